Context: an optimization exercise on an open-source flow, tuned for small area and a short achievable clock period. The choices shown serve that exercise and are no tape-out recipe. Where RTL was checked, it was by simulation tests only, not by an equivalence proof against the original. Order is by start time. A run may have started before the one above it ended, and the first run may already hold edits. Not every run is shown, and edits may drop behaviour that the tests do not exercise. Function not checked in runs 6 and 8: the RTL went through the layout flow alone.

File: run.sh
#!/bin/bash
# synth_recipe.tcl (not shown) runs the flow's synth.tcl, then flattens the netlist and writes it again
# the make line also repeats each setting of config.mk as NAME=value (left out here)
make -C /OpenROAD-flow-scripts/flow DESIGN_CONFIG=/design/flow/config.mk WORK_HOME=/design/flow/orfs CLKGATE_MAP_FILE= SYNTH_SCRIPT=/design/flow/synth_recipe.tcl finish
File: config.mk
export PLATFORM = sky130hd
export DESIGN_NAME = instruction_fetch_unit
export DESIGN_NICKNAME = instruction_fetch_unit
export VERILOG_FILES = /design/flow/design.v
export SDC_FILE = /design/flow/constraint.sdc
export NUM_CORES = 4
export LEC_CHECK = 0
export CAP_MARGIN = 20
export CORE_MARGIN = 2
export CORE_UTILIZATION = 50
export SLEW_MARGIN = 20
File: constraint.sdc
create_clock -name core_clock -period 5.0 [get_ports {clk}]
set_input_delay 1.0000 -clock core_clock [delete_from_list [all_inputs] [get_ports {clk}]]
set_output_delay 1.0000 -clock core_clock [all_outputs]
set_load 0.01 [all_outputs]
File: design.v
module instruction_fetch_unit #(
  parameter int MEM_DEPTH = 64,
  parameter int ADDR_W    = 6
) (
  input  logic              clk,
  input  logic              reset,
  input  logic              Load_En,
  input  logic [31:0]       Load_Data,
  input  logic              Start,
  input  logic              Stall,
  output logic [31:0]       Instruction_Code,
  output logic [ADDR_W-1:0] Instr_Addr,
  output logic              Instr_Valid,
  output logic [ADDR_W:0]   Prog_Len,
  output logic              Load_Full,
  output logic              Done
);
  typedef enum logic [1:0] {IDLE, RUN, DONE} state_t;
  localparam logic [ADDR_W:0]   LEN_ONE  = (ADDR_W+1)'(1);
  localparam logic [ADDR_W:0]   LEN_FULL = (ADDR_W+1)'(MEM_DEPTH);
  localparam logic [ADDR_W-1:0] ADDR_ONE = ADDR_W'(1);
  logic [31:0]       mem [MEM_DEPTH];
  state_t            state_q, state_d;
  logic [ADDR_W:0]   prog_len_q, prog_len_d;
  logic [31:0]       code_p0, code_d;
  logic [ADDR_W-1:0] addr_p0, addr_d;
  logic              vld_p0, vld_d;
  logic              mem_we;
  logic              at_last;
  logic              full;
  logic [ADDR_W-1:0] addr_inc;
  assign full     = (prog_len_q == LEN_FULL);
  assign addr_inc = addr_p0 + ADDR_ONE;
  assign at_last  = ({1'b0, addr_p0} == (prog_len_q - LEN_ONE));
  always_comb begin
    state_d    = state_q;
    prog_len_d = prog_len_q;
    code_d     = code_p0;
    addr_d     = addr_p0;
    vld_d      = vld_p0;
    mem_we     = 1'b0;
    case (state_q)
      IDLE: begin
        if (Load_En) begin
          if (!full) begin
            mem_we     = 1'b1;
            prog_len_d = prog_len_q + LEN_ONE;
          end
        end else if (Start && (prog_len_q != '0)) begin
          state_d = RUN;
          addr_d  = '0;
          code_d  = mem[0];
          vld_d   = 1'b1;
        end
      end
      RUN: begin
        if (!Stall) begin
          if (at_last) begin
            state_d = DONE;
            code_d  = '0;
            vld_d   = 1'b0;
          end else begin
            addr_d = addr_inc;
            code_d = mem[addr_inc];
          end
        end
      end
      DONE: begin
        if (Start) begin
          state_d = RUN;
          addr_d  = '0;
          code_d  = mem[0];
          vld_d   = 1'b1;
        end
      end
      default: begin
        state_d = IDLE;
        code_d  = '0;
        vld_d   = 1'b0;
      end
    endcase
  end
  always_ff @(posedge clk) begin
    if (reset) begin
      state_q    <= IDLE;
      prog_len_q <= '0;
      code_p0    <= '0;
      addr_p0    <= '0;
      vld_p0     <= 1'b0;
    end else begin
      state_q    <= state_d;
      prog_len_q <= prog_len_d;
      code_p0    <= code_d;
      addr_p0    <= addr_d;
      vld_p0     <= vld_d;
    end
  end
  always_ff @(posedge clk) begin
    if (mem_we && !reset) begin
      mem[prog_len_q[ADDR_W-1:0]] <= Load_Data;
    end
  end
  assign Instruction_Code = code_p0;
  assign Instr_Addr       = addr_p0;
  assign Instr_Valid      = vld_p0;
  assign Prog_Len         = prog_len_q;
  assign Load_Full        = full;
  assign Done             = (state_q == DONE);
endmodule
==> metrics.csv, run 1 <==
metric;value;unit
status;finished clean;
drtPass1Iterations;5;
ctsHoldBuffers;0;
regArea;62500;um2
cp-end-kind;register;
relSlewSlack;0.246;
timing.rr.end;code_p0[21];
ys_warn_count;1;
yosys.area.top_type;edfxtp_1;
synth-seq-cells;2096;
critPathRequiredTime;5.70;ns
fp.dieW;406;um
placement_rows;147;
r2r-start;addr_p0[0];
grt.total_usage;0.260;
grt_max_degree;93;
clk_pin_slew;0.06;ns
die_height;406;um
regToRegSetupSlack;1.11;ns
critPathMaxStageDelay;0.74;ns
remaining_drc_errors;0;
layout-drive-gt1-share;0.253;
startpoint_type;register;
ys_types;72;
cts_tree;built;
timing.setup.tns;0;ns
grt_antenna_before_repair;13;
gp_congestion;0.900;
antenna_left;0;
syn_inst;3753;
portBuffers;84;
clock_sinks;2096;
nets;4063;
start_util;0.503;
cp.arrival;4.59;ns
pin_count;85;
wl_per_cell;33.4;um
synth_area_leaders;edfxtp_1, mux4_2, mux2i_1;
postRouteWirelength;212;mm
grt_pass1_wl;298;mm
startpoint;addr_p0[0];
cts_buffers;207;
hold_class;in2reg;
cp_slowest_cell;ha_4;
path_class;reg2reg;
yosysSeqAreaShare;0.774;
dominantRegCellSynth;edfxtp_1;
worst_slew_pin_slew;1.13;ns
dieArea;165000;um2
path_buf_inv;2;
finalSetupViolations;0;
synth_top_area_share;0.762;
cts_setup_buffers;0;
syn_area_per_cell;21.5;um2
core_area;160000;um2
crit_cells;8;
crit_fanout;31;
fin_skew;0.0383;ns
max_freq;257;MHz
root_buffer;clkbuf_16;
place_ws;1.17;ns
drv_cap;0;
hpwlAfterDp;129;mm
grt_pass1_vias;38200;
num_vias;39800;
multi_input_area;17700;um2
drt-initial-drc-count;5219;
worst_path_dominant_cell_family;multiplexers;
fin_ws;1.11;ns
fin_crit_sh;0.778;
routed_via_density;6.26;
utilization;0.573;
syn-cell-area;80700;um2
fill_cells;11900;
insertion_delay;0.85;ns
grt.overflow.total;0;
postCtsResizedCells;0;
cp-endpoint;code_p0[21];
timing_hold_violations_final;0;
synth_edf_count;2048;
area_delta_synth_final;14.0;%
ctsHtreeMaxLevel;4;
synthTopCellsByCount;edfxtp_1, mux4_2, mux2i_1, nor2_1, nand2_1;
rsz0062_at_grt;no;
clockBufferDepth;3;
fin_crit;3.89;ns
path_cells;ha_4, buf_12, buf_4, mux4_2, mux2i_1, o22ai_1, nor4_1, o21ai_1;
synthArstFlopShare;0;
reg2regPathDepth;8;
maxSlewViolCount;0;
synth.most_common_cell;edfxtp_1;
## logic make-up (layout without fill, tap and decap cells)
logic type                 count (synthesis)  count (layout)  synth area share
DFF                                     2096            2096             0.774
muxes                                    700             700             0.161
AOI/OAI and AO/OA                        287             287            0.0235
buffers and inverters                    217             653            0.0137
adders and majority gates                  4               4          0.000620
and+or+nand+nor                          432             432            0.0247
other                                      0               5                 0
xor gates and xnor gates                  17              17           0.00226
## layer usage
| layer | global-route usage | up-vias | share of wire |
|---|---|---|---|
| met2 | 0.388 | 1707 | 0.46 |
| met4 | 0.0778 | 4 | 0.029 |
| met1 | 0.395 | 21500 | 0.43 |
| li1 | - | 16300 | - |
| met3 | 0.0489 | 291 | 0.084 |
| met5 | 0 | - | 0.00016 |
## worst min path at each step
stage	startpoint	end	slack, ns	depth (start not counted)
final	Load_Data[2]	mem[16][2]	0.48	1
after global routing	Load_Data[21]	mem[33][21]	0.45	1
after CTS	Load_Data[2]	mem[21][2]	0.41	1
after detailed placement	vld_p0	vld_p0	0.49	2
after global placement	vld_p0	vld_p0	0.48	2
after floorplan	mem[0][1]	code_p0[1]	0.46	2
## sequential cells by signal, indices dropped and copies added (netlist names)
| register | flops |
|---|---|
| prog_len_q | 7 |
| state_q | 2 |
| vld_p0 | 1 |
| mem | 2048 |
| addr_p0 | 6 |
| code_p0 | 32 |
## per-stage QoR
stage	hold WS, ns	std cells	cell area (um2)
detailed placement	0.490	5973	85500
floorplan	0.461	3753	80700
CTS	0.411	6349	92000
finish	0.480	6354	92000
global placement	0.480	5973	85500
global route	0.451	6349	92000
## final cells by class
cell class	count	area share
diodes	5	0.000136
clock buffers	285	0.0608
clock inverters	91	0.00973
inverters	9	0.000367
multi-input cells	1440	0.192
flip-flops and latches	2096	0.679
well taps	2160	0.0294
repair buffers	268	0.0282
## layout by cell type, fill, tap and decap left out, drive strengths merged, types with 37 or more instances in the layout
master         count
buf              216
o21ai             50
clkdlybuf4s50     52
o22ai            101
nand2            132
nor2             155
mux2i            210
edfxtp          2048
dfxtp             48
clkbuf           285
nand3             37
clkinv            68
mux4             477
Power of run 1 is not shown: the default activity estimate is doubtful for this run.
==> inputs of run 2 (changes only) <==
==> design.v (replaced) <==
module instruction_fetch_unit #(
  parameter int MEM_DEPTH = 64,
  parameter int ADDR_W    = 6
) (
  input  logic              clk,
  input  logic              reset,
  input  logic              Load_En,
  input  logic [31:0]       Load_Data,
  input  logic              Start,
  input  logic              Stall,
  output logic [31:0]       Instruction_Code,
  output logic [ADDR_W-1:0] Instr_Addr,
  output logic              Instr_Valid,
  output logic [ADDR_W:0]   Prog_Len,
  output logic              Load_Full,
  output logic              Done
);
  logic              run_q, done_q;
  logic [ADDR_W:0]   len_q;
  logic              nz_q;      
  logic [ADDR_W-1:0] addr_q;
  logic [ADDR_W-1:0] ptr_q;     
  logic              last_q;    
  logic [31:0]       code_q;
  logic [31:0]       mem [MEM_DEPTH];
  logic idle, full, load, start, adv, fin, hold, take;
  assign idle  = !run_q && !done_q;
  assign full  = len_q[ADDR_W];
  assign load  = idle && Load_En && !full;
  assign start = !reset && ((idle && !Load_En && Start && nz_q) || (done_q && Start));
  assign adv   = !reset && run_q && !Stall && !last_q;
  assign fin   = run_q && !Stall && last_q;
  assign hold  = !reset && run_q && Stall;
  assign take  = start || adv;
  logic [MEM_DEPTH-1:0] keep, wr;
  always_comb begin
    for (int i = 0; i < MEM_DEPTH; i++) begin
      keep[i] = (len_q > (ADDR_W+1)'(i));
      wr[i]   = load && (len_q[ADDR_W-1:0] == ADDR_W'(i));
    end
  end
  always_ff @(posedge clk) begin
    for (int i = 0; i < MEM_DEPTH; i++)
      mem[i] <= ({32{keep[i]}} & mem[i]) | ({32{wr[i]}} & Load_Data);
  end
  logic [31:0] rd;
  always_comb begin
    rd = '0;
    for (int i = 0; i < MEM_DEPTH; i++)
      rd = rd | ({32{ptr_q == ADDR_W'(i)}} & mem[i]);
  end
  logic [ADDR_W-1:0] ptr_inc;
  assign ptr_inc = ptr_q + ADDR_W'(1);
  always_ff @(posedge clk) begin
    code_q <= ({32{take}} & rd) | ({32{hold}} & code_q);
    if (reset) begin
      run_q  <= 1'b0;
      done_q <= 1'b0;
      len_q  <= '0;
      nz_q   <= 1'b0;
      addr_q <= '0;
      ptr_q  <= '0;
      last_q <= 1'b0;
    end else begin
      if (load) begin
        len_q <= len_q + (ADDR_W+1)'(1);
        nz_q  <= 1'b1;
      end
      if (start) begin
        run_q  <= 1'b1;
        done_q <= 1'b0;
        addr_q <= '0;
        ptr_q  <= ADDR_W'(1);
        last_q <= (len_q == (ADDR_W+1)'(1));
      end else if (adv) begin
        addr_q <= ptr_q;
        ptr_q  <= ptr_inc;
        last_q <= (({1'b0, ptr_q} + (ADDR_W+1)'(1)) == len_q);
      end else if (fin) begin
        run_q  <= 1'b0;
        done_q <= 1'b1;
        ptr_q  <= '0;
      end
    end
  end
  assign Instruction_Code = code_q;
  assign Instr_Addr       = addr_q;
  assign Instr_Valid      = run_q;
  assign Prog_Len         = len_q;
  assign Load_Full        = full;
  assign Done             = done_q;
endmodule
==> metrics.csv, run 2 <==
metric;value;unit;change
die_height;396;um;-2.4%
final_cell_mix;a22o_1, dfxtp_1, a221oi_1, buf_4, a22oi_1;;
maxSlewViolCount;0;;unchanged
finalSetupViolations;0;;unchanged
critPathRequiredTime;5.72;ns;+0.02 ns
start_util;0.504;;+0.00107
layout-drive-gt1-share;0.124;;-0.129
path_class;reg2reg;;
synthAdderAreaFrac;0.00130;;+0.000684
clk_pin_slew;0.06;ns;about the same
cts_setup_buffers;0;;unchanged
drtPass1Iterations;8;;+3
synth_compound_area_frac;0.358;;+0.334
fin_skew;0.0452;ns;+0.00689 ns
placement_rows;143;;-2.7%
fp.dieW;396;um;-2.4%
grt.total_usage;0.425;;+0.165
dominantRegCellSynth;dfxtp_1;;
clock_sinks;2103;;+0.33%
cp-end-kind;register;;
path_cells;inv_1, ha_4, nand3b_1, nor2_2, buf_12, buf_4, a22oi_1, nand4_1, or4_1, nor4_1, o21ai_1;;
final_common_cell;a22o_1;;
synthMuxAreaShare;0.00787;;-0.153
cts_tree;built;;
use_met3;0.162;;+0.113
num_vias;66400;;+67%
dieArea;157000;um2;-4.8%
portBuffers;84;;unchanged
hold_end;addr_q[1];;
synth_xor_area_frac;0.00137;;-0.000895
cp_slowest_cell;or4_1;;
min_from;addr_q[1];;
synth_area_leaders;dfxtp_1, a22o_1, a221oi_1;;
whs_path_depth;2;;+1
fin_crit_sh;0.918;;+0.140
insertion_delay;0.86;ns;about the same
r2r-start;ptr_q[0];;
fill_cells;12800;;+7.7%
grt-busiest-layer;met2;;
synthArstFlopShare;0;;unchanged
synth_comb_area_leader;compound AO/OA/AOI/OAI gates;;
yosys.area.top_type;dfxtp_1;;
gp_congestion;1.08;;+20%
synth_top_area_share;0.548;;-0.214
utilization;0.571;;-0.00259
syn-cell-area;76800;um2;-4.9%
ys_warn_count;2;;+1
routed_via_density;7.49;;+20%
hpwlAfterDp;209;mm;+63%
max_freq;218;MHz;-15%
synth-seq-cells;2103;;+0.33%
grt.overflow.total;0;;unchanged
grt_use_met2;0.576;;+0.188
rsz0062_at_grt;no;;
hold_class;reg2reg;;
fin_crit;4.59;ns;+0.702 ns
timing_hold_violations_final;0;;unchanged
timing.rr.end;code_q[20];;
remaining_drc_errors;0;;unchanged
nets;6677;;+64%
root_buffer;clkbuf_16;;
ctsHtreeMaxLevel;4;;unchanged
timing.setup.tns;0;ns;unchanged
antenna_left;0;;unchanged
grt_max_degree;68;;-27%
wl_per_cell;38.9;um;+16%
syn_area_per_cell;11.1;um2;-48%
post_dp_cell_area;79600;um2;-6.9%
ctsHoldBuffers;0;;unchanged
grt_pass1_wl;481;mm;+62%
pin_count;85;;unchanged
cts_buffers;211;;+1.9%
postCtsResizedCells;0;;unchanged
synthSimpleGateAreaFrac;0.0375;;+0.0128
critPathMaxStageDelay;1.00;ns;+0.26 ns
crit_fanout;45;;+45%
cp.arrival;5.32;ns;+0.73 ns
final_cell_area;86900;um2;-5.5%
status;finished clean;;
core_area;152000;um2;-5.1%
synthTopCellsByCount;a22o_1, dfxtp_1, clkbuf_1, a221oi_1, a22oi_1;;
relSlewSlack;0.146;;-0.100
grt_util_met1;0.570;;+0.175
grt_pass1_vias;60500;;+58%
area_delta_synth_final;13.2;%;
startpoint_type;register;;
reg2regPathDepth;11;;+3
synth_edf_count;0;;-100%
worst_slew_pin_slew;1.27;ns;+0.145 ns
regToRegSetupSlack;0.41;ns;-0.70 ns
postRouteWirelength;345;mm;+62%
synth.most_common_cell;a22o_1;;
largest_reg_flops;2048;;unchanged
grt_antenna_before_repair;32;;+19
drv_cap;0;;unchanged
clockBufferDepth;3;;unchanged
yosysSeqAreaShare;0.548;;-0.226
drt-initial-drc-count;10000;;+92%
ys_types;60;;-17%
syn_inst;6921;;+84%
## run 2: cell count changes after synthesis, moves of 34 or more
cell | before | now
a22o_1 | 7 | 2383
dfxtp_1 | 48 | 2103
edfxtp_1 | 2048 | 0
clkbuf_1 | 55 | 722
mux4_2 | 477 | 0
a221oi_1 | 2 | 332
a22oi_1 | 25 | 220
mux2i_1 | 210 | 57
nand4_1 | 7 | 132
a21oi_1 | 34 | 78
o22ai_1 | 101 | 62
o21ai_0 | 25 | 63
buf_1 | 22 | 56
## run 2: worst max-delay path, delay by kind of cell (launching register included)
family	cells	cell delay, ns
fa+ha+maj	1	0.37
buf+inv	3	0.62
flops	1	0.55
simple gates	5	2.53
compound gates	2	0.27
## run 2: per-stage QoR
step                hold slack [ns]  cells  worst slack [ns]
floorplan                     0.432   6921              2.42
global placement              0.446   8442             0.273
detailed placement            0.448   8445             0.710
CTS                           0.456   8836             0.690
global route                  0.480   8840             0.406
finish                        0.454   8858             0.408
## run 2: worst max path at each step
stage              from     endpoint  slack, ns
6_report       ptr_q[0]   code_q[20]       0.41
5_1_grt        ptr_q[0]   code_q[20]       0.41
4_1_cts        ptr_q[0]    code_q[2]       0.69
3_5_place_dp   ptr_q[0]    code_q[2]       0.71
3_3_place_gp   ptr_q[0]    code_q[8]       0.27
2_1_floorplan   Load_En  mem[13][10]       2.42
## run 2: final cells by class
cell class              instances  area (um2)  share of cell area
diodes                         18        45.0            0.000518
clock buffers                 320        6410              0.0737
clock inverters                71         853             0.00982
inverters                       6        22.5            0.000259
multi-input cells            3925       31800               0.365
flip-flops and latches       2103       42100               0.484
well taps                    2030        2540              0.0292
repair buffers                385        3200              0.0368
## run 2: cells by family (layout without fill, tap and decap cells)
family | after synthesis | in the layout
fa+ha+maj | 8 | 8
buf+inv | 893 | 782
mux | 60 | 60
simple gates | 588 | 588
xor+xnor | 12 | 12
other cells | 0 | 18
compound gates | 3257 | 3257
flops | 2103 | 2103
## run 2: layer usage
layer	up-vias	share of wire
li1	26900	-
met5	-	0.00070
met2	5085	0.40
met4	30	0.068
met1	33300	0.39
met3	1105	0.14
Power of run 2 is not shown: the default activity estimate is doubtful for this run.
==> inputs of run 3 (changes only) <==
--- a/design.v
+++ b/design.v
@@ -21,3 +21,3 @@
   logic [ADDR_W-1:0] addr_q;
-  logic [ADDR_W-1:0] ptr_q;     
+  logic [7:0]        plo_q, phi_q;
   logic              last_q;    
@@ -49,6 +49,4 @@
     for (int i = 0; i < MEM_DEPTH; i++)
-      rd = rd | ({32{ptr_q == ADDR_W'(i)}} & mem[i]);
+      rd = rd | ({32{plo_q[i%8] & phi_q[i/8]}} & mem[i]);
   end
-  logic [ADDR_W-1:0] ptr_inc;
-  assign ptr_inc = ptr_q + ADDR_W'(1);
   always_ff @(posedge clk) begin
@@ -61,3 +59,4 @@
       addr_q <= '0;
-      ptr_q  <= '0;
+      plo_q  <= 8'd1;
+      phi_q  <= 8'd1;
       last_q <= 1'b0;
@@ -72,8 +71,10 @@
         addr_q <= '0;
-        ptr_q  <= ADDR_W'(1);
+        plo_q  <= 8'd2;
+        phi_q  <= 8'd1;
         last_q <= (len_q == (ADDR_W+1)'(1));
       end else if (adv) begin
-        addr_q <= ptr_q;
-        ptr_q  <= ptr_inc;
-        last_q <= (({1'b0, ptr_q} + (ADDR_W+1)'(1)) == len_q);
+        addr_q <= addr_q + ADDR_W'(1);
+        plo_q  <= {plo_q[6:0], plo_q[7]};
+        if (plo_q[7]) phi_q <= {phi_q[6:0], phi_q[7]};
+        last_q <= (({1'b0, addr_q} + (ADDR_W+1)'(2)) == len_q);
       end else if (fin) begin
@@ -81,3 +82,4 @@
         done_q <= 1'b1;
-        ptr_q  <= '0;
+        plo_q  <= 8'd1;
+        phi_q  <= 8'd1;
       end
==> metrics.csv, run 3 <==
metric;value;unit;change
final_cell_mix;a22o_1, dfxtp_1, a22oi_1, buf_4, clkbuf_16;;
synth_area_leaders;dfxtp_1, a22o_1, a22oi_1;;
hold_class;reg2reg;;
synthSimpleGateAreaFrac;0.0319;;-0.00564
cts_setup_buffers;0;;unchanged
clockBufferDepth;3;;unchanged
area_delta_synth_final;11.7;%;
synth_top_area_share;0.540;;-0.00840
grt_antenna_before_repair;11;;-66%
utilization;0.561;;-0.00953
drtPass1Iterations;7;;-1
timing_hold_violations_final;0;;unchanged
synthAdderAreaFrac;0.000958;;-0.000346
pin_count;85;;unchanged
fin_crit;3.77;ns;-0.820 ns
synth-seq-cells;2113;;+0.48%
core_area;156000;um2;+2.4%
fp.dieW;400;um;+1.0%
ys_types;62;;+3.3%
path_buf_inv;1;;-2
largest_reg_flops;2048;;unchanged
syn-cell-area;78300;um2;+2.0%
yosysSeqAreaShare;0.540;;-0.00840
synthTopCellsByCount;a22o_1, dfxtp_1, a22oi_1, clkbuf_1, buf_2;;
grt_pass1_wl;429;mm;-11%
ctsHoldBuffers;0;;unchanged
clk_pin_slew;0.06;ns;about the same
timing.setup.tns;0;ns;unchanged
cp_slowest_cell;o41ai_2;;
syn_inst;7127;;+3.0%
insertion_delay;0.84;ns;-0.02 ns
status;finished clean;;
start_util;0.503;;-0.00154
num_vias;63900;;-3.7%
nets;6758;;+1.2%
fin_skew;0.0217;ns;-0.0234 ns
critPathRequiredTime;5.66;ns;-0.06 ns
path_cells;buf_4, a22o_1, o21ai_0, o2111ai_1, o41ai_2, nand3_1;;
grt.overflow.total;0;;unchanged
crit_fanout;51;;+13%
synth_compound_area_frac;0.375;;+0.0168
fin_crit_sh;0.754;;-0.164
worst_slew_pin_slew;1.26;ns;-0.0148 ns
hpwlAfterDp;173;mm;-17%
rsz0062_at_grt;no;;
critPathMaxStageDelay;1.10;ns;+0.10 ns
gp_congestion;0.956;;-12%
remaining_drc_errors;0;;unchanged
postCtsResizedCells;0;;unchanged
grt.total_usage;0.361;;-0.0643
dp.cells;8556;;+1.3%
startpoint_type;register;;
cts_buffers;212;;+0.47%
antenna_left;0;;unchanged
placement_rows;145;;+1.4%
drt-initial-drc-count;8602;;-14%
routed_via_density;7.14;;-4.7%
cp.arrival;4.43;ns;-0.89 ns
postRouteWirelength;298;mm;-14%
synth.most_common_cell;a22o_1;;
maxSlewViolCount;0;;unchanged
synthMuxAreaShare;0.000128;;-0.00774
path_class;reg2reg;;
portBuffers;84;;unchanged
relSlewSlack;0.154;;+0.00846
finalSetupViolations;0;;unchanged
finalNonFillerCells;8948;;+1.0%
die_height;400;um;+1.0%
grt_max_degree;105;;+54%
drv_cap;0;;unchanged
max_freq;265;MHz;+22%
layout-drive-gt1-share;0.107;;-0.0167
syn_area_per_cell;11.0;um2;-0.91%
root_buffer;clkbuf_16;;
grt_pass1_vias;59500;;-1.6%
clock_sinks;2113;;+0.48%
final_common_cell;a22o_1;;
synthArstFlopShare;0;;unchanged
synth_xor_area_frac;0.00201;;+0.000644
ctsHtreeMaxLevel;4;;unchanged
synth_comb_area_leader;compound AO/OA/AOI/OAI gates;;
dieArea;160000;um2;+2.0%
cts_tree;built;;
wl_per_cell;33.3;um;-15%
synth_edf_count;0;;unchanged
worst_path_dominant_cell_family;compound AO/OA/AOI/OAI gates;;
ys_warn_count;2;;unchanged
cp-end-kind;register;;
yosys.area.top_type;dfxtp_1;;
dominantRegCellSynth;dfxtp_1;;
[run 3: changes by cell type in the layout (fill, tap and decap cells not counted), moves of 37 or more]
cell,change
a222oi_1,+63
o22ai_1,-60
buf_4,-62
mux2i_1,-56
a22oi_1,+413
nand3_1,+99
nor2_2,-42
a221oi_1,-330
o21ai_0,+37
nand4_1,-98
[run 3: cells by family (layout without fill, tap and decap cells)]
group	count (synthesis)	count (layout)
AO/OA/AOI/OAI	3544	3544
other	0	1
buffers and inverters	956	718
adder cells (fa/ha/maj)	6	6
AND/OR/NAND/NOR	489	489
XOR/XNOR	18	18
multiplexers	1	1
flip-flops	2113	2113
[run 3: final cells by class]
type / instances / area (um2)
Timing Repair Buffer: 314 / 2680
Clock buffer: 325 / 6520
Sequential cell: 2113 / 42400
Fill cell: 13200 / 68400
Clock inverter: 63 / 860
Inverter: 16 / 60.1
Antenna cell: 1 / 2.50
Tap cell: 2058 / 2570
Multi-Input combinational cell: 4058 / 32400
[run 3: layer usage]
layer | part of all wire | track usage
met2 | 0.42 | 0.524
met4 | 0.061 | 0.200
met3 | 0.10 | 0.0724
met1 | 0.41 | 0.501
met5 | 0.00017 | 0
[run 3: through the flow]
| stage | setup WS (ns) | hold slack, ns | cell area (um2) |
|---|---|---|---|
| finish | 1.23 | 0.474 | 87500 |
| global route | 1.29 | 0.483 | 87500 |
| CTS | 1.32 | 0.476 | 87400 |
| detailed placement | 1.13 | 0.455 | 80000 |
| global placement | 1.21 | 0.456 | 80000 |
| floorplan | 2.62 | 0.432 | 78300 |
[run 3: worst paths after layout]
path	from	end	slack, ns	depth (start not counted)
max	plo_q[3]	code_q[22]	1.23	6
min	mem[43][31]	mem[43][31]	0.47	1
max reg2reg	plo_q[3]	code_q[22]	1.23	6
min reg2reg	mem[43][31]	mem[43][31]	0.47	1
Power of run 3 is not shown: the default activity estimate is doubtful for this run.
==> inputs of run 4 (changes only) <==
--- a/design.v
+++ b/design.v
@@ -21,6 +21,6 @@
   logic [ADDR_W-1:0] addr_q;
-  logic [7:0]        plo_q, phi_q;
   logic              last_q;    
+  logic              phase_q;   
   logic [31:0]       code_q;
-  logic [31:0]       mem [MEM_DEPTH];
+  logic [MEM_DEPTH-1:0][31:0] ring;
   logic idle, full, load, start, adv, fin, hold, take;
@@ -34,21 +34,26 @@
   assign take  = start || adv;
-  logic [MEM_DEPTH-1:0] keep, wr;
+  logic [31:0] wdata;
+  assign wdata = (idle && Load_En) ? (Load_Data ^ {32{phase_q}}) : ring[0];
+  logic [MEM_DEPTH-1:0] wr, sh, hd;
   always_comb begin
-    for (int i = 0; i < MEM_DEPTH; i++) begin
-      keep[i] = (len_q > (ADDR_W+1)'(i));
-      wr[i]   = load && (len_q[ADDR_W-1:0] == ADDR_W'(i));
+    for (int p = 0; p < MEM_DEPTH; p++) begin
+      wr[p] = (load && (len_q[ADDR_W-1:0] == ADDR_W'(p))) ||
+              (take && (len_q == (ADDR_W+1)'(p + 1)));
+      sh[p] = take && (len_q > (ADDR_W+1)'(p + 1));
+      hd[p] = !(wr[p] || sh[p]);
     end
   end
+  logic [MEM_DEPTH-1:0][31:0] ring_n, ring_d;
+  assign ring_n = {32'b0, ring[MEM_DEPTH-1:1]};
+  for (genvar g = 0; g < MEM_DEPTH; g++) begin : g_slot
+    ifu_slot_gate u_gate (
+      .hd(hd[g]), .sh(sh[g]), .wr(wr[g]),
+      .q(ring[g]), .n(ring_n[g]), .w(wdata),
+      .d(ring_d[g])
+    );
+  end
+  always_ff @(posedge clk) ring <= ring_d;
   always_ff @(posedge clk) begin
-    for (int i = 0; i < MEM_DEPTH; i++)
-      mem[i] <= ({32{keep[i]}} & mem[i]) | ({32{wr[i]}} & Load_Data);
-  end
-  logic [31:0] rd;
-  always_comb begin
-    rd = '0;
-    for (int i = 0; i < MEM_DEPTH; i++)
-      rd = rd | ({32{plo_q[i%8] & phi_q[i/8]}} & mem[i]);
-  end
-  always_ff @(posedge clk) begin
-    code_q <= ({32{take}} & rd) | ({32{hold}} & code_q);
+    phase_q <= reset ? 1'b0 : !phase_q;
+    code_q  <= ({32{take}} & (ring[0] ^ {32{phase_q}})) | ({32{hold}} & code_q);
     if (reset) begin
@@ -59,4 +64,2 @@
       addr_q <= '0;
-      plo_q  <= 8'd1;
-      phi_q  <= 8'd1;
       last_q <= 1'b0;
@@ -71,4 +74,2 @@
         addr_q <= '0;
-        plo_q  <= 8'd2;
-        phi_q  <= 8'd1;
         last_q <= (len_q == (ADDR_W+1)'(1));
@@ -76,4 +77,2 @@
         addr_q <= addr_q + ADDR_W'(1);
-        plo_q  <= {plo_q[6:0], plo_q[7]};
-        if (plo_q[7]) phi_q <= {phi_q[6:0], phi_q[7]};
         last_q <= (({1'b0, addr_q} + (ADDR_W+1)'(2)) == len_q);
@@ -82,4 +81,2 @@
         done_q <= 1'b1;
-        plo_q  <= 8'd1;
-        phi_q  <= 8'd1;
       end
@@ -94 +91,12 @@
 endmodule
+module ifu_slot_gate (
+  input  logic        hd,
+  input  logic        sh,
+  input  logic        wr,
+  input  logic [31:0] q,
+  input  logic [31:0] n,
+  input  logic [31:0] w,
+  output logic [31:0] d
+);
+  assign d = ~(({32{hd}} & q) | ({32{sh}} & n) | ({32{wr}} & w));
+endmodule
--- a/config.mk
+++ b/config.mk
@@ -7,2 +7,3 @@
 export LEC_CHECK = 0
+export ABC_CLOCK_PERIOD_IN_PS = 2400
 export CAP_MARGIN = 20
@@ -10,2 +11,4 @@
 export CORE_UTILIZATION = 50
+export SETUP_SLACK_MARGIN = 2.6
 export SLEW_MARGIN = 20
+export SYNTH_HIERARCHICAL = 1
==> metrics.csv, run 4 <==
metric;value;unit;change
status;finished clean;;
maxSlewViolCount;0;;unchanged
grt_use_met2;0.501;;-0.0227
portBuffers;84;;unchanged
wl_per_cell;34.4;um;+3.3%
grt_pass1_wl;369;mm;-14%
largest_reg_flops;2048;;unchanged
dieArea;148000;um2;-7.5%
antenna_left;0;;unchanged
cp.arrival;3.45;ns;-0.98 ns
synthTopCellsByCount;dfxtp_1, a222oi_1, buf_6, buf_2, nor2_1;;
synth_top_area_share;0.580;;+0.0399
yosysSeqAreaShare;0.580;;+0.0399
grt-busiest-layer;met2;;
relSlewSlack;0.287;;+0.133
grt.overflow.total;0;;unchanged
dominantRegCellSynth;dfxtp_1;;
regArea;42100;um2;-0.66%
yosys.area.top_type;dfxtp_1;;
fin_crit_sh;0.553;;-0.201
syn_inst;5563;;-22%
root_buffer;clkbuf_16;;
grt_max_degree;65;;-38%
fin_crit;2.77;ns;-1.01 ns
cp-end-kind;register;;
synthArstFlopShare;0;;unchanged
grt_antenna_before_repair;4;;-7
ctsHtreeMaxLevel;4;;unchanged
timing.setup.tns;0;ns;unchanged
cts_tree;built;;
hold_class;reg2reg;;
fill_cells;11000;;-17%
core_area;144000;um2;-7.8%
cts_buffers;204;;-3.8%
routed_via_density;7.97;;+12%
insertion_delay;0.85;ns;about the same
num_antenna_cells;0;;-1
critPathRequiredTime;5.68;ns;+0.02 ns
synth_edf_count;0;;unchanged
drt-initial-drc-count;18300;;+110%
remaining_drc_errors;0;;unchanged
postRouteWirelength;274;mm;-7.9%
ctsHoldBuffers;0;;unchanged
dp.cells;7156;;-16%
use_met3;0.0724;;about the same
area_delta_synth_final;22.6;%;
synth_area_leaders;dfxtp_1, a222oi_1, buf_6;;
clockBufferDepth;3;;unchanged
gp_congestion;0.937;;-2.0%
fp.dieW;385;um;-3.8%
crit_fanout;32;;-37%
worst_slew_pin_slew;1.07;ns;-0.191 ns
syn-cell-area;72400;um2;-7.5%
rsz0062_at_grt;yes;;
drtPass1Iterations;29;;+22
synth.most_common_cell;dfxtp_1;;
finalNonFillerCells;7980;;-11%
ys_types;62;;unchanged
clk_pin_slew;0.06;ns;about the same
layout-drive-gt1-share;0.240;;+0.133
finalSetupViolations;0;;unchanged
drv_cap;0;;unchanged
grt_pass1_vias;57700;;-3.0%
multi_input_area;28200;um2;-13%
pin_count;85;;unchanged
startpoint_type;register;;
start_util;0.504;;+0.00151
nets;5950;;-12%
grt.total_usage;0.319;;-0.0416
timing_hold_violations_final;0;;unchanged
syn_area_per_cell;13.0;um2;+18%
die_height;385;um;-3.8%
max_freq;361;MHz;+36%
hpwlAfterDp;132;mm;-24%
fin_skew;0.0267;ns;+0.00496 ns
num_vias;63600;;-0.52%
ys_warn_count;7;;+5
clock_sinks;2098;;-0.71%
grt_util_met1;0.424;;-0.0763
synth-seq-cells;2098;;-0.71%
final_common_cell;dfxtp_1;;
path_class;reg2reg;;
final_cell_mix;dfxtp_1, a222oi_1, buf_4, clkbuf_16, buf_12;;
placement_rows;139;;-4.1%
[run 4: Yosys stat by module, one instance, submodules excluded]
module,copies in the design,cell area (um2)
instruction_fetch_unit,1,46600
ifu_slot_gate,64,403
[run 4: through the flow]
stage / cell area [um2] / util / hold slack (ns) / setup slack (ns)
4_1_cts: 84400 / 0.587 / 0.438 / 2.49
5_1_grt: 88800 / 0.618 / 0.445 / 2.32
6_report: 88800 / 0.618 / 0.443 / 2.23
2_1_floorplan: 73400 / - / 0.419 / 2.08
3_3_place_gp: 73500 / 0.512 / 0.426 / 0.634
3_5_place_dp: 73700 / 0.513 / 0.429 / 0.632
[run 4: timing repair]
| action | CTS | global route |
|---|---|---|
| resized for setup | 613 | 420 |
| endpoints found under the setup margin | 2132 | 2008 |
| cloned | 46 | 75 |
| pin swaps | 74 | 262 |
| setup buffers | 186 | 141 |
[run 4: cell type report]
class,count,area share
clock buffer,325,0.0695
timing repair buffer,732,0.105
inverter,6,0.000310
clock inverter,51,0.00706
multi-input combinational,2865,0.317
tap,1903,0.0268
sequential,2098,0.474
[run 4: final timing paths]
path / startpoint / depth (start not counted) / endpoint / slack, ns
hold / removal: ring[1854] / 1 / ring[1822] / 0.44
setup reg to reg: run_q / 10 / ring[766] / 2.23
setup / recovery: run_q / 10 / ring[766] / 2.23
hold reg to reg: ring[1854] / 1 / ring[1822] / 0.44
[run 4: kinds of logic (layout without fill, tap and decap cells)]
family / count (synthesis) / after routing / synth area share
XOR/XNOR: 79 / 79 / 0.00966
flip-flops: 2098 / 2098 / 0.580
AND/OR/NAND/NOR: 399 / 415 / 0.0255
AO/OA/AOI/OAI: 2310 / 2333 / 0.305
adder cells (fa/ha/maj): 6 / 6 / 0.00104
other: 1 / 32 / 0.0000518
buffers and inverters: 670 / 1114 / 0.0787
[run 4: worst max-delay path, stage by stage, from the launching register on]
cell	delay (ns)
dfxtp_4	0.39
buf_6	0.12
nor3b_4	0.25
nand2_4	0.15
buf_6	0.16
o21ai_4	0.08
buf_12	0.16
nand2_1	0.32
o32ai_4	0.42
buf_6	0.39
a222oi_1	0.15
[run 4: metal layers]
metal,up-vias,wire length (um)
li1,26000,-
met1,32100,104000
met2,4611,124000
met3,873,32800
met4,8,13900
met5,-,52
Power of run 4 is not shown: the default activity estimate is doubtful for this run.
==> inputs of run 5 (changes only) <==
==> design.v: back to that of run 3 <==
--- a/config.mk
+++ b/config.mk
@@ -13,2 +13 @@
 export SLEW_MARGIN = 20
-export SYNTH_HIERARCHICAL = 1
==> metrics.csv, run 5 <==
metric;value;unit;change
status;finished clean;;
final_cell_area;93000;um2;+4.7%
syn_area_per_cell;11.0;um2;-16%
nets;6951;;+17%
dieArea;160000;um2;+8.1%
grt_use_met2;0.551;;+0.0501
synth.most_common_cell;a22o_1;;
num_vias;66100;;+4.0%
drtPass1Iterations;9;;-69%
synth_top_area_share;0.540;;-0.0399
fin_crit_sh;0.517;;-0.0364
synthTopCellsByCount;a22o_1, dfxtp_1, a22oi_1, clkbuf_1, buf_2;;
timing.rr.end;code_q[22];;
crit_cells;8;;-2
largest_reg_flops;2048;;unchanged
worst_slew_pin_slew;1.16;ns;+0.0881 ns
start_util;0.503;;-0.00151
antenna_left;0;;unchanged
timing_hold_violations_final;0;;unchanged
core_area;156000;um2;+8.5%
syn_inst;7127;;+28%
fin_crit;2.58;ns;-0.182 ns
startpoint;phi_q[0];;
dominantRegCellSynth;dfxtp_1;;
critPathMaxStageDelay;0.70;ns;+0.28 ns
post_dp_cell_area;80000;um2;+8.6%
grt_max_degree;87;;+34%
fp.dieW;400;um;+4.0%
worst_path_dominant_cell_family;compound AO/OA/AOI/OAI gates;;
timing.setup.tns;0;ns;unchanged
cp-end-kind;register;;
synth_edf_count;0;;unchanged
dp.cells;8556;;+20%
final_cell_mix;a22o_1, dfxtp_1, a22oi_1, buf_4, clkbuf_16;;
grt-busiest-layer;met2;;
use_met3;0.0867;;+0.0142
ctsHoldBuffers;0;;unchanged
reg2regPathDepth;8;;-2
drv_cap;0;;unchanged
synth_area_leaders;dfxtp_1, a22o_1, a22oi_1;;
routed_via_density;7.24;;-9.2%
final_common_cell;a22o_1;;
ys_warn_count;2;;-5
cts_tree;built;;
die_height;400;um;+4.0%
path_cells;buf_12, buf_12, and2_4, buf_12, a22oi_1, nand4_1, o41ai_4, nand3_1;;
pin_count;85;;unchanged
maxSlewViolCount;0;;unchanged
synth-seq-cells;2113;;+0.71%
clk_pin_slew;0.06;ns;about the same
startpoint_type;register;;
layout-drive-gt1-share;0.181;;-0.0593
grt_util_met1;0.528;;+0.104
ys_types;62;;unchanged
drt-initial-drc-count;9304;;-49%
crit_fanout;34;;+6.3%
hpwlAfterDp;173;mm;+31%
regToRegSetupSlack;2.42;ns;+0.18 ns
finalSetupViolations;0;;unchanged
synthArstFlopShare;0;;unchanged
area_delta_synth_final;18.7;%;
grt_pass1_vias;60900;;+5.5%
grt_pass1_wl;451;mm;+22%
root_buffer;clkbuf_16;;
yosysSeqAreaShare;0.540;;-0.0399
wl_per_cell;35.1;um;+2.1%
hold_class;reg2reg;;
grt_antenna_before_repair;9;;+5
critPathRequiredTime;5.67;ns;about the same
grt.overflow.total;0;;unchanged
cp-endpoint;code_q[22];;
clock_sinks;2113;;+0.71%
remaining_drc_errors;0;;unchanged
path_buf_inv;3;;-1
rsz0062_at_grt;yes;;
r2r-start;phi_q[0];;
gp_congestion;0.956;;+2.1%
portBuffers;84;;unchanged
cp_slowest_cell;o41ai_4;;
finalNonFillerCells;9141;;+15%
placement_rows;145;;+4.3%
path_class;reg2reg;;
yosys.area.top_type;dfxtp_1;;
max_freq;387;MHz;+7.0%
crit_top_cell;buf_12;;
postRouteWirelength;321;mm;+17%
syn-cell-area;78300;um2;+8.2%
ctsHtreeMaxLevel;4;;unchanged
insertion_delay;0.84;ns;about the same
relSlewSlack;0.230;;-0.0571
grt.total_usage;0.384;;+0.0648
fin_skew;0.0239;ns;-0.00282 ns
cp.arrival;3.25;ns;-0.20 ns
clockBufferDepth;3;;unchanged
cts_buffers;212;;+3.9%
run 5: cell count changes after synthesis, moves of 102 or more:
cell | before | now
a22o_1 | 3 | 2403
nand3_1 | 23 | 125
clkbuf_1 | 42 | 616
a222oi_1 | 2048 | 66
buf_6 | 386 | 5
a22oi_1 | 6 | 634
run 5: kinds of logic after synthesis:
family | count (synthesis) | synth area share
multiplexers | 1 | 0.000128
flip-flops | 2113 | 0.540
AO/OA/AOI/OAI | 3544 | 0.375
XOR/XNOR | 18 | 0.00201
adder cells (fa/ha/maj) | 6 | 0.000958
buffers and inverters | 956 | 0.0504
AND/OR/NAND/NOR | 489 | 0.0319
run 5: per-stage QoR:
step / worst slack, ns / utilization / hold slack [ns]
2_1_floorplan: 2.62 / - / 0.432
3_3_place_gp: 1.21 / 0.513 / 0.456
3_5_place_dp: 1.13 / 0.513 / 0.455
4_1_cts: 2.40 / 0.587 / 0.470
5_1_grt: 2.41 / 0.597 / 0.483
6_report: 2.42 / 0.597 / 0.459
run 5: worst min path at each step:
stage,start,end,slack (ns),cells after the start
global placement,mem[50][30],mem[50][30],0.46,1
finish,code_q[14],code_q[14],0.46,2
CTS,code_q[17],code_q[17],0.47,2
global route,mem[47][12],mem[47][12],0.48,1
detailed placement,mem[55][22],mem[55][22],0.45,1
floorplan,nz_q,nz_q,0.43,2
run 5: area by class of cell:
type                            count  area, um2
Clock buffer                      325       6520
Inverter                           16       81.3
Tap cell                         2058       2570
Timing Repair Buffer              499       5710
Antenna cell                        1       2.50
Sequential cell                  2113      42500
Timing Repair inverter              1       5.00
Multi-Input combinational cell   4065      34700
Clock inverter                     63        860
Fill cell                       12600      62800
run 5: tightest hold or removal path, cell delays in order, from the launching register on:
cell and delay, ns:
dfxtp_2 0.33, nand2_1 0.05, nand3_1 0.05
run 5: routing by layer:
| layer | up-vias | part of all wire |
|---|---|---|
| li1 | 27700 | - |
| met1 | 33500 | 0.40 |
| met2 | 4256 | 0.42 |
| met3 | 725 | 0.11 |
| met4 | 8 | 0.066 |
| met5 | - | 0.00017 |
run 5: what timing repair did:
item	in CTS	in global routing
resized for setup	757	232
gates cloned	20	12
pin swaps	66	79
setup endpoints to repair	2124	1758
setup buffers	120	43
Power of run 5 is not shown: the default activity estimate is doubtful for this run.
==> inputs of run 6 (changes only) <==
==> design.v (replaced) <==
module instruction_fetch_unit #(
  parameter int MEM_DEPTH = 64,
  parameter int ADDR_W    = 6
) (
  input  logic              clk,
  input  logic              reset,
  input  logic              Load_En,
  input  logic [31:0]       Load_Data,
  input  logic              Start,
  input  logic              Stall,
  output logic [31:0]       Instruction_Code,
  output logic [ADDR_W-1:0] Instr_Addr,
  output logic              Instr_Valid,
  output logic [ADDR_W:0]   Prog_Len,
  output logic              Load_Full,
  output logic              Done
);
  logic              run_q, done_q;
  logic [ADDR_W:0]   len_q;
  logic              nz_q;      
  logic [ADDR_W-1:0] addr_q;
  logic              last_q;    
  logic              phase_q;   
  logic [31:0]       code_q;
  logic [MEM_DEPTH-1:0][31:0] ring;
  logic              vld_o, done_o;
  logic [ADDR_W:0]   len_o;
  logic [ADDR_W-1:0] addr_o;
  logic idle, full, load, start, adv, fin, hold, take;
  assign idle  = !run_q && !done_q;
  assign full  = len_q[ADDR_W];
  assign load  = idle && Load_En && !full;
  assign start = !reset && ((idle && !Load_En && Start && nz_q) || (done_q && Start));
  assign adv   = !reset && run_q && !Stall && !last_q;
  assign fin   = run_q && !Stall && last_q;
  assign hold  = !reset && run_q && Stall;
  assign take  = start || adv;
  logic [31:0] wdata;
  assign wdata = (idle && Load_En) ? (Load_Data ^ {32{phase_q}}) : ring[0];
  logic [MEM_DEPTH-1:0] eq, eq1, gt, ge1;
  always_comb begin
    for (int p = 0; p < MEM_DEPTH; p++) begin
      eq[p]  = (len_q == (ADDR_W+1)'(p));
      eq1[p] = (len_q == (ADDR_W+1)'(p + 1));
      gt[p]  = (len_q >  (ADDR_W+1)'(p + 1));
      ge1[p] = (len_q >  (ADDR_W+1)'(p));
    end
  end
  logic [MEM_DEPTH-1:0][31:0] ring_n, ring_d;
  assign ring_n = {32'b0, ring[MEM_DEPTH-1:1]};
  for (genvar g = 0; g < MEM_DEPTH; g++) begin : g_slot
    logic hd, sh, wr;
    ifu_slot_ctrl u_ctrl (
      .load(load), .take(take), .eq(eq[g]), .eq1(eq1[g]), .gt(gt[g]), .ge1(ge1[g]),
      .hd(hd), .sh(sh), .wr(wr)
    );
    ifu_slot_gate u_gate (
      .hd(hd), .sh(sh), .wr(wr),
      .q(ring[g]), .n(ring_n[g]), .w(wdata),
      .d(ring_d[g])
    );
  end
  always_ff @(posedge clk) ring <= ring_d;
  always_ff @(posedge clk) begin
    phase_q <= reset ? 1'b0 : !phase_q;
    code_q  <= ({32{take}} & (ring[0] ^ {32{phase_q}})) | ({32{hold}} & code_q);
    if (reset) begin
      run_q  <= 1'b0;
      done_q <= 1'b0;
      len_q  <= '0;
      nz_q   <= 1'b0;
      addr_q <= '0;
      last_q <= 1'b0;
      vld_o  <= 1'b0;
      done_o <= 1'b0;
      len_o  <= '0;
      addr_o <= '0;
    end else begin
      if (load) begin
        len_q <= len_q + (ADDR_W+1)'(1);
        len_o <= len_o + (ADDR_W+1)'(1);
        nz_q  <= 1'b1;
      end
      if (start) begin
        run_q  <= 1'b1;
        done_q <= 1'b0;
        vld_o  <= 1'b1;
        done_o <= 1'b0;
        addr_q <= '0;
        addr_o <= '0;
        last_q <= (len_q == (ADDR_W+1)'(1));
      end else if (adv) begin
        addr_q <= addr_q + ADDR_W'(1);
        addr_o <= addr_o + ADDR_W'(1);
        last_q <= (({1'b0, addr_q} + (ADDR_W+1)'(2)) == len_q);
      end else if (fin) begin
        run_q  <= 1'b0;
        done_q <= 1'b1;
        vld_o  <= 1'b0;
        done_o <= 1'b1;
      end
    end
  end
  assign Instruction_Code = code_q;
  assign Instr_Addr       = addr_o;
  assign Instr_Valid      = vld_o;
  assign Prog_Len         = len_o;
  assign Load_Full        = len_o[ADDR_W];
  assign Done             = done_o;
endmodule
module ifu_slot_ctrl (
  input  logic load,
  input  logic take,
  input  logic eq,
  input  logic eq1,
  input  logic gt,
  input  logic ge1,
  output logic hd,
  output logic sh,
  output logic wr
);
  assign wr = (load & eq) | (take & eq1);
  assign sh = take & gt;
  assign hd = !((load & eq) | (take & ge1));
endmodule
module ifu_slot_gate (
  input  logic        hd,
  input  logic        sh,
  input  logic        wr,
  input  logic [31:0] q,
  input  logic [31:0] n,
  input  logic [31:0] w,
  output logic [31:0] d
);
  assign d = ~(({32{hd}} & q) | ({32{sh}} & n) | ({32{wr}} & w));
endmodule
--- a/config.mk
+++ b/config.mk
@@ -7,7 +7,11 @@
 export LEC_CHECK = 0
-export ABC_CLOCK_PERIOD_IN_PS = 2400
+export ABC_CLOCK_PERIOD_IN_PS = 2300
 export CAP_MARGIN = 20
+export CELL_PAD_IN_SITES_DETAIL_PLACEMENT = 1
 export CORE_MARGIN = 2
-export CORE_UTILIZATION = 50
+export CORE_UTILIZATION = 45
+export CTS_CLUSTER_DIAMETER = 80
+export CTS_CLUSTER_SIZE = 24
 export SETUP_SLACK_MARGIN = 2.6
 export SLEW_MARGIN = 20
+export SYNTH_HIERARCHICAL = 1
==> metrics.csv, run 6 <==
metric;value;unit;change
syn_inst;5512;;-23%
timing.rr.end;ring[1846];;
grt_antenna_before_repair;1;;-8
crit_fanout;12;;-65%
critPathRequiredTime;5.66;ns;about the same
portBuffers;84;;unchanged
clk_pin_slew;0.11;ns;+0.05 ns
synthArstFlopShare;0;;unchanged
num_antenna_cells;0;;-1
placement_rows;147;;+1.4%
postRouteWirelength;236;mm;-26%
synthTopCellsByCount;dfxtp_1, a222oi_1, buf_6, buf_2, nor2_1;;
final_cell_area;80200;um2;-14%
reg2regPathDepth;9;;+1
routed_via_density;7.65;;+5.7%
worst_slew_pin_slew;0.831;ns;-0.325 ns
finalSetupViolations;0;;unchanged
syn_area_per_cell;13.2;um2;+20%
regToRegSetupSlack;2.43;ns;about the same
synth.most_common_cell;dfxtp_1;;
maxSlewViolCount;0;;unchanged
synth_top_area_share;0.579;;+0.0394
min_from;ring[822];;
remaining_drc_errors;0;;unchanged
status;finished clean;;
root_buffer;clkbuf_16;;
grt_pass1_vias;57500;;-5.6%
whs;0.433;ns;-0.0270 ns
pin_count;85;;unchanged
cp-end-kind;register;;
grt.total_usage;0.255;;-0.129
grt_max_degree;65;;-25%
drv_cap;0;;unchanged
hold_end;ring[790];;
yosys.area.top_type;dfxtp_1;;
syn-cell-area;72900;um2;-6.9%
synth_edf_count;0;;unchanged
fin_skew;0.0530;ns;+0.0292 ns
max_freq;389;MHz;+0.47%
fp.dieW;407;um;+1.7%
post_dp_cell_area;73500;um2;-8.2%
drt-initial-drc-count;13800;;+48%
ctsHtreeMaxLevel;3;;-1
hold_class;reg2reg;;
startpoint_type;register;;
drtPass1Iterations;14;;+5
r2r-start;len_q[1];;
final_common_cell;dfxtp_1;;
dominantRegCellSynth;dfxtp_1;;
synth-seq-cells;2111;;-0.095%
cp.arrival;3.23;ns;-0.02 ns
area_delta_synth_final;10.0;%;
start_util;0.454;;-0.0489
fin_crit_sh;0.514;;-0.00240
ys_types;56;;-9.7%
fin_crit;2.57;ns;-0.0120 ns
grt.overflow.total;0;;unchanged
wl_per_cell;30.8;um;-12%
timing_hold_violations_final;0;;unchanged
nets;5519;;-21%
fill_cells;16000;;+26%
die_height;407;um;+1.7%
path_class;reg2reg;;
timing.setup.tns;0;ns;unchanged
antenna_left;0;;unchanged
clock_sinks;2111;;-0.095%
dieArea;165000;um2;+3.4%
cts_buffers;102;;-52%
relSlewSlack;0.446;;+0.217
num_vias;58700;;-11%
core_area;161000;um2;+3.1%
ys_warn_count;7;;+5
gp_congestion;0.851;;-11%
cts_tree;built;;
ctsHoldBuffers;0;;unchanged
hpwlAfterDp;129;mm;-25%
yosysSeqAreaShare;0.579;;+0.0394
layout-drive-gt1-share;0.159;;-0.0225
final_cell_mix;dfxtp_1, a222oi_1, buf_4, clkbuf_16, buf_6;;
rsz0062_at_grt;yes;;
whs_path_depth;1;;-1
utilization;0.499;;-0.0976
insertion_delay;0.79;ns;-0.05 ns
clockBufferDepth;3;;unchanged
grt_pass1_wl;343;mm;-24%
synth_area_leaders;dfxtp_1, a222oi_1, buf_6;;
largest_reg_flops;2048;;unchanged
[run 6: cell types whose count changed after synthesis, sizes merged, moves of 38 or more]
cell | previous run | this run
nand2 | 156 | 54
a22oi | 634 | 65
and2 | 22 | 71
nor2 | 89 | 138
o21ai | 125 | 35
a222oi | 66 | 2048
clkbuf | 616 | 34
nand3 | 127 | 11
a22o | 2403 | 96
xor2 | 8 | 46
buf | 324 | 601
[run 6: logic make-up after synthesis]
kind of cell,count (synthesis),share of synthesized area
simple gates,343,0.0244
fa+ha+maj,8,0.00137
mux,3,0.000412
compound gates,2312,0.307
xor+xnor,89,0.0107
other cells,1,0.0000514
flops,2111,0.579
buf+inv,645,0.0766
[run 6: how the worst max path moves through the flow]
stage / slack, ns / start / endpoint
after floorplan: 2.16 / Load_En / ring[100]
after global placement: 0.76 / Load_En / ring[1246]
after detailed placement: 0.65 / Load_En / ring[1246]
after CTS: 2.58 / len_q[6] / ring[1115]
after global routing: 2.37 / len_q[3] / ring[1197]
final: 2.43 / len_q[1] / ring[1846]
[run 6: what timing repair did]
item                        CTS  global route
cloned                       12            39
setup endpoints to repair  2108          1979
resized for setup           398           281
setup buffers                88            64
pin swaps                    21            91
[run 6: area by class of cell]
class                   instances  area (um2)  area share
flip-flops and latches       2111       42300       0.528
multi-input cells            2797       26600       0.331
repair buffers                452        5560      0.0692
well taps                    2160        2700      0.0337
clock buffers                 117        2700      0.0337
clock inverters                22         308     0.00384
inverters                      10        47.5    0.000593
[run 6: Yosys stat by module, one instance, submodules excluded]
module	area, um2	times used	flip-flops and latches
instruction_fetch_unit	45600	1	2111
ifu_slot_ctrl	23.8	64	0
ifu_slot_gate	403	64	0
[run 6: routing by layer]
metal | global-route usage | share of wire | vias to the layer above
met2 | 0.434 | 0.49 | 2866
met5 | 0 | 0 | -
li1 | - | - | 24900
met4 | 0.0864 | 0.032 | 0
met3 | 0.0363 | 0.075 | 490
met1 | 0.331 | 0.41 | 30400
[run 6: through the flow]
stage	instances	setup slack, ns
2_1_floorplan	5543	2.16
3_3_place_gp	7314	0.762
3_5_place_dp	7327	0.652
4_1_cts	7566	2.58
5_1_grt	7669	2.37
6_report	7669	2.43
[run 6: critical path, cell delays in order, from the launching register on]
cell      delay [ns]
dfxtp_2         0.42
inv_2           0.11
ha_4            0.25
nor2_1          0.26
nor2_4          0.11
o21ai_1         0.39
a22oi_2         0.17
buf_6           0.19
buf_4           0.15
a222oi_1        0.40
Power of run 6 is not shown: the default activity estimate is doubtful for this run.
==> inputs of run 7 (changes only) <==
==> design.v: back to that of run 4 <==
--- a/config.mk
+++ b/config.mk
@@ -7,10 +7,9 @@
 export LEC_CHECK = 0
-export ABC_CLOCK_PERIOD_IN_PS = 2300
+export ABC_CLOCK_PERIOD_IN_PS = 2400
 export CAP_MARGIN = 20
-export CELL_PAD_IN_SITES_DETAIL_PLACEMENT = 1
 export CORE_MARGIN = 2
-export CORE_UTILIZATION = 45
+export CORE_UTILIZATION = 42
 export CTS_CLUSTER_DIAMETER = 80
 export CTS_CLUSTER_SIZE = 24
-export SETUP_SLACK_MARGIN = 2.6
+export SETUP_SLACK_MARGIN = 2.4
 export SLEW_MARGIN = 20
==> metrics.csv, run 7 <==
metric;value;unit;change
clockBufferDepth;3;;unchanged
pin_count;85;;unchanged
layout-drive-gt1-share;0.167;;+0.00843
max_freq;376;MHz;-3.2%
final_common_cell;dfxtp_1;;
drt-initial-drc-count;15500;;+13%
fin_crit_sh;0.531;;+0.0169
synthTopCellsByCount;dfxtp_1, a222oi_1, buf_6, buf_2, nor2_1;;
hpwlAfterDp;124;mm;-4.0%
synth_edf_count;0;;unchanged
critPathMaxStageDelay;0.41;ns;about the same
dominantRegCellSynth;dfxtp_1;;
ys_types;62;;+11%
yosysSeqAreaShare;0.580;;about the same
core_area;172000;um2;+6.7%
dieArea;176000;um2;+6.3%
ys_warn_count;7;;unchanged
grt_util_met1;0.331;;about the same
synth_area_leaders;dfxtp_1, a222oi_1, buf_6;;
timing.setup.tns;0;ns;unchanged
synth-seq-cells;2098;;-0.62%
hold_end;ring[556];;
yosys.area.top_type;dfxtp_1;;
rsz0062_at_grt;yes;;
ctsHoldBuffers;0;;unchanged
grt.overflow.total;0;;unchanged
fp.dieW;419;um;+3.1%
regToRegSetupSlack;2.34;ns;-0.08 ns
min_from;ring[588];;
fin_crit;2.66;ns;+0.0846 ns
synthArstFlopShare;0;;unchanged
timing_hold_violations_final;0;;unchanged
postRouteWirelength;230;mm;-2.6%
nets;5616;;+1.8%
grt_antenna_before_repair;2;;+1
reg2regPathDepth;10;;+1
grt_max_degree;65;;unchanged
clk_pin_slew;0.09;ns;-0.02 ns
syn_area_per_cell;13.0;um2;-1.6%
cp-end-kind;register;;
status;finished clean;;
worst_path_dominant_cell_family;compound AO/OA/AOI/OAI gates;;
drv_cap;0;;unchanged
remaining_drc_errors;0;;unchanged
crit_top_cell;buf_4;;
syn-cell-area;72400;um2;-0.71%
num_antenna_cells;0;;unchanged
cp_slowest_cell;o32a_4;;
path_buf_inv;4;;+1
largest_reg_flops;2048;;unchanged
fin_ws;2.34;ns;-0.0846 ns
finalSetupViolations;0;;unchanged
maxSlewViolCount;0;;unchanged
fin_skew;0.0581;ns;+0.00503 ns
use_met3;0.0353;;-0.00108
drtPass1Iterations;14;;unchanged
clock_sinks;2098;;-0.62%
placement_rows;152;;+3.4%
wl_per_cell;29.1;um;-5.6%
routed_via_density;7.42;;-3.0%
insertion_delay;0.78;ns;about the same
final_cell_mix;dfxtp_1, a222oi_1, buf_4, clkbuf_16, nand2_1;;
crit_fanout;16;;+4
synth.most_common_cell;dfxtp_1;;
cts_buffers;103;;+0.98%
die_height;419;um;+3.1%
ctsHtreeMaxLevel;3;;unchanged
root_buffer;clkbuf_16;;
cts_tree;built;;
portBuffers;84;;unchanged
grt_pass1_wl;341;mm;-0.39%
startpoint_type;register;;
cp.arrival;3.27;ns;+0.04 ns
grt.total_usage;0.242;;-0.0136
hold_class;reg2reg;;
antenna_left;0;;unchanged
r2r-start;len_q[5];;
path_cells;buf_4, buf_4, or3b_2, nor2_4, buf_4, a21oi_1, nor2_4, buf_12, o32a_4, a222oi_1;;
worst_slew_pin_slew;1.05;ns;+0.224 ns
place_ws;0.523;ns;-0.129 ns
whs_path_depth;1;;unchanged
grt-busiest-layer;met2;;
syn_inst;5563;;+0.93%
relSlewSlack;0.297;;-0.149
path_class;reg2reg;;
area_delta_synth_final;11.9;%;
synth_top_area_share;0.580;;about the same
gp_congestion;0.902;;+6.0%
num_vias;58700;;+0.078%
timing.rr.end;ring[1586];;
grt_pass1_vias;56000;;-2.5%
grt_use_met2;0.393;;-0.0412
critPathRequiredTime;5.61;ns;-0.05 ns
start_util;0.422;;-0.0315
==> run 7: timing repair <==
action,in CTS,in global routing
pin swaps,53,51
cloned,32,19
hold endpoints to repair,0,0
resized for setup,339,145
endpoints found under the setup margin,2099,1825
setup buffers,102,72
==> run 7: worst max-delay path by stage <==
stage	cells after the start	startpoint	slack, ns	end
4_1_cts	10	Load_En	2.16	ring[591]
5_1_grt	9	len_q[4]	2.33	ring[1503]
2_1_floorplan	10	reset	2.08	ring[1879]
6_report	10	len_q[5]	2.34	ring[1586]
3_3_place_gp	7	reset	0.65	ring[1598]
3_5_place_dp	7	reset	0.52	ring[1586]
==> run 7: per-module statistics from Yosys (local to each module, per instance) <==
module / flops+latches / cells
instruction_fetch_unit: 2098 / 2939
ifu_slot_gate: 0 / 41
==> run 7: final cells by class <==
cell class              count  area (um2)
clock inverters            18         269
clock buffers             116        2730
fillers                 15300       90500
repair buffers            506        5420
flip-flops and latches   2098       42000
multi-input cells        2858       27600
inverters                   6        25.0
well taps                2310        2890
==> run 7: logic make-up after synthesis <==
group / Yosys count / synth area share
AOI/OAI and AO/OA: 2310 / 0.305
xor gates and xnor gates: 79 / 0.00966
adders and majority gates: 6 / 0.00104
DFF: 2098 / 0.580
buffers and inverters: 670 / 0.0787
other: 1 / 0.0000518
and+or+nand+nor: 399 / 0.0255
==> run 7: per-stage QoR <==
step / hold WS [ns] / util / instance area (um2) / instances
global route: 0.459 / 0.472 / 81000 / 7912
finish: 0.438 / 0.472 / 81000 / 7912
global placement: 0.424 / 0.430 / 73800 / 7550
detailed placement: 0.430 / 0.430 / 73800 / 7553
CTS: 0.434 / 0.463 / 79400 / 7821
floorplan: 0.419 / - / 73400 / 5594
==> run 7: layer usage <==
layer	vias to the layer above	routed length (um)
li1	25100	-
met1	30100	95700
met2	3096	107000
met3	423	21000
met4	2	6590
met5	-	8
==> run 7: worst register-to-register path: stages (launching register included) <==
cell	delay, ns
dfxtp_4	0.38
buf_4	0.15
buf_4	0.17
or3b_2	0.25
nor2_4	0.05
buf_4	0.14
a21oi_1	0.32
nor2_4	0.07
buf_12	0.15
o32a_4	0.42
a222oi_1	0.40
Power of run 7 is not shown: the default activity estimate is doubtful for this run.
==> inputs of run 8 (changes only) <==
--- a/design.v
+++ b/design.v
@@ -23,4 +23,10 @@
   logic              phase_q;   
+  logic              load_q;    
+  logic              rot_q;     
+  logic [31:0]       data_q;    
   logic [31:0]       code_q;
   logic [MEM_DEPTH-1:0][31:0] ring;
+  logic              vld_o, done_o;
+  logic [ADDR_W:0]   len_o;
+  logic [ADDR_W-1:0] addr_o;
   logic idle, full, load, start, adv, fin, hold, take;
@@ -35,12 +41,21 @@
   logic [31:0] wdata;
-  assign wdata = (idle && Load_En) ? (Load_Data ^ {32{phase_q}}) : ring[0];
-  logic [MEM_DEPTH-1:0] wr, sh, hd;
+  assign wdata = load_q ? (data_q ^ {32{phase_q}}) : ring[0];
+  logic [31:0] head;
+  always_comb begin
+    if (load_q && (len_q == (ADDR_W+1)'(1)))
+      head = data_q;
+    else if (rot_q)
+      head = ring[1] ^ {32{phase_q}};
+    else
+      head = ring[0] ^ {32{phase_q}};
+  end
+  logic [MEM_DEPTH-1:0] eq1, gt;
   always_comb begin
     for (int p = 0; p < MEM_DEPTH; p++) begin
-      wr[p] = (load && (len_q[ADDR_W-1:0] == ADDR_W'(p))) ||
-              (take && (len_q == (ADDR_W+1)'(p + 1)));
-      sh[p] = take && (len_q > (ADDR_W+1)'(p + 1));
-      hd[p] = !(wr[p] || sh[p]);
+      eq1[p] = (len_q == (ADDR_W+1)'(p + 1));
+      gt[p]  = (len_q >  (ADDR_W+1)'(p + 1));
     end
   end
+  logic act_q;
+  assign act_q = load_q || rot_q;
   logic [MEM_DEPTH-1:0][31:0] ring_n, ring_d;
@@ -48,4 +63,9 @@
   for (genvar g = 0; g < MEM_DEPTH; g++) begin : g_slot
+    logic hd, sh, wr;
+    ifu_slot_ctrl u_ctrl (
+      .act(act_q), .rot(rot_q), .eq1(eq1[g]), .gt(gt[g]),
+      .hd(hd), .sh(sh), .wr(wr)
+    );
     ifu_slot_gate u_gate (
-      .hd(hd[g]), .sh(sh[g]), .wr(wr[g]),
+      .hd(hd), .sh(sh), .wr(wr),
       .q(ring[g]), .n(ring_n[g]), .w(wdata),
@@ -57,3 +77,6 @@
     phase_q <= reset ? 1'b0 : !phase_q;
-    code_q  <= ({32{take}} & (ring[0] ^ {32{phase_q}})) | ({32{hold}} & code_q);
+    code_q  <= ({32{take}} & head) | ({32{hold}} & code_q);
+    load_q  <= load && !reset;
+    rot_q   <= take;
+    data_q  <= Load_Data;
     if (reset) begin
@@ -65,2 +88,6 @@
       last_q <= 1'b0;
+      vld_o  <= 1'b0;
+      done_o <= 1'b0;
+      len_o  <= '0;
+      addr_o <= '0;
     end else begin
@@ -68,2 +95,3 @@
         len_q <= len_q + (ADDR_W+1)'(1);
+        len_o <= len_o + (ADDR_W+1)'(1);
         nz_q  <= 1'b1;
@@ -73,3 +101,6 @@
         done_q <= 1'b0;
+        vld_o  <= 1'b1;
+        done_o <= 1'b0;
         addr_q <= '0;
+        addr_o <= '0;
         last_q <= (len_q == (ADDR_W+1)'(1));
@@ -77,2 +108,3 @@
         addr_q <= addr_q + ADDR_W'(1);
+        addr_o <= addr_o + ADDR_W'(1);
         last_q <= (({1'b0, addr_q} + (ADDR_W+1)'(2)) == len_q);
@@ -81,2 +113,4 @@
         done_q <= 1'b1;
+        vld_o  <= 1'b0;
+        done_o <= 1'b1;
       end
@@ -85,7 +119,20 @@
   assign Instruction_Code = code_q;
-  assign Instr_Addr       = addr_q;
-  assign Instr_Valid      = run_q;
-  assign Prog_Len         = len_q;
-  assign Load_Full        = full;
-  assign Done             = done_q;
+  assign Instr_Addr       = addr_o;
+  assign Instr_Valid      = vld_o;
+  assign Prog_Len         = len_o;
+  assign Load_Full        = len_o[ADDR_W];
+  assign Done             = done_o;
+endmodule
+module ifu_slot_ctrl (
+  input  logic act,
+  input  logic rot,
+  input  logic eq1,
+  input  logic gt,
+  output logic hd,
+  output logic sh,
+  output logic wr
+);
+  assign wr = act & eq1;
+  assign sh = rot & gt;
+  assign hd = !(wr | sh);
 endmodule
--- a/config.mk
+++ b/config.mk
@@ -7,9 +7,10 @@
 export LEC_CHECK = 0
-export ABC_CLOCK_PERIOD_IN_PS = 2400
+export ABC_CLOCK_PERIOD_IN_PS = 2300
 export CAP_MARGIN = 20
+export CELL_PAD_IN_SITES_DETAIL_PLACEMENT = 1
 export CORE_MARGIN = 2
-export CORE_UTILIZATION = 42
+export CORE_UTILIZATION = 45
 export CTS_CLUSTER_DIAMETER = 80
 export CTS_CLUSTER_SIZE = 24
-export SETUP_SLACK_MARGIN = 2.4
+export SETUP_SLACK_MARGIN = 2.6
 export SLEW_MARGIN = 20
==> metrics.csv, run 8 <==
metric;value;unit;change
status;finished clean;;
grt.overflow.total;0;;unchanged
synth.most_common_cell;dfxtp_1;;
final_common_cell;dfxtp_1;;
grt_max_degree;134;;+110%
dominantRegCellSynth;dfxtp_1;;
gp_congestion;0.898;;-0.49%
timing.rr.end;ring[99];;
relSlewSlack;0.427;;+0.130
crit_fanout;30;;+14
crit_top_cell;buf_4;;
finalSetupViolations;0;;unchanged
min_from;ring[926];;
clock_sinks;2145;;+2.2%
nets;5568;;-0.85%
ctsHoldBuffers;0;;unchanged
ys_warn_count;7;;unchanged
final_cell_mix;dfxtp_1, a222oi_1, buf_4, clkbuf_16, nor2_1;;
area_delta_synth_final;7.63;%;
insertion_delay;0.77;ns;about the same
wl_per_cell;28.8;um;-1.1%
synth_edf_count;0;;unchanged
ctsHtreeMaxLevel;3;;unchanged
path_buf_inv;3;;-1
root_buffer;clkbuf_16;;
drtPass1Iterations;17;;+3
routed_via_density;7.48;;+0.87%
fp.dieW;410;um;-2.2%
cts_buffers;106;;+2.9%
grt.total_usage;0.245;;+0.00362
reg2regPathDepth;7;;-3
hpwlAfterDp;128;mm;+2.9%
startpoint_type;register;;
max_freq;389;MHz;+3.3%
synthArstFlopShare;0;;unchanged
regToRegSetupSlack;2.43;ns;+0.09 ns
drt-initial-drc-count;13700;;-12%
ys_types;48;;-23%
start_util;0.452;;+0.0294
critPathRequiredTime;5.67;ns;+0.06 ns
cp_slowest_cell;nor3_2;;
cts_tree;built;;
timing.setup.tns;0;ns;unchanged
core_area;164000;um2;-4.1%
path_class;reg2reg;;
yosys.area.top_type;dfxtp_1;;
clockBufferDepth;3;;unchanged
remaining_drc_errors;0;;unchanged
fin_skew;0.0407;ns;-0.0173 ns
cp-end-kind;register;;
fin_crit_sh;0.514;;-0.0171
die_height;410;um;-2.2%
grt_antenna_before_repair;4;;+2
worst_path_dominant_cell_family;simple AND/OR/NAND/NOR gates;;
layout-drive-gt1-share;0.151;;-0.0161
dieArea;168000;um2;-4.3%
post_dp_cell_area;74200;um2;+0.52%
hold_class;reg2reg;;
portBuffers;84;;unchanged
synth-seq-cells;2145;;+2.2%
critPathMaxStageDelay;0.47;ns;+0.06 ns
synthTopCellsByCount;dfxtp_1, a222oi_1, buf_6, buf_2, nor2_1;;
hold_end;ring[894];;
largest_reg_flops;2048;;unchanged
multi_input_area;27200;um2;-1.7%
worst_slew_pin_slew;0.855;ns;-0.200 ns
drv_cap;0;;unchanged
yosysSeqAreaShare;0.578;;-0.00165
syn_area_per_cell;13.2;um2;+1.3%
grt_pass1_vias;57900;;+3.3%
grt_pass1_wl;338;mm;-1.1%
path_cells;buf_6, nor3_2, buf_4, nand2_1, and2_2, buf_4, a222oi_1;;
maxSlewViolCount;0;;unchanged
fill_cells;16400;;+6.9%
timing_hold_violations_final;0;;unchanged
synth_top_area_share;0.578;;-0.00165
whs_path_depth;1;;unchanged
rsz0062_at_grt;yes;;
cp.arrival;3.24;ns;-0.03 ns
regArea;43000;um2;+2.3%
r2r-start;len_q[6];;
fin_crit;2.57;ns;-0.0856 ns
final_cell_area;79900;um2;-1.4%
syn-cell-area;74300;um2;+2.5%
clk_pin_slew;0.10;ns;about the same
synth_area_leaders;dfxtp_1, a222oi_1, buf_6;;
antenna_left;0;;unchanged
syn_inst;5628;;+1.2%
postRouteWirelength;223;mm;-3.1%
placement_rows;149;;-2.0%
pin_count;85;;unchanged
num_vias;58000;;-1.2%
## run 8: cell count changes after synthesis, moves of 9 or more
cell,previous run,this run
a22oi_2,0,64
nand2b_1,12,3
o21ai_1,0,29
o21ai_0,97,32
dfxtp_1,2098,2145
o22ai_1,33,0
xor2_1,7,16
buf_2,225,204
o22a_1,9,0
nor3_1,41,14
mux2i_1,0,67
nand2_1,122,84
and2_1,16,128
## run 8: cells by family (layout without fill, tap and decap cells)
| group | after synthesis | count (layout) | synth area share |
|---|---|---|---|
| buf+inv | 648 | 535 | 0.0759 |
| xor+xnor | 90 | 90 | 0.0106 |
| other cells | 1 | 35 | 0.0000505 |
| flops | 2145 | 2145 | 0.578 |
| mux | 67 | 67 | 0.00903 |
| simple gates | 422 | 425 | 0.0282 |
| fa+ha+maj | 7 | 7 | 0.00118 |
| compound gates | 2248 | 2256 | 0.297 |
## run 8: area by class of cell
cell class              instances  area share
flip-flops and latches       2145       0.538
multi-input cells            2877       0.340
repair buffers                385      0.0485
clock buffers                 116      0.0344
well taps                    2189      0.0343
clock inverters                25     0.00384
inverters                       9    0.000579
diodes                          3   0.0000939
## run 8: routing by layer
metal,vias up,part of all wire,global-route usage
met5,-,0.000058,0
met4,2,0.023,0.0763
met3,340,0.064,0.0297
met2,2263,0.50,0.423
met1,30400,0.42,0.319
li1,25000,-,-
## run 8: what timing repair did
action,in CTS,in global routing
resized for setup,467,135
setup endpoints to repair,2142,1836
pin swaps,29,48
gates cloned,10,2
setup buffers,87,43
## run 8: worst reg2reg max path: stages, from the launching register on
cell and delay, ns:
dfxtp_1 0.36, buf_6 0.20, nor3_2 0.48, buf_4 0.28
nand2_1 0.18, and2_2 0.44, buf_4 0.25, a222oi_1 0.30
## run 8: how the worst max path moves through the flow
stage | startpoint | depth (start not counted) | to
floorplan | rot_q | 6 | ring[1013]
global placement | len_q[1] | 7 | ring[656]
detailed placement | len_q[4] | 6 | ring[1078]
CTS | len_q[3] | 8 | ring[1924]
global route | len_q[6] | 7 | ring[99]
finish | len_q[6] | 7 | ring[99]
## run 8: per-module statistics from Yosys (local to each module, per instance)
module	area, um2	cells	copies in the design	flip-flops and latches
ifu_slot_ctrl	25.0	3	64	0
ifu_slot_gate	403	41	64	0
instruction_fetch_unit	46900	2812	1	2145
## run 8: through the flow
step           setup WS (ns)   util  hold slack [ns]  std cells
6_report                2.43  0.486            0.441       7749
5_1_grt                 2.33  0.486            0.443       7746
4_1_cts                 2.49  0.481            0.437       7701
3_5_place_dp            1.37  0.451            0.433       7463
3_3_place_gp            1.48  0.450            0.426       7448
2_1_floorplan           1.66      -            0.419       5659
Power of run 8 is not shown: the default activity estimate is doubtful for this run.
==> inputs of run 9 (changes only) <==
--- a/design.v
+++ b/design.v
@@ -44,3 +44,3 @@
   always_comb begin
-    if (load_q && (len_q == (ADDR_W+1)'(1)))
+    if (load_q && mlo_oh[0] && mhi_oh[0])
       head = data_q;
@@ -51,13 +51,6 @@
   end
-  logic [MEM_DEPTH-1:0] eq1, gt;
-  always_comb begin
-    for (int p = 0; p < MEM_DEPTH; p++) begin
-      eq1[p] = (len_q == (ADDR_W+1)'(p + 1));
-      gt[p]  = (len_q >  (ADDR_W+1)'(p + 1));
-    end
-  end
+  logic [7:0] mlo_oh, mhi_oh, mlo_gt, mhi_gt;
   logic act_q;
   assign act_q = load_q || rot_q;
-  logic [MEM_DEPTH-1:0][31:0] ring_n, ring_d;
-  assign ring_n = {32'b0, ring[MEM_DEPTH-1:1]};
+  logic [MEM_DEPTH-1:0][31:0] ring_d;
   for (genvar g = 0; g < MEM_DEPTH; g++) begin : g_slot
@@ -65,10 +58,19 @@
     ifu_slot_ctrl u_ctrl (
-      .act(act_q), .rot(rot_q), .eq1(eq1[g]), .gt(gt[g]),
+      .act(act_q), .rot(rot_q),
+      .lo_oh(mlo_oh[g%8]), .hi_oh(mhi_oh[g/8]), .lo_gt(mlo_gt[g%8]), .hi_gt(mhi_gt[g/8]),
       .hd(hd), .sh(sh), .wr(wr)
     );
-    ifu_slot_gate u_gate (
-      .hd(hd), .sh(sh), .wr(wr),
-      .q(ring[g]), .n(ring_n[g]), .w(wdata),
-      .d(ring_d[g])
-    );
+    if (g < MEM_DEPTH - 1) begin : g_mid
+      ifu_slot_gate u_gate (
+        .hd(hd), .sh(sh), .wr(wr),
+        .q(ring[g]), .n(ring[g+1]), .w(wdata),
+        .d(ring_d[g])
+      );
+    end else begin : g_end
+      ifu_end_gate u_gate (
+        .hd(hd), .wr(wr),
+        .q(ring[g]), .w(wdata),
+        .d(ring_d[g])
+      );
+    end
   end
@@ -81,2 +83,21 @@
     data_q  <= Load_Data;
+    if (reset) begin
+      mlo_oh <= '0;
+      mhi_oh <= '0;
+      mlo_gt <= '0;
+      mhi_gt <= '0;
+    end else if (load) begin
+      if (!nz_q) begin
+        mlo_oh <= 8'd1;
+        mhi_oh <= 8'd1;
+      end else if (mlo_oh[7]) begin
+        mlo_oh <= 8'd1;
+        mlo_gt <= '0;
+        mhi_oh <= {mhi_oh[6:0], 1'b0};
+        mhi_gt <= {mhi_gt[6:0], 1'b1};
+      end else begin
+        mlo_oh <= {mlo_oh[6:0], 1'b0};
+        mlo_gt <= {mlo_gt[6:0], 1'b1};
+      end
+    end
     if (reset) begin
@@ -128,4 +149,6 @@
   input  logic rot,
-  input  logic eq1,
-  input  logic gt,
+  input  logic lo_oh,
+  input  logic hi_oh,
+  input  logic lo_gt,
+  input  logic hi_gt,
   output logic hd,
@@ -134,4 +157,4 @@
 );
-  assign wr = act & eq1;
-  assign sh = rot & gt;
+  assign wr = act & lo_oh & hi_oh;
+  assign sh = rot & (hi_gt | (hi_oh & lo_gt));
   assign hd = !(wr | sh);
@@ -149 +172,10 @@
 endmodule
+module ifu_end_gate (
+  input  logic        hd,
+  input  logic        wr,
+  input  logic [31:0] q,
+  input  logic [31:0] w,
+  output logic [31:0] d
+);
+  assign d = ~(({32{hd}} & q) | ({32{wr}} & w));
+endmodule
==> metrics.csv, run 9 <==
metric;value;unit;change
core_area;165000;um2;+0.23%
timing.setup.tns;0;ns;unchanged
fin_skew;0.0386;ns;-0.00208 ns
area_delta_synth_final;5.68;%;
postRouteWirelength;231;mm;+3.5%
grt_antenna_before_repair;5;;+1
num_vias;58100;;+0.13%
hpwlAfterDp;126;mm;-1.2%
finalSetupViolations;0;;unchanged
critPathMaxStageDelay;0.73;ns;+0.26 ns
status;finished clean;;
fp.dieW;411;um;+0.22%
num_antenna_cells;0;;-3
maxSlewViolCount;0;;unchanged
worst_path_dominant_cell_family;compound AO/OA/AOI/OAI gates;;
grt_pass1_wl;339;mm;+0.36%
hold_class;reg2reg;;
path_class;reg2reg;;
drtPass1Iterations;13;;-4
placement_rows;149;;unchanged
drv_cap;0;;unchanged
multi_input_area;26900;um2;-1.1%
cp.arrival;3.04;ns;-0.20 ns
grt_pass1_vias;57600;;-0.46%
rsz0062_at_grt;yes;;
cts_tree;built;;
worst_slew_pin_slew;0.970;ns;+0.116 ns
cts_buffers;110;;+3.8%
pin_count;85;;unchanged
startpoint_type;register;;
final_common_cell;dfxtp_1;;
wl_per_cell;30.2;um;+4.9%
grt_max_degree;72;;-46%
timing_hold_violations_final;0;;unchanged
fin_crit_sh;0.487;;-0.0277
relSlewSlack;0.353;;-0.0743
syn_area_per_cell;13.2;um2;+0.17%
drt-initial-drc-count;13700;;+0.12%
insertion_delay;0.79;ns;+0.02 ns
grt.total_usage;0.245;;+0.000294
remaining_drc_errors;0;;unchanged
cp_slowest_cell;a21oi_2;;
layout-drive-gt1-share;0.122;;-0.0288
ctsHtreeMaxLevel;3;;unchanged
max_freq;411;MHz;+5.7%
cp-end-kind;register;;
grt.overflow.total;0;;unchanged
gp_congestion;0.763;;-15%
syn_inst;5643;;+0.27%
fill_cells;16500;;+0.53%
crit_fanout;34;;+13%
path_cells;or2_4, buf_12, and3_4, a21oi_2, a222oi_1;;
critPathRequiredTime;5.61;ns;-0.06 ns
clockBufferDepth;3;;unchanged
largest_reg_flops;2048;;unchanged
path_buf_inv;1;;-2
start_util;0.453;;+0.000967
syn-cell-area;74600;um2;+0.44%
routed_via_density;7.59;;+1.4%
portBuffers;84;;unchanged
clk_pin_slew;0.10;ns;about the same
clock_sinks;2177;;+1.5%
die_height;411;um;+0.22%
ys_warn_count;7;;unchanged
root_buffer;clkbuf_16;;
regArea;43700;um2;+1.6%
final_cell_mix;dfxtp_1, a222oi_1, nor2_1, clkbuf_16, buf_4;;
fin_crit;2.43;ns;-0.139 ns
dieArea;169000;um2;+0.44%
nets;5454;;-2.0%
antenna_left;0;;unchanged
run 9: final cells by class:
cell class,count,area share
multi-input cells,2879,0.341
inverters,12,0.000571
flip-flops and latches,2177,0.554
well taps,2189,0.0347
repair buffers,232,0.0269
clock inverters,34,0.00551
clock buffers,126,0.0371
run 9: per-layer routing:
layer,up-vias,global-route usage,part of all wire
li1,24900,-,-
met1,30300,0.322,0.42
met2,2530,0.425,0.48
met3,303,0.0293,0.076
met4,2,0.0680,0.022
met5,-,0,0.000056
run 9: final timing paths:
kind         startpoint    endpoint  slack (ns)  cells after the start
max               rot_q  ring[1718]        2.57                      5
min          ring[1182]  ring[1150]        0.44                      1
min reg2reg  ring[1182]  ring[1150]        0.44                      1
max reg2reg       rot_q  ring[1718]        2.57                      5
run 9: per-stage QoR:
stage	setup WS (ns)	cell area (um2)	utilization	cells	hold slack, ns
finish	2.57	78800	0.478	7649	0.444
global route	2.56	78800	0.478	7649	0.453
CTS	2.57	78200	0.475	7597	0.443
detailed placement	1.73	74100	0.450	7403	0.434
global placement	1.72	74000	0.449	7403	0.427
floorplan	2.30	74700	-	5643	0.419
run 9: repair_timing:
action	CTS	global route
setup buffers	16	17
endpoints found under the setup margin	2136	1546
pin swaps	2	7
hold endpoints to repair	0	0
hold buffers	0	0
cloned	18	35
resized for setup	363	43
Power of run 9 is not shown: the default activity estimate is doubtful for this run.
==> inputs of run 10 (changes only) <==
--- a/config.mk
+++ b/config.mk
@@ -7,3 +7,3 @@
 export LEC_CHECK = 0
-export ABC_CLOCK_PERIOD_IN_PS = 2300
+export ABC_CLOCK_PERIOD_IN_PS = 2100
 export CAP_MARGIN = 20
@@ -14,3 +14,3 @@
 export CTS_CLUSTER_SIZE = 24
-export SETUP_SLACK_MARGIN = 2.6
+export SETUP_SLACK_MARGIN = 2.85
 export SLEW_MARGIN = 20
==> metrics.csv, run 10 <==
metric;value;unit;change
status;finished clean;;
antenna_left;0;;unchanged
grt.overflow.total;0;;unchanged
final_cell_mix;dfxtp_1, a222oi_1, buf_4, nor2_1, clkbuf_16;;
grt_pass1_vias;59200;;+2.8%
grt.total_usage;0.268;;+0.0228
timing.rr.end;ring[1438];;
remaining_drc_errors;0;;unchanged
whs_path_depth;1;;unchanged
cts_tree;built;;
largest_reg_flops;2048;;unchanged
path_buf_inv;1;;unchanged
pin_count;85;;unchanged
fin_crit;2.35;ns;-0.0861 ns
start_util;0.453;;unchanged
worst_path_dominant_cell_family;flip-flops;;
portBuffers;84;;unchanged
maxSlewViolCount;0;;unchanged
ctsHoldBuffers;0;;unchanged
cp.arrival;1.35;ns;-1.69 ns
startpoint_type;register;;
placement_rows;149;;unchanged
min_from;ring[1182];;
critPathRequiredTime;4.00;ns;-1.61 ns
cp_slowest_cell;dfxtp_4;;
worst_slew_pin_slew;0.877;ns;-0.0936 ns
fin_skew;0.0484;ns;+0.00978 ns
reg2regPathDepth;4;;-1
hpwlAfterDp;126;mm;unchanged
nets;5613;;+2.9%
grt_pass1_wl;363;mm;+7.2%
fin_crit_sh;0.469;;-0.0172
dieArea;169000;um2;unchanged
drtPass1Iterations;13;;unchanged
path_class;reg2out;;
max_freq;426;MHz;+3.7%
regToRegSetupSlack;2.81;ns;+0.24 ns
timing_hold_violations_final;0;;unchanged
clk_pin_slew;0.10;ns;about the same
core_area;165000;um2;unchanged
clockBufferDepth;3;;unchanged
gp_congestion;0.763;;unchanged
syn-cell-area;74600;um2;unchanged
final_common_cell;dfxtp_1;;
path_cells;buf_6;;
drv_cap;0;;unchanged
critPathMaxStageDelay;0.42;ns;-0.31 ns
root_buffer;clkbuf_16;;
ys_warn_count;7;;unchanged
area_delta_synth_final;8.36;%;
grt_max_degree;67;;-6.9%
clock_sinks;2177;;unchanged
timing.setup.tns;0;ns;unchanged
postRouteWirelength;248;mm;+7.3%
hold_class;reg2reg;;
drt-initial-drc-count;15000;;+9.7%
num_vias;60000;;+3.4%
grt_antenna_before_repair;7;;+2
layout-drive-gt1-share;0.151;;+0.0291
ctsHtreeMaxLevel;3;;unchanged
crit_fanout;2;;-94%
die_height;411;um;unchanged
startpoint;len_o[1];;
rsz0062_at_grt;yes;;
relSlewSlack;0.415;;+0.0616
fill_cells;16400;;-0.64%
wl_per_cell;31.7;um;+5.1%
cts_buffers;110;;unchanged
routed_via_density;7.68;;+1.2%
finalSetupViolations;0;;unchanged
syn_inst;5643;;unchanged
r2r-start;mlo_oh[4];;
fp.dieW;411;um;unchanged
insertion_delay;0.80;ns;about the same
cp-end-kind;output pin;;
hold_end;ring[1150];;
syn_area_per_cell;13.2;um2;unchanged
[run 10: how the worst max path moves through the flow]
| stage | to | depth (start not counted) |
|---|---|---|
| 3_3_place_gp | len_o[6] | 6 |
| 5_1_grt | Prog_Len[1] | 1 |
| 6_report | Prog_Len[1] | 1 |
| 3_5_place_dp | len_o[6] | 6 |
| 4_1_cts | Prog_Len[1] | 1 |
| 2_1_floorplan | ring[769] | 7 |
[run 10: area by class of cell]
| class | count | area [um2] | area share |
|---|---|---|---|
| sequential | 2177 | 43700 | 0.541 |
| multi-input combinational | 2922 | 27300 | 0.338 |
| timing repair buffer | 348 | 3610 | 0.0447 |
| clock buffer | 126 | 2930 | 0.0362 |
| tap | 2189 | 2740 | 0.0339 |
| clock inverter | 34 | 434 | 0.00537 |
| inverter | 12 | 45.0 | 0.000557 |
| antenna | 6 | 15.0 | 0.000186 |
[run 10: repair_timing]
item,CTS,global route
pin swaps,11,11
endpoints found under the setup margin,2162,1428
resized for setup,575,39
setup buffers,77,71
gates cloned,77,20
[run 10: worst register-to-register path, cell delays in order (launching register included)]
cell and delay (ns):
dfxtp_4 0.76, and3_4 0.55, a21oi_2 0.05, buf_4 0.26
a222oi_1 0.45
[run 10: stage by stage]
step / cells / instance area [um2] / hold WS (ns) / utilization / setup slack, ns
6_report: 7814 / 80800 / 0.441 / 0.490 / 2.65
2_1_floorplan: 5643 / 74700 / 0.419 / - / 2.30
3_5_place_dp: 7403 / 74100 / 0.434 / 0.450 / 1.73
5_1_grt: 7811 / 80800 / 0.453 / 0.490 / 2.64
3_3_place_gp: 7403 / 74000 / 0.427 / 0.449 / 1.72
4_1_cts: 7717 / 79800 / 0.443 / 0.484 / 2.62
[run 10: per-layer routing]
| metal | GRT usage | share of wire | up-vias | wire length, um |
|---|---|---|---|---|
| li1 | - | - | 25300 | - |
| met1 | 0.358 | 0.41 | 31300 | 103000 |
| met2 | 0.451 | 0.47 | 3003 | 118000 |
| met3 | 0.0334 | 0.085 | 395 | 21000 |
| met4 | 0.0858 | 0.026 | 2 | 6460 |
| met5 | 0 | 0.000053 | - | 13 |
Power of run 10 is not shown: the default activity estimate is doubtful for this run.
==> inputs of run 11 (changes only) <==
--- a/config.mk
+++ b/config.mk
@@ -14,3 +14,3 @@
 export CTS_CLUSTER_SIZE = 24
-export SETUP_SLACK_MARGIN = 2.85
+export SETUP_SLACK_MARGIN = 2.72
 export SLEW_MARGIN = 20
==> metrics.csv, run 11 <==
metric;value;unit;change
cts_tree;built;;
cp.arrival;1.34;ns;about the same
grt_util_met1;0.345;;-0.0125
reg2regPathDepth;5;;+1
maxSlewViolCount;0;;unchanged
syn_area_per_cell;13.2;um2;unchanged
grt-busiest-layer;met2;;
utilization;0.484;;-0.00616
remaining_drc_errors;0;;unchanged
path_class;reg2out;;
crit_cells;1;;unchanged
critPathRequiredTime;4.00;ns;about the same
die_height;411;um;unchanged
startpoint;len_o[1];;
dp.cells;7403;;unchanged
critPathMaxStageDelay;0.42;ns;about the same
clk_pin_slew;0.09;ns;about the same
pin_count;85;;unchanged
status;finished clean;;
cp_slowest_cell;dfxtp_4;;
drv_cap;0;;unchanged
grt_pass1_vias;58300;;-1.6%
whs;0.444;ns;+0.00358 ns
fin_crit_sh;0.468;;-0.00109
postRouteWirelength;241;mm;-2.7%
largest_reg_flops;2048;;unchanged
grt_max_degree;77;;+15%
cp-end-kind;output pin;;
cts_buffers;110;;unchanged
grt_use_met2;0.439;;-0.0120
routed_via_density;7.64;;-0.59%
layout-drive-gt1-share;0.137;;-0.0143
start_util;0.453;;unchanged
hpwlAfterDp;126;mm;unchanged
fin_crit;2.34;ns;-0.00543 ns
regToRegSetupSlack;2.69;ns;-0.12 ns
use_met3;0.0293;;-0.00413
grt.overflow.total;0;;unchanged
final_cell_mix;dfxtp_1, a222oi_1, buf_4, nor2_1, clkbuf_16;;
finalSetupViolations;0;;unchanged
grt_antenna_before_repair;7;;unchanged
hold_class;reg2reg;;
whs_path_depth;1;;unchanged
startpoint_type;register;;
worst_path_dominant_cell_family;flip-flops;;
rsz0062_at_grt;yes;;
max_freq;427;MHz;+0.23%
dieArea;169000;um2;unchanged
area_delta_synth_final;7.00;%;
finalNonFillerCells;7729;;-1.1%
worst_slew_pin_slew;0.960;ns;+0.0834 ns
nets;5529;;-1.5%
core_area;165000;um2;unchanged
wl_per_cell;31.2;um;-1.7%
path_cells;buf_6;;
antenna_left;0;;unchanged
root_buffer;clkbuf_16;;
fin_skew;0.0467;ns;-0.00173 ns
grt.total_usage;0.259;;-0.00952
crit_fanout;2;;unchanged
syn_inst;5643;;unchanged
syn-cell-area;74600;um2;unchanged
drt-initial-drc-count;14400;;-4.1%
timing_hold_violations_final;0;;unchanged
ctsHtreeMaxLevel;3;;unchanged
clockBufferDepth;3;;unchanged
cp-endpoint;Prog_Len[1];;
relSlewSlack;0.360;;-0.0548
ys_warn_count;7;;unchanged
timing.setup.tns;0;ns;unchanged
drtPass1Iterations;15;;+2
portBuffers;84;;unchanged
r2r-start;rot_q;;
clock_sinks;2177;;unchanged
path_buf_inv;1;;unchanged
placement_rows;149;;unchanged
fp.dieW;411;um;unchanged
num_vias;59000;;-1.7%
insertion_delay;0.80;ns;about the same
timing.rr.end;ring[1256];;
final_common_cell;dfxtp_1;;
gp_congestion;0.763;;unchanged
grt_pass1_wl;353;mm;-2.8%
==> run 11: changes by cell type in the layout (fill, tap and decap cells not counted), moves of 5 or more <==
cell,delta
buf_12,-31
and3_2,-14
and2_4,-11
buf_8,+5
and2_2,+11
buf_4,-48
dfxtp_1,+6
dfxtp_2,-5
==> run 11: cell type report <==
class / count / area [um2]
Fill cell: 16400 / 85000
Antenna cell: 5 / 12.5
Multi-Input combinational cell: 2907 / 27200
Inverter: 12 / 45.0
Tap cell: 2189 / 2740
Sequential cell: 2177 / 43700
Clock inverter: 34 / 434
Clock buffer: 126 / 2930
Timing Repair Buffer: 279 / 2760
==> run 11: worst min path at each step <==
stage / start / endpoint / slack, ns
floorplan: ring[1054] / ring[1022] / 0.42
global placement: ring[2046] / ring[2014] / 0.43
detailed placement: ring[1566] / ring[1534] / 0.43
CTS: ring[1182] / ring[1150] / 0.44
global route: ring[1993] / ring[1961] / 0.45
finish: ring[1182] / ring[1150] / 0.44
==> run 11: what timing repair did <==
action / CTS / global route
cloned: 53 / 29
gates resized for setup: 513 / 37
pin swaps: 9 / 4
hold buffers: 0 / 0
setup buffers: 51 / 28
endpoints found under the setup margin: 2146 / 1666
==> run 11: through the flow <==
| stage | setup slack, ns | cell area [um2] |
|---|---|---|
| 2_1_floorplan | 2.30 | 74700 |
| 3_3_place_gp | 1.72 | 74000 |
| 3_5_place_dp | 1.73 | 74100 |
| 4_1_cts | 2.62 | 79100 |
| 5_1_grt | 2.64 | 79800 |
| 6_report | 2.66 | 79800 |
==> run 11: metal layers <==
metal / share of wire / vias up
li1: - / 25100
met3: 0.078 / 347
met5: 0.000046 / -
met1: 0.42 / 30800
met2: 0.48 / 2743
met4: 0.024 / 2
Power of run 11 is not shown: the default activity estimate is doubtful for this run.
==> inputs of run 12 (changes only) <==
--- a/design.v
+++ b/design.v
@@ -28,3 +28,3 @@
   logic [MEM_DEPTH-1:0][31:0] ring;
-  logic              vld_o, done_o;
+  logic              vld_o, done_o, full_o;
   logic [ADDR_W:0]   len_o;
@@ -40,2 +40,3 @@
   assign take  = start || adv;
+  logic [7:0] mlo_oh, mhi_oh, mlo_gt, mhi_gt;
   logic [31:0] wdata;
@@ -51,3 +52,2 @@
   end
-  logic [7:0] mlo_oh, mhi_oh, mlo_gt, mhi_gt;
   logic act_q;
@@ -109,6 +109,2 @@
       last_q <= 1'b0;
-      vld_o  <= 1'b0;
-      done_o <= 1'b0;
-      len_o  <= '0;
-      addr_o <= '0;
     end else begin
@@ -116,3 +112,2 @@
         len_q <= len_q + (ADDR_W+1)'(1);
-        len_o <= len_o + (ADDR_W+1)'(1);
         nz_q  <= 1'b1;
@@ -122,6 +117,3 @@
         done_q <= 1'b0;
-        vld_o  <= 1'b1;
-        done_o <= 1'b0;
         addr_q <= '0;
-        addr_o <= '0;
         last_q <= (len_q == (ADDR_W+1)'(1));
@@ -129,3 +121,2 @@
         addr_q <= addr_q + ADDR_W'(1);
-        addr_o <= addr_o + ADDR_W'(1);
         last_q <= (({1'b0, addr_q} + (ADDR_W+1)'(2)) == len_q);
@@ -134,6 +125,9 @@
         done_q <= 1'b1;
-        vld_o  <= 1'b0;
-        done_o <= 1'b1;
       end
     end
+    len_o  <= reset ? '0 : len_q + (ADDR_W+1)'(load);
+    full_o <= !reset && (full || (load && (len_q[ADDR_W-1:0] == '1)));
+    addr_o <= (reset || start) ? '0 : addr_q + ADDR_W'(adv);
+    vld_o  <= !reset && (start || (run_q && !fin));
+    done_o <= !reset && (fin || (done_q && !start));
   end
@@ -143,3 +137,3 @@
   assign Prog_Len         = len_o;
-  assign Load_Full        = len_o[ADDR_W];
+  assign Load_Full        = full_o;
   assign Done             = done_o;
--- a/config.mk
+++ b/config.mk
@@ -14,3 +14,3 @@
 export CTS_CLUSTER_SIZE = 24
-export SETUP_SLACK_MARGIN = 2.72
+export SETUP_SLACK_MARGIN = 2.85
 export SLEW_MARGIN = 20
==> metrics.csv, run 12 <==
metric;value;unit;change
critPathRequiredTime;4.00;ns;about the same
fill_cells;16400;;-0.18%
hold_class;reg2reg;;
grt.overflow.total;0;;unchanged
maxSlewViolCount;0;;unchanged
worst_path_dominant_cell_family;flip-flops;;
dieArea;169000;um2;about the same
fp.dieW;411;um;about the same
core_area;165000;um2;unchanged
fin_crit_sh;0.452;;-0.0162
grt.total_usage;0.285;;+0.0267
relSlewSlack;0.390;;+0.0299
drtPass1Iterations;17;;+2
postRouteWirelength;264;mm;+9.6%
cts_buffers;107;;-2.7%
gp_congestion;0.907;;+19%
remaining_drc_errors;0;;unchanged
wl_per_cell;33.7;um;+8.2%
timing_hold_violations_final;0;;unchanged
final_cell_mix;dfxtp_1, a222oi_1, buf_4, nor2_1, clkbuf_16;;
num_vias;60900;;+3.1%
routed_via_density;7.77;;+1.8%
layout-drive-gt1-share;0.156;;+0.0188
root_buffer;clkbuf_16;;
area_delta_synth_final;8.59;%;
die_height;411;um;about the same
hpwlAfterDp;139;mm;+10%
grt_pass1_wl;381;mm;+7.8%
syn-cell-area;74600;um2;about the same
cp-end-kind;output pin;;
antenna_left;0;;unchanged
timing.setup.tns;0;ns;unchanged
start_util;0.453;;about the same
cp_slowest_cell;dfxtp_2;;
final_common_cell;dfxtp_1;;
clock_sinks;2180;;+0.14%
path_cells;buf_6;;
ys_warn_count;7;;unchanged
grt_max_degree;83;;+7.8%
clockBufferDepth;3;;unchanged
drt-initial-drc-count;16200;;+13%
portBuffers;84;;unchanged
largest_reg_flops;2048;;unchanged
syn_area_per_cell;13.2;um2;+0.18%
cp.arrival;1.26;ns;-0.08 ns
status;finished clean;;
grt_pass1_vias;58400;;+0.18%
path_buf_inv;1;;unchanged
grt_antenna_before_repair;18;;+11
pin_count;85;;unchanged
rsz0062_at_grt;yes;;
syn_inst;5636;;-0.12%
path_class;reg2out;;
ctsHtreeMaxLevel;3;;unchanged
insertion_delay;0.79;ns;about the same
placement_rows;149;;unchanged
utilization;0.492;;+0.00749
clk_pin_slew;0.09;ns;about the same
fin_skew;0.0732;ns;+0.0265 ns
fin_crit;2.26;ns;-0.0808 ns
max_freq;442;MHz;+3.6%
crit_fanout;2;;unchanged
cts_tree;built;;
worst_slew_pin_slew;0.915;ns;-0.0449 ns
startpoint_type;register;;
drv_cap;0;;unchanged
ctsHoldBuffers;0;;unchanged
finalSetupViolations;0;;unchanged
nets;5643;;+2.1%
critPathMaxStageDelay;0.36;ns;-0.06 ns
-- run 12: layer usage --
| metal | GRT usage | up-vias | share of wire |
|---|---|---|---|
| met4 | 0.120 | 22 | 0.033 |
| li1 | - | 25300 | - |
| met5 | 0.00170 | - | 0.00044 |
| met1 | 0.375 | 31500 | 0.40 |
| met2 | 0.463 | 3481 | 0.47 |
| met3 | 0.0490 | 517 | 0.098 |
-- run 12: through the flow --
stage / instances / hold WS [ns] / instance area [um2] / setup slack (ns)
2_1_floorplan: 5636 / 0.419 / 74800 / 2.20
3_3_place_gp: 7415 / 0.428 / 74200 / 1.33
3_5_place_dp: 7418 / 0.434 / 74300 / 1.29
4_1_cts: 7695 / 0.444 / 79500 / 2.71
5_1_grt: 7822 / 0.452 / 81000 / 2.73
6_report: 7832 / 0.442 / 81000 / 2.74
-- run 12: cell type report --
class                      instances  area (um2)  area share
clock buffer                     118        2770      0.0342
sequential                      2180       43800       0.540
inverter                          13        61.3    0.000757
tap                             2189        2740      0.0338
antenna                           11        27.5    0.000340
timing repair buffer             393        4120      0.0509
multi-input combinational       2903       27200       0.336
clock inverter                    24         318     0.00392
timing repair inverter             1        8.76    0.000108
-- run 12: path summary, 6_finish.rpt --
check	from	to	slack [ns]	cells after the start
setup / recovery	code_q[18]	Instruction_Code[18]	2.74	1
hold / removal	ring[1252]	ring[1220]	0.44	1
setup reg to reg	load_q	ring[1636]	2.82	6
hold reg to reg	ring[1252]	ring[1220]	0.44	1
-- run 12: what timing repair did --
item                                    4_1_cts  5_1_grt
gates cloned                                 69       22
pin swaps                                    25       20
gates resized for setup                     509       83
endpoints found under the hold margin         0        0
setup buffers                                66      104
endpoints found under the setup margin     2183     1572
Power of run 12 is not shown: the default activity estimate is doubtful for this run.
==> inputs of run 13 (changes only) <==
--- a/config.mk
+++ b/config.mk
@@ -11,3 +11,3 @@
 export CORE_MARGIN = 2
-export CORE_UTILIZATION = 45
+export CORE_UTILIZATION = 48
 export CTS_CLUSTER_DIAMETER = 80
==> metrics.csv, run 13 <==
metric;value;unit;change
grt_pass1_wl;384;mm;+1.0%
cp.arrival;1.35;ns;+0.09 ns
rsz0062_at_grt;yes;;
portBuffers;84;;unchanged
ctsHoldBuffers;0;;unchanged
pin_count;85;;unchanged
path_cells;buf_6;;
worst_slew_pin_slew;1.04;ns;+0.127 ns
grt_max_degree;88;;+6.0%
area_delta_synth_final;9.37;%;
fill_cells;15100;;-7.7%
postRouteWirelength;271;mm;+2.8%
final_cell_mix;dfxtp_1, a222oi_1, buf_4, clkbuf_16, nor2_1;;
path_class;reg2out;;
syn_inst;5636;;unchanged
ys_warn_count;7;;unchanged
num_vias;61800;;+1.5%
die_height;398;um;-3.1%
fin_crit;2.35;ns;+0.0943 ns
core_area;154000;um2;-6.4%
root_buffer;clkbuf_16;;
syn_area_per_cell;13.2;um2;unchanged
status;finished clean;;
clock_sinks;2180;;unchanged
drt-initial-drc-count;16300;;+0.65%
dieArea;159000;um2;-6.2%
startpoint_type;register;;
layout-drive-gt1-share;0.160;;+0.00384
hpwlAfterDp;132;mm;-5.4%
path_buf_inv;1;;unchanged
fin_skew;0.0598;ns;-0.0134 ns
fin_crit_sh;0.471;;+0.0189
critPathMaxStageDelay;0.44;ns;+0.08 ns
largest_reg_flops;2048;;unchanged
gp_congestion;0.830;;-8.5%
clockBufferDepth;3;;unchanged
final_common_cell;dfxtp_1;;
cp-end-kind;output pin;;
relSlewSlack;0.305;;-0.0846
max_freq;425;MHz;-4.0%
critPathRequiredTime;4.00;ns;about the same
drtPass1Iterations;15;;-2
wl_per_cell;35.1;um;+4.2%
nets;5670;;+0.48%
grt.total_usage;0.310;;+0.0249
maxSlewViolCount;0;;unchanged
hold_class;reg2reg;;
grt_pass1_vias;59700;;+2.1%
cts_tree;built;;
grt_antenna_before_repair;11;;-7
antenna_left;0;;unchanged
timing.setup.tns;0;ns;unchanged
remaining_drc_errors;0;;unchanged
fp.dieW;398;um;-3.1%
clk_pin_slew;0.10;ns;about the same
routed_via_density;8.00;;+2.9%
worst_path_dominant_cell_family;flip-flops;;
start_util;0.484;;+0.0310
placement_rows;144;;-3.4%
cp_slowest_cell;dfxtp_4;;
cts_buffers;111;;+3.7%
drv_cap;0;;unchanged
finalSetupViolations;0;;unchanged
ctsHtreeMaxLevel;3;;unchanged
syn-cell-area;74600;um2;unchanged
timing_hold_violations_final;0;;unchanged
grt.overflow.total;0;;unchanged
crit_fanout;1;;-1
insertion_delay;0.81;ns;+0.02 ns
run 13: through the flow:
stage | worst slack, ns | util | hold slack [ns] | std cells | area, um2
CTS | 2.64 | 0.518 | 0.429 | 7571 | 79900
floorplan | 2.20 | - | 0.419 | 5636 | 74800
global route | 2.60 | 0.529 | 0.456 | 7716 | 81600
global placement | 1.52 | 0.479 | 0.426 | 7247 | 73900
finish | 2.65 | 0.529 | 0.430 | 7724 | 81600
detailed placement | 1.50 | 0.480 | 0.433 | 7250 | 74100
run 13: worst paths after layout:
path | slack (ns) | end | depth (start not counted) | from
worst max-delay path | 2.65 | Prog_Len[4] | 1 | len_o[4]
worst min-delay path | 0.43 | ring[830] | 1 | ring[862]
worst max register to register | 2.74 | ring[3] | 6 | rot_q
worst min register to register | 0.43 | ring[830] | 1 | ring[862]
run 13: area by class of cell:
class | instances | area (um2) | share of cell area
timing repair buffer | 394 | 4200 | 0.0514
clock buffer | 119 | 2840 | 0.0348
tap | 2044 | 2560 | 0.0313
antenna | 8 | 20.0 | 0.000245
multi-input combinational | 2925 | 27600 | 0.338
timing repair inverter | 1 | 16.3 | 0.000199
inverter | 13 | 75.1 | 0.000920
clock inverter | 40 | 500 | 0.00613
sequential | 2180 | 43800 | 0.537
run 13: layer usage:
metal / up-vias / track usage / part of all wire
li1: 25400 / - / -
met1: 31900 / 0.406 / 0.39
met2: 3777 / 0.510 / 0.47
met3: 649 / 0.0497 / 0.096
met4: 10 / 0.130 / 0.043
met5: - / 0 / 0.00025
run 13: repair_timing:
action | 4_1_cts | 5_1_grt
gates resized for setup | 524 | 77
cloned | 96 | 21
setup endpoints to repair | 2171 | 1768
setup buffers | 66 | 124
pin swaps | 13 | 14
Power of run 13 is not shown: the default activity estimate is doubtful for this run.
==> inputs of run 14 (changes only) <==
--- a/config.mk
+++ b/config.mk
@@ -11,6 +11,6 @@
 export CORE_MARGIN = 2
-export CORE_UTILIZATION = 48
+export CORE_UTILIZATION = 45
 export CTS_CLUSTER_DIAMETER = 80
 export CTS_CLUSTER_SIZE = 24
-export SETUP_SLACK_MARGIN = 2.85
+export SETUP_SLACK_MARGIN = 2.78
 export SLEW_MARGIN = 20
==> metrics.csv, run 14 <==
metric;value;unit;change
max_freq;439;MHz;+3.5%
syn_inst;5636;;unchanged
post_dp_cell_area;74300;um2;+0.33%
gp_congestion;0.907;;+9.2%
final_cell_mix;dfxtp_1, a222oi_1, buf_4, nor2_1, clkbuf_16;;
insertion_delay;0.79;ns;-0.02 ns
whs_path_depth;1;;unchanged
fill_cells;16500;;+8.8%
regArea;43800;um2;-0.14%
critPathRequiredTime;5.65;ns;+1.65 ns
cp_slowest_cell;xnor2_1;;
start_util;0.453;;-0.0310
placement_rows;149;;+3.5%
finalSetupViolations;0;;unchanged
fin_skew;0.0670;ns;+0.00726 ns
hpwlAfterDp;139;mm;+5.7%
grt.total_usage;0.277;;-0.0336
critPathMaxStageDelay;0.88;ns;+0.44 ns
relSlewSlack;0.304;;-0.00123
routed_via_density;7.76;;-3.0%
cp.arrival;2.93;ns;+1.58 ns
drv_cap;0;;unchanged
r2r-start;data_q[3];;
grt.overflow.total;0;;unchanged
timing.rr.end;ring[1539];;
dieArea;169000;um2;+6.6%
fin_crit_sh;0.455;;-0.0158
grt_pass1_vias;57700;;-3.3%
startpoint_type;register;;
cp-end-kind;register;;
pin_count;85;;unchanged
multi_input_area;27000;um2;-2.0%
worst_slew_pin_slew;1.04;ns;-0.00560 ns
clk_pin_slew;0.09;ns;about the same
root_buffer;clkbuf_16;;
num_vias;60100;;-2.7%
timing_hold_violations_final;0;;unchanged
wl_per_cell;33.2;um;-5.6%
portBuffers;84;;unchanged
fin_crit;2.28;ns;-0.0789 ns
clockBufferDepth;3;;unchanged
rsz0062_at_grt;yes;;
ctsHoldBuffers;0;;unchanged
timing.setup.tns;0;ns;unchanged
syn_area_per_cell;13.2;um2;unchanged
drtPass1Iterations;15;;unchanged
hold_class;reg2reg;;
remaining_drc_errors;0;;unchanged
cts_tree;built;;
ctsHtreeMaxLevel;3;;unchanged
cts_buffers;107;;-3.6%
path_class;reg2reg;;
grt_antenna_before_repair;16;;+5
area_delta_synth_final;7.10;%;
final_common_cell;dfxtp_1;;
worst_path_dominant_cell_family;XOR/XNOR gates;;
largest_reg_flops;2048;;unchanged
grt_max_degree;92;;+4.5%
final_cell_area;79900;um2;-2.1%
status;finished clean;;
grt_pass1_wl;371;mm;-3.5%
regToRegSetupSlack;2.72;ns;-0.02 ns
antenna_left;0;;unchanged
reg2regPathDepth;4;;-2
path_buf_inv;1;;unchanged
hold_end;ring[1220];;
syn-cell-area;74600;um2;unchanged
layout-drive-gt1-share;0.142;;-0.0177
nets;5560;;-1.9%
min_from;ring[1252];;
clock_sinks;2180;;unchanged
fp.dieW;411;um;+3.2%
drt-initial-drc-count;15700;;-3.7%
ys_warn_count;7;;unchanged
path_cells;xnor2_1, a21oi_4, buf_12, a222oi_1;;
maxSlewViolCount;0;;unchanged
core_area;165000;um2;+6.9%
die_height;411;um;+3.2%
postRouteWirelength;257;mm;-5.4%
crit_fanout;43;;+42
run 14: per-layer routing:
metal / wire (um) / vias up / track usage
li1: - / 25100 / -
met1: 103000 / 31100 / 0.369
met2: 120000 / 3315 / 0.446
met3: 24400 / 493 / 0.0437
met4: 9340 / 14 / 0.116
met5: 86 / - / 0
run 14: cell type report:
type,instances,share of cell area
repair buffers,325,0.0402
flip-flops and latches,2180,0.547
multi-input cells,2888,0.338
inverters,13,0.000767
clock buffers,118,0.0347
well taps,2189,0.0343
clock inverters,24,0.00398
diodes,4,0.000125
repair inverters,1,0.000110
run 14: how the worst max path moves through the flow:
stage	endpoint	start	slack (ns)	cells past startpoint
6_report	ring[1539]	data_q[3]	2.72	4
5_1_grt	ring[883]	rot_q	2.70	5
4_1_cts	ring[1918]	phase_q	2.71	5
3_5_place_dp	len_o[4]	Load_En	1.29	8
3_3_place_gp	len_o[4]	Load_En	1.33	8
2_1_floorplan	ring[1077]	rot_q	2.20	7
run 14: worst reg2reg max path: cells and delay by family (launching register included):
family          cells  cell delay [ns]
xor+xnor            1             0.89
flops               1             0.48
compound gates      2             0.50
buf+inv             1             0.27
run 14: through the flow:
step	hold WS, ns	setup slack (ns)	utilization	instances
floorplan	0.419	2.20	-	5636
global placement	0.428	1.33	0.450	7415
detailed placement	0.434	1.29	0.451	7418
CTS	0.444	2.71	0.479	7654
global route	0.452	2.70	0.485	7739
finish	0.444	2.72	0.485	7742
run 14: timing repair:
action	CTS	global route
resized for setup	469	69
setup endpoints to repair	2182	1183
setup buffers	43	60
cloned	51	24
pin swaps	16	15
Power of run 14 is not shown: the default activity estimate is doubtful for this run.

separate check: timing with driven ports:
The flow's constraints put no driver on any port. The routed layouts listed below were extracted and timed again, unchanged, in two steps. Step 1 sets driving cells, clkbuf_16 on the clock port and buf_2 on the other inputs (assumed; they add their load-dependent delay and slew). Step 2, shift: input delay + t, output delay - t, t = (earliest + latest rising clock arrival at the registers) / 2. This alone moves slack from input paths to output paths. Slacks: ideal ports / drivers / drivers and shift; pairs: ideal ports / drivers.
| run | shift t [ns] | setup slack, ns | worst hold slack (ns) | clock arrival spread, ns |
|---|---|---|---|---|
| run 1 | 0.921 | 1.110 / 1.110 / 1.110 | 0.480 / 0.416 / 0.493 | 0.041 / 0.040 |
| run 2 | 0.924 | 0.408 / 0.408 / 0.408 | 0.454 / 0.454 / 0.454 | 0.050 / 0.051 |
| run 3 | 0.911 | 1.228 / 1.228 / 1.047 | 0.474 / 0.474 / 0.474 | 0.023 / 0.023 |
| run 4 | 0.917 | 2.234 / 2.215 / 1.298 | 0.443 / 0.443 / 0.443 | 0.032 / 0.032 |
| run 5 | 0.920 | 2.416 / 2.335 / 1.685 | 0.459 / 0.459 / 0.459 | 0.028 / 0.028 |
| run 6 | 0.840 | 2.428 / 2.428 / 1.673 | 0.433 / 0.433 / 0.433 | 0.055 / 0.056 |
| run 7 | 0.833 | 2.343 / 2.319 / 1.605 | 0.438 / 0.438 / 0.438 | 0.059 / 0.059 |
| run 8 | 0.843 | 2.429 / 2.429 / 1.897 | 0.441 / 0.441 / 0.441 | 0.049 / 0.049 |
| run 9 | 0.861 | 2.567 / 2.560 / 1.951 | 0.444 / 0.433 / 0.444 | 0.047 / 0.047 |
| run 10 | 0.867 | 2.653 / 2.568 / 2.282 | 0.441 / 0.423 / 0.441 | 0.054 / 0.054 |
| run 11 | 0.862 | 2.659 / 2.572 / 2.032 | 0.444 / 0.426 / 0.444 | 0.050 / 0.050 |
| run 12 | 0.841 | 2.740 / 2.657 / 2.253 | 0.442 / 0.442 / 0.442 | 0.075 / 0.074 |
| run 13 | 0.861 | 2.645 / 2.561 / 2.055 | 0.430 / 0.430 / 0.430 | 0.063 / 0.063 |
| run 14 | 0.841 | 2.724 / 2.667 / 2.263 | 0.444 / 0.444 / 0.444 | 0.067 / 0.067 |
After both steps every run listed still meets setup and hold. The setup slack of run 4, which loses most, moves by -0.019 ns with the drivers and by -0.936 ns with both steps.
